From an optimization exercise on the open Yosys and OpenROAD flow, aimed at small area and a short achievable clock period; shortcuts taken in it are not production practice.
Function was checked by simulation only, so behaviour that the tests miss may differ from the original.
The runs stand in the order in which they began. Some may have run side by side, so a run need not build on the results above it, and the first need not be the original design.
Some runs may be left out. An edit can pass the tests and still lose a function that they never use.
Power is estimated from default activity; no workload was simulated.

## config.mk

```make
export PLATFORM = sky130hd
export DESIGN_NAME = de_script_player
export DESIGN_NICKNAME = de_script_player
export VERILOG_FILES = /design/flow/design.v
export SDC_FILE = /design/flow/constraint.sdc
export NUM_CORES = 4
export LEC_CHECK = 0
export CAP_MARGIN = 20
export CORE_MARGIN = 2
export CORE_UTILIZATION = 40
export SLEW_MARGIN = 20
```

## constraint.sdc

```tcl
create_clock -name core_clock -period 5.0 [get_ports {clk_i}]
set_input_delay 1.0000 -clock core_clock [delete_from_list [all_inputs] [get_ports {clk_i}]]
set_output_delay 1.0000 -clock core_clock [all_outputs]
set_load 0.01 [all_outputs]
```

## design.v

```verilog
module de_script_player #(
  parameter int DEPTH = 16,
  parameter int AW    = 4,
  parameter int DW    = 32,
  parameter int EW    = 50 + 5 * DW
) (
  input  logic          clk_i,
  input  logic          rst_n_i,
  input  logic          tbl_we_i,
  input  logic [AW-1:0] tbl_addr_i,
  input  logic [EW-1:0] tbl_data_i,
  input  logic [AW:0]   prog_len_i,
  input  logic          start_i,
  input  logic          de_v_i,
  input  logic          reg_dep_i,
  input  logic          mem_dep_i,
  input  logic          mr_stall_i,
  input  logic          mw_stall_i,
  output logic          ld_ag_o,
  output logic          ag_vin_o,
  output logic          de_re_o,
  output logic          de_we_o,
  output logic          de_rmsel_o,
  output logic          ro_needed_o,
  output logic          rm_needed_o,
  output logic [1:0]    de_alusel_o,
  output logic [2:0]    de_jmp_o,
  output logic [7:0]    de_modrm_o,
  output logic [15:0]   de_sreg_o,
  output logic [15:0]   de_ptr_o,
  output logic [DW-1:0] de_dval_o,
  output logic [DW-1:0] de_sval_o,
  output logic [DW-1:0] de_disp_o,
  output logic [DW-1:0] de_flags_o,
  output logic [DW-1:0] de_flag_ld_o,
  output logic          busy_o,
  output logic          done_o,
  output logic [15:0]   retired_o
);
  typedef enum logic [1:0] {IDLE, RUN, DONE} state_t;
  localparam logic [AW:0] DEPTH_L = (AW+1)'(DEPTH);
  logic [EW-1:0] tbl_q [DEPTH];
  state_t        state_q, state_d;
  logic [AW-1:0] ptr_q, ptr_d;
  logic [AW:0]   len_q, len_d;
  logic [EW-1:0] entry_q, entry_d;
  logic [15:0]   retired_q, retired_d;
  logic          adv;
  logic          last;
  logic          restart;
  logic [AW-1:0] ptr_nxt;
  logic [AW:0]   len_clamp;
  always_ff @(posedge clk_i) begin
    if (tbl_we_i) begin
      tbl_q[tbl_addr_i] <= tbl_data_i;
    end
  end
  assign ld_ag_o  = ~(mem_dep_i | mr_stall_i | mw_stall_i);
  assign ag_vin_o = de_v_i & ~reg_dep_i & (state_q == RUN);
  assign busy_o   = (state_q == RUN);
  assign done_o   = (state_q == DONE);
  assign adv      = busy_o & ld_ag_o & ag_vin_o;
  assign ptr_nxt  = ptr_q + 1'b1;
  assign last     = ({1'b0, ptr_q} == (len_q - 1'b1));
  always_comb begin
    len_clamp = prog_len_i;
    if (prog_len_i == '0) begin
      len_clamp = (AW+1)'(1);
    end else if (prog_len_i > DEPTH_L) begin
      len_clamp = DEPTH_L;
    end
  end
  assign restart = start_i & (state_q != RUN);
  always_comb begin
    state_d   = state_q;
    ptr_d     = ptr_q;
    len_d     = len_q;
    entry_d   = entry_q;
    retired_d = retired_q;
    if (restart) begin
      state_d   = RUN;
      ptr_d     = '0;
      len_d     = len_clamp;
      entry_d   = tbl_q[0];
      retired_d = '0;
    end else if (adv) begin
      if (retired_q != 16'hFFFF) begin
        retired_d = retired_q + 16'd1;
      end
      if (!last) begin
        ptr_d   = ptr_nxt;
        entry_d = tbl_q[ptr_nxt];
      end else begin
        state_d = DONE;
        entry_d = '0;
      end
    end
  end
  always_ff @(posedge clk_i or negedge rst_n_i) begin
    if (!rst_n_i) begin
      state_q   <= IDLE;
      ptr_q     <= '0;
      len_q     <= '0;
      entry_q   <= '0;
      retired_q <= '0;
    end else begin
      state_q   <= state_d;
      ptr_q     <= ptr_d;
      len_q     <= len_d;
      entry_q   <= entry_d;
      retired_q <= retired_d;
    end
  end
  assign {de_re_o, de_we_o, de_rmsel_o, de_alusel_o, de_jmp_o, de_modrm_o,
          de_sreg_o, de_ptr_o, de_dval_o, de_sval_o, de_disp_o, de_flags_o,
          de_flag_ld_o, ro_needed_o, rm_needed_o} = entry_q;
  assign retired_o = retired_q;
endmodule
```

## run.sh

```bash
#!/bin/bash
# synth_recipe.tcl (not shown) runs the flow's synth.tcl, then flattens the netlist and writes it again
# the make line also repeats each setting of config.mk as NAME=value (left out here)
make -C /OpenROAD-flow-scripts/flow DESIGN_CONFIG=/design/flow/config.mk WORK_HOME=/design/flow/orfs CLKGATE_MAP_FILE= SYNTH_SCRIPT=/design/flow/synth_recipe.tcl finish
```

==> impl_metrics.yaml, run 1 <==
outcome:
  status: "no timing/DRC/antenna violations"
sta:
  fmax_mhz: 244
  hold_viol: 0
  fin_crit_ns: 4.09
  tightest_slew_ns: 1.12
  setup_tns_ns: 0
  setup_viol: 0
  rsz0062_at_grt: "false"
  relSlewSlack: 0.254
  finClkSkew_ns: 0.0458
  period_share: 0.818
  slew_viol_final: 0
route:
  ant_nets: 0
  firstDrtPassIters: 5
  totalWireLength_um: 375000
  drt_iter0_drc: 7590
  num_vias: 70700
  avgViaCountPerCell: 5.84
  drc: 0
  wl_per_cell_um: 30.9
global_routing:
  grt_max_degree: 105
  grt_pass1_wl_um: 532000
  grt_usage: 0.210
  antenna_found_initial: 81
  grt_pass1_vias: 72700
  overflow: 0
synth:
  ys_types: 56
  synthArstFlopShare: 0.0659
  synth_top_area_cell: "edfxtp_1"
  synth_area_sq_um: 138000
  ys_warn_count: 1
  ys.flop_type: "edfxtp_1"
  ys_ff_latch: 3597
  synthTopCellsByArea: "edfxtp_1 73%, mux4_2 14%, dfrtp_1 4.3%"
  synth_top_cell_area_share: 0.729
  synthCells: 6488
  synth_edf_count: 3360
  seq_area_frac_synth: 0.771
  syn_area_per_cell_sq_um: 21.3
worst_hold_path:
  whs_path_depth: 2
  min_to: "entry_q[191]"
  worstHoldStart: "entry_q[191]"
  hold_class: "flip-flop to flip-flop"
worst_setup_path:
  setup.worst_path.class: "flip-flop to flip-flop"
  r2r-start: "ptr_q[0]"
  arrival_ns: 4.88
  ff2ff_setup_slack_ns: 0.91
  start_kind: "flip-flop"
  r2r_end: "entry_q[0]"
  ff2ff_path_depth: 6
  endpoint_kind: "flip-flop"
  worstPathRequired_ns: 5.79
  path_max_fanout: 30
floorplanning:
  die_area_sq_um: 351000
  start_util: 0.401
  core_sq_um: 345000
  ios: 458
  die_h_um: 592
  num_rows: 216
  die_w_um: 592
placement:
  globalplace.congestion: 0.761
  io_buffer_count: 457
  place_hpwl_um: 200000
clock_tree:
  cts_max_path_buffers: 4
  htreeDepth: 5
  root_buffer: "clkbuf_16"
  clk_pin_slew_ns: 0.06
  cts.sinks: 3597
  ctsResizeCount: 0
  insertion_delay_ns: 0.96
  cts_buffers: 377
  cts_tree: "built"
pwr:
  cellInternalPower_mw: 63.3
  seqPwrFrac: 0.409
  switching_share: 0.278
  p_switching_mw: 24.4
  pwr-share-comb: 0.267
  p_per_area_nw_per_um2: 537
  ir_worst_vdd_mv: 0.436
  p_leak_nw: 51.4
  pwr-share-clk: 0.325
cells_and_area:
  nets: 7410
  layout-drive-gt1-share: 0.225
  post-route-util: 0.473
  area_growth_pct: 17.9
  final.fill_count: 28400
run:
  cap_violations: 0
-- power groups by stage --
stage | registers, mW | logic, mW | clock network, mW
CTS | 35.8 | 23.8 | 28.9
floorplan | 35.9 | 16.1 | 0
global placement | 36.4 | 23.5 | 0
global route | 35.9 | 25.1 | 30.0
finish | 35.8 | 23.4 | 28.5
detailed placement | 36.4 | 23.6 | 0
-- worst max-delay path, cell delays in order (launching register included) --
cell and delay (ns):
dfrtp_4 0.95, buf_4 0.63, buf_4 0.54, mux4_2 0.57, a21boi_0 0.15, nor4_1 0.80
o21ai_1 0.11
-- logic make-up (layout without fill, tap and decap cells) --
group           Yosys count  in the layout  share of synthesized area
xor+xnor                 17             17                    0.00108
mux                     844            844                      0.137
buf+inv                 411           1429                     0.0143
fa+ha+maj                 3              3                   0.000271
other cells               0             26                          0
flops                  3597           3597                      0.771
compound gates          873            873                     0.0435
simple gates            743            743                     0.0326
-- through the flow --
| step | hold WS, ns | total power, mW | cell area (sq um) | setup WS [ns] | cells |
|---|---|---|---|---|---|
| after global routing | 0.533 | 91.0 | 163000 | 0.713 | 12100 |
| after floorplan | 0.482 | 52.0 | 139000 | -2.26 | 6488 |
| after detailed placement | 0.504 | 60.1 | 150000 | 0.932 | 11400 |
| after CTS | 0.518 | 88.5 | 163000 | 0.871 | 12100 |
| final | 0.517 | 87.7 | 163000 | 0.910 | 12100 |
| after global placement | 0.494 | 59.9 | 150000 | 0.928 | 11400 |
-- flip-flops by register name, indices dropped and copies added (netlist names) --
signal	flops
tbl_q	3360
entry_q	210
ptr_q	4
len_q	5
retired_q	16
state_q	2
-- layer usage --
| layer | vias up | routed length (um) | global-route usage |
|---|---|---|---|
| met4 | 76 | 8580 | 0.0540 |
| met1 | 38500 | 159000 | 0.303 |
| met2 | 2975 | 175000 | 0.328 |
| met5 | - | 441 | 0 |
| met3 | 624 | 31500 | 0.0443 |
| li1 | 28500 | - | - |
-- layout by cell type, fill, tap and decap left out, types with 9 or more instances in the layout --
master           synthesis  final
buf_4                   27    141
clkdlybuf4s50_1          0    456
clkbuf_16                0    379
clkinv_2                 0     57
nor2_4                   0     13
buf_12                   0    117
a21boi_1                 9      9
dfrtp_1                237    236
edfxtp_1              3360   3360
xnor2_1                  9      9
nand2_1                 25     24
clkinv_8                 0      9
clkinvlp_4               0     14
clkinv_1                 0     53
bufinv_16                0     37
clkbuf_8                 0     36
o21ai_1                211    210
nor2_1                  34     22
mux4_2                 840    840
a21boi_0               409    409
a22oi_1                209    209
diode_2                  0     26
nor2b_1                421    421
nor4_1                 211    211
clkbuf_1               170     95
-- worst max-delay path by stage --
stage                     slack [ns]  cells after the start     startpoint           to
after floorplan                -2.26                      2  tbl_addr_i[3]  tbl_q[5][0]
after CTS                       0.87                      6       ptr_q[0]   entry_q[0]
after global placement          0.93                      6       ptr_q[0]   entry_q[0]
final                           0.91                      6       ptr_q[0]   entry_q[0]
after global routing            0.71                      6       ptr_q[0]   entry_q[0]
after detailed placement        0.93                      6       ptr_q[0]   entry_q[0]
-- synth_stat cells (all sizes together), types with 4 or more instances --
master   number
nor3         12
nor4        211
nor2         35
xnor2         9
and4          4
nand2b        5
a21boi      418
dfrtp       237
nand3b        8
mux2i         4
o21ai       218
and2          6
buf         233
edfxtp     3360
o2111ai       4
nand2        26
xor2          8
clkbuf      171
mux4        840
nor2b       421
inv           7
a21oi         6
a22oi       209
-- what timing repair did --
item,in CTS,in global routing
hold buffers,1,0
endpoints found under the hold margin,18,0
setup buffers,0,0
-- layout make-up --
cell class | count | area [sq um] | share of cell area
clock buffer | 510 | 10300 | 0.0633
timing repair buffer | 716 | 7990 | 0.0490
multi-input combinational | 2480 | 29900 | 0.183
tap | 4578 | 5730 | 0.0351
inverter | 7 | 26.3 | 0.000161
sequential | 3597 | 107000 | 0.654
antenna | 26 | 65.1 | 0.000399
clock inverter | 196 | 2340 | 0.0143
==> inputs of run 2 (changes only) <==
==> design.v (replaced) <==
module de_script_player #(
  parameter int DEPTH = 16,
  parameter int AW    = 4,
  parameter int DW    = 32,
  parameter int EW    = 50 + 5 * DW
) (
  input  logic          clk_i,
  input  logic          rst_n_i,
  input  logic          tbl_we_i,
  input  logic [AW-1:0] tbl_addr_i,
  input  logic [EW-1:0] tbl_data_i,
  input  logic [AW:0]   prog_len_i,
  input  logic          start_i,
  input  logic          de_v_i,
  input  logic          reg_dep_i,
  input  logic          mem_dep_i,
  input  logic          mr_stall_i,
  input  logic          mw_stall_i,
  output logic          ld_ag_o,
  output logic          ag_vin_o,
  output logic          de_re_o,
  output logic          de_we_o,
  output logic          de_rmsel_o,
  output logic          ro_needed_o,
  output logic          rm_needed_o,
  output logic [1:0]    de_alusel_o,
  output logic [2:0]    de_jmp_o,
  output logic [7:0]    de_modrm_o,
  output logic [15:0]   de_sreg_o,
  output logic [15:0]   de_ptr_o,
  output logic [DW-1:0] de_dval_o,
  output logic [DW-1:0] de_sval_o,
  output logic [DW-1:0] de_disp_o,
  output logic [DW-1:0] de_flags_o,
  output logic [DW-1:0] de_flag_ld_o,
  output logic          busy_o,
  output logic          done_o,
  output logic [15:0]   retired_o
);
  logic [EW-1:0] tbl_q [DEPTH];
  logic          run_q, run_d;
  logic          done_q, done_d;
  logic [AW:0]   ret_q, ret_d;       
  logic [AW-1:0] lenm1_q, lenm1_d;   
  logic [DEPTH-1:0] lsel_q, lsel_d;
  logic [EW-1:0] entry_q;
  logic [EW-1:0] cand;
  logic          adv;
  logic          load;
  logic          last;
  logic [AW-1:0] lenm1_in;
  always_ff @(posedge clk_i) begin
    if (tbl_we_i) begin
      tbl_q[tbl_addr_i] <= tbl_data_i;
    end
  end
  assign ld_ag_o  = ~(mem_dep_i | mr_stall_i | mw_stall_i);
  assign ag_vin_o = de_v_i & ~reg_dep_i & run_q;
  assign busy_o   = run_q;
  assign done_o   = done_q;
  assign adv      = ag_vin_o & ld_ag_o;
  assign load     = run_q ? (de_v_i & ~reg_dep_i & ld_ag_o) : start_i;
  assign last     = (ret_q[AW-1:0] == lenm1_q);
  always_comb begin
    if (prog_len_i == '0)
      lenm1_in = '0;
    else if (prog_len_i[AW])
      lenm1_in = '1;
    else
      lenm1_in = AW'(prog_len_i - 1'b1);
  end
  always_comb begin
    run_d   = run_q;
    done_d  = done_q;
    ret_d   = ret_q;
    lenm1_d = lenm1_q;
    if (!run_q) begin
      if (start_i) begin
        run_d   = 1'b1;
        done_d  = 1'b0;
        ret_d   = '0;
        lenm1_d = lenm1_in;
      end
    end else if (adv) begin
      ret_d = ret_q + 1'b1;
      if (last) begin
        run_d  = 1'b0;
        done_d = 1'b1;
      end
    end
  end
  always_comb begin
    lsel_d = '0;
    if (!run_d)
      lsel_d[0] = 1'b1;
    else if (ret_d[AW-1:0] != lenm1_d)
      lsel_d[ret_d[AW-1:0] + 1'b1] = 1'b1;
  end
  always_comb begin
    cand = '0;
    for (int i = 0; i < DEPTH; i++) begin
      cand = cand | (tbl_q[i] & {EW{lsel_q[i]}});
    end
  end
  always_ff @(posedge clk_i or negedge rst_n_i) begin
    if (!rst_n_i) begin
      run_q   <= 1'b0;
      done_q  <= 1'b0;
      ret_q   <= '0;
      lenm1_q <= '0;
      lsel_q  <= DEPTH'(1);
      entry_q <= '0;
    end else begin
      run_q   <= run_d;
      done_q  <= done_d;
      ret_q   <= ret_d;
      lenm1_q <= lenm1_d;
      lsel_q  <= lsel_d;
      if (load) entry_q <= cand;
    end
  end
  assign {de_re_o, de_we_o, de_rmsel_o, de_alusel_o, de_jmp_o, de_modrm_o,
          de_sreg_o, de_ptr_o, de_dval_o, de_sval_o, de_disp_o, de_flags_o,
          de_flag_ld_o, ro_needed_o, rm_needed_o} = entry_q;
  assign retired_o = {{(16-AW-1){1'b0}}, ret_q};
endmodule
==> run 2 against run 1 <==
  * Synthesized area fell by 8.1%
  * Global-route usage grew 2.4 points
  * Clock-buffer cell count increased by 3
  * Critical path type is now primary input to output pin
  * Largest power group unchanged
  * Routed wire length is 4.0% higher
  * Sequential power is 2% higher
  * Largest cell class unchanged
  * Cell count is 4.0% lower
  * Still clean on timing, DRC and antenna
  * Non-clock buffer count is 56 lower
  * Critical path depth down 2
  * Worst hold slack worse by 0.50 ns
==> impl_metrics.yaml, run 2 <==
outcome:
  status: "no timing/DRC/antenna violations"
worst_setup_path:
  worstPathRequired_ns: 4.00
  crit_buf_inv: 3
  crit_start: "mr_stall_i"
  cp_slowest_stage_delay_ns: 0.54
  setup.worst_path.class: "primary input to output pin"
  start_kind: "primary input"
  path_max_fanout: 9
  arrival_ns: 2.52
  path_cells: "clkdlybuf4s50_1 > or3_4 > inv_4 > clkdlybuf4s50_1"
  slowest_stage: "clkdlybuf4s50_1"
  endpoint_kind: "output pin"
  cp_common_cell: "clkdlybuf4s50_1"
  crit_family: "buffers and inverters"
  r2r-start: "run_q"
synth:
  yosysMostFrequentCell: "edfxtp_1"
  ys_ff_latch: 3597
  synth_top_area_cell: "edfxtp_1"
  seq_area_frac_synth: 0.839
  synthCells: 6497
  synthTopCellsByCount: "3360 x edfxtp_1, 1058 x a22oi_1, 392 x clkbuf_1"
  synth_edf_count: 3360
  ys.flop_type: "edfxtp_1"
  syn_area_per_cell_sq_um: 19.6
  synthArstFlopShare: 0.0659
  synthTopCellsByArea: "edfxtp_1 79%, a22oi_1 6.2%, dfrtp_1 4.6%"
  synth_top_cell_area_share: 0.793
  synth_area_sq_um: 127000
  ys_warn_count: 1
  ys_types: 51
route:
  drc: 0
  wl_per_cell_um: 33.5
  num_vias: 72600
  drt_iter0_drc: 9644
  ant_nets: 0
  avgViaCountPerCell: 6.24
  totalWireLength_um: 389000
  firstDrtPassIters: 6
worst_hold_path:
  hold_class: "primary input to async pin"
clock_tree:
  htreeDepth: 5
  cts.sinks: 3597
  cts_buffers: 367
  cts_tree: "built"
  cts_max_path_buffers: 4
  hold_buffers: 0
  post_cts_buffers: 0
  insertion_delay_ns: 0.96
  clk_pin_slew_ns: 0.06
  ctsResizeCount: 0
  root_buffer: "clkbuf_16"
cells_and_area:
  fin_area_sq_um: 150000
  largest_reg_flops: 3360
  final_common_cell: "edfxtp_1"
  final_cell_mix: "3360 x edfxtp_1, 1058 x a22oi_1, 445 x clkdlybuf4s50_1"
  layout-drive-gt1-share: 0.105
  final.fill_count: 26000
  regMostFlops: "tbl_q"
  reg_top3: "tbl_q x3360, entry_q x210, lsel_q x16"
  nets: 7340
  area_growth_pct: 18.0
sta:
  rsz0062_at_grt: "false"
  relSlewSlack: 0.287
  finClkSkew_ns: 0.0838
  period_share: 0.704
  slew_viol_final: 0
  finalWorstSetupSlack_ns: 1.48
  hold_viol: 0
  setup_viol: 0
  fin_crit_ns: 3.52
  fmax_mhz: 284
  tightest_slew_ns: 1.07
  setup_tns_ns: 0
floorplanning:
  num_rows: 207
  ios: 458
  die_area_sq_um: 323000
  core_sq_um: 317000
  die_w_um: 568
  die_h_um: 568
  start_util: 0.401
placement:
  place_hpwl_um: 198000
  placed_area_sq_um: 138000
  globalplace.congestion: 0.772
  io_buffer_count: 446
  place_ws_ns: 0.790
global_routing:
  grt_pass1_vias: 71700
  top_usage_layer: "met2"
  overflow: 0
  antenna_found_initial: 82
  grt_pass1_wl_um: 545000
  met2_usage: 0.383
  gr-usage-met1: 0.324
  grt_usage: 0.234
  grt_use_met3: 0.0416
  grt_max_degree: 99
pwr:
  total_power_mw: 76.4
  p_leak_nw: 46.1
  ir_worst_vdd_mv: 0.294
  p_per_area_nw_per_um2: 508
run:
  cap_violations: 0
-- run 2: logic make-up after synthesis --
family | Yosys count | share of synthesized area
other | 1 | 0.0000295
buffers and inverters | 444 | 0.0136
adder cells (fa/ha/maj) | 8 | 0.000787
XOR/XNOR | 12 | 0.00104
AO/OA/AOI/OAI | 1925 | 0.122
flip-flops | 3597 | 0.839
AND/OR/NAND/NOR | 510 | 0.0234
-- run 2: cell type report --
class,count,area (sq um),area share
flip-flops and latches,3597,107000,0.712
multi-input cells,2466,18900,0.126
clock buffers,513,10000,0.0668
repair buffers,660,7240,0.0482
well taps,4180,5230,0.0348
clock inverters,168,1730,0.0115
diodes,32,80.1,0.000533
inverters,12,47.5,0.000317
-- run 2: per-stage QoR --
step                      hold WS [ns]   util  instances
final                           0.0174  0.473      11600
after global routing            0.0170  0.473      11600
after global placement           0.495  0.436      10900
after detailed placement         0.497  0.436      10900
after floorplan                  0.470      -       6507
after CTS                      0.00707  0.473      11600
-- run 2: path summary, 6_finish.rpt --
kind | to | slack (ns) | cells after the start
max | ld_ag_o | 1.48 | 4
min | entry_q[36] | 0.02 | 1
max reg2reg | lsel_q[15] | 1.70 | 9
min reg2reg | entry_q[80] | 0.50 | 1
max in group asynchronous | entry_q[140] | 3.77 | 2
min in group core_clock | entry_q[80] | 0.50 | 1
-- run 2: metal layers --
metal / share of wire / wire length, um
met3: 0.094 / 36700
met5: 0.00097 / 379
met2: 0.48 / 188000
met4: 0.024 / 9170
met1: 0.40 / 155000
-- run 2: power breakdown --
| part | switching [mW] | internal, mW | leakage (nW) | total (mW) |
|---|---|---|---|---|
| registers | 2.06 | 34.4 | 33.0 | 36.5 |
| logic | 7.75 | 5.36 | 7.37 | 13.1 |
| clock network | 11.6 | 15.2 | 5.72 | 26.8 |
| total | 21.4 | 54.9 | 46.1 | 76.4 |
==> inputs of run 3 (changes only) <==
--- a/design.v
+++ b/design.v
@@ -60,4 +60,4 @@
   assign done_o   = done_q;
-  assign adv      = ag_vin_o & ld_ag_o;
-  assign load     = run_q ? (de_v_i & ~reg_dep_i & ld_ag_o) : start_i;
+  assign adv      = run_q & ~(~de_v_i | reg_dep_i | mem_dep_i | mr_stall_i | mw_stall_i);
+  assign load     = run_q ? ~(~de_v_i | reg_dep_i | mem_dep_i | mr_stall_i | mw_stall_i) : start_i;
   assign last     = (ret_q[AW-1:0] == lenm1_q);
@@ -91,8 +91,15 @@
   end
+  logic             nxt_last;
+  logic [DEPTH-1:0] lsel_sh;
+  logic [DEPTH-1:0] lsel_start;
+  assign nxt_last   = (AW'(ret_q[AW-1:0] + 1'b1) == lenm1_q);
+  assign lsel_sh    = nxt_last ? '0 : {lsel_q[DEPTH-2:0], 1'b0};
+  assign lsel_start = {{(DEPTH-2){1'b0}}, (lenm1_in != '0), 1'b0};
   always_comb begin
-    lsel_d = '0;
-    if (!run_d)
-      lsel_d[0] = 1'b1;
-    else if (ret_d[AW-1:0] != lenm1_d)
-      lsel_d[ret_d[AW-1:0] + 1'b1] = 1'b1;
+    if (!run_q)
+      lsel_d = start_i ? lsel_start : DEPTH'(1);
+    else if (adv)
+      lsel_d = last ? DEPTH'(1) : lsel_sh;
+    else
+      lsel_d = lsel_q;
   end
--- a/config.mk
+++ b/config.mk
@@ -9,3 +9,7 @@
 export CORE_MARGIN = 2
-export CORE_UTILIZATION = 40
+export CORE_UTILIZATION = 70
+export CTS_CLUSTER_DIAMETER = 60
+export CTS_CLUSTER_SIZE = 25
+export PLACE_DENSITY = 0.8
+export SETUP_SLACK_MARGIN = 2.6
 export SLEW_MARGIN = 20
==> run 3 against run 2 <==
  * Cell count decreased by 17%
  * First-iteration DRC count increased by 51%
  * Highest routed layer unchanged
  * Still clean on timing, DRC and antenna
  * Critical path type is now flip-flop to output pin
  * Total power decreased by 22%
==> impl_metrics.yaml, run 3 <==
synth:
  synthCells: 6457
  seq_area_frac_synth: 0.839
  synth_fa_ha_area_frac: 0.000295
  ys_warn_count: 1
  synth_edf_count: 3360
  synth_top_area_cell: "edfxtp_1"
  synth_comb_area_leader: "compound AO/OA/AOI/OAI gates"
  ys_types: 45
  yosysMostFrequentCell: "edfxtp_1"
  synthXorXnorAreaFrac: 0.000874
  synth_top_cell_area_share: 0.792
  synth_compound_area_frac: 0.124
  synthTopCellsByArea: "edfxtp_1 79%, a22oi_1 4.9%, dfrtp_1 4.6%"
  syn_area_per_cell_sq_um: 19.7
  ys_ff_latch: 3597
  synthMuxAreaShare: 0.0000786
  synthSimpleGateAreaFrac: 0.0209
  synthTopCellsByCount: "3360 x edfxtp_1, 838 x a22oi_1, 438 x a22o_1"
  synth_area_sq_um: 127000
  ys.flop_type: "edfxtp_1"
  synthArstFlopShare: 0.0659
cells_and_area:
  reg_top3: "tbl_q x3360, entry_q x210, lsel_q x16"
  area_growth_pct: 13.5
  final_cell_mix: "3360 x edfxtp_1, 838 x a22oi_1, 438 x a22o_1"
  final.fill_count: 8337
  largest_reg_flops: 3360
  finalNonFillerCells: 9629
  final_common_cell: "edfxtp_1"
  nets: 7300
  layout-drive-gt1-share: 0.145
  regMostFlops: "tbl_q"
route:
  wl_met3_um: 56700
  drt-met1-wl_um: 121000
  drc: 0
  totalWireLength_um: 379000
  wl_per_cell_um: 39.4
  firstDrtPassIters: 8
  ant_nets: 0
  num_vias: 76000
  drt_iter0_drc: 14600
  avgViaCountPerCell: 7.89
  highest_layer: "met5"
  wl_met2_um: 179000
worst_setup_path:
  worstPathRequired_ns: 4.00
  arrival_ns: 1.73
  setup.worst_path.class: "flip-flop to output pin"
  cp_slowest_stage_delay_ns: 0.42
  slowest_stage: "dfrtp_1"
  path_cells: "buf_6 > and3b_2 > buf_6"
  cp_common_cell: "buf_6"
  endpoint_kind: "output pin"
  path_max_fanout: 2
  start_kind: "flip-flop"
clock_tree:
  hold_buffers: 0
  root_buffer: "clkbuf_16"
  cts_max_path_buffers: 3
  cts_buffers: 183
  insertion_delay_ns: 0.87
  clk_pin_slew_ns: 0.10
  cts.sinks: 3597
  cts_tree: "built"
  htreeDepth: 4
floorplanning:
  die_h_um: 431
  num_rows: 156
  die_area_sq_um: 185000
  core_sq_um: 181000
  start_util: 0.705
  ios: 458
  die_w_um: 431
placement:
  io_buffer_count: 446
  dp.cells: 9025
  globalplace.congestion: 0.839
  place_hpwl_um: 185000
global_routing:
  grt_pass1_wl_um: 524000
  grt_max_degree: 110
  overflow: 0
  grt_pass1_vias: 74200
  grt_usage: 0.400
  antenna_found_initial: 38
sta:
  setup_viol: 0
  holdWs_ns: 0.0871
  relSlewSlack: 0.344
  tightest_slew_ns: 0.984
  hold_viol: 0
  fmax_mhz: 367
  slew_viol_final: 0
  rsz0062_at_grt: "true"
  period_share: 0.545
  fin_crit_ns: 2.73
  finClkSkew_ns: 0.0319
outcome:
  status: "no timing/DRC/antenna violations"
worst_hold_path:
  hold_class: "primary input to async pin"
run:
  cap_violations: 0
pwr:
  p_per_area_nw_per_um2: 413
  p_leak_nw: 45.1
  ir_worst_vdd_mv: 0.354
## run 3: cell types whose count changed after synthesis, moves of 110 or more
cell	previous run	this run
a22oi_1	1058	838
a22o_1	311	438
clkbuf_1	392	273
buf_2	2	119
a221oi_1	311	421
nand4_1	321	211
## run 3: worst paths after layout
kind                           endpoint  depth (start not counted)  slack [ns]       start
min in group core_clock      lenm1_q[0]                          2        0.50  lenm1_q[0]
max reg2reg                entry_q[199]                          5        2.50   lsel_q[7]
min                         entry_q[35]                          1        0.09     rst_n_i
max in group asynchronous  entry_q[142]                          2        3.66     rst_n_i
max                            ag_vin_o                          3        2.27       run_q
min reg2reg                  lenm1_q[0]                          2        0.50  lenm1_q[0]
## run 3: what timing repair did
action / in CTS / in global routing
setup buffers: 144 / 61
resized for setup: 1121 / 48
pin swaps: 13 / 3
setup endpoints to repair: 3278 / 1035
gates cloned: 14 / 10
## run 3: stage by stage
stage,TNS (ns),util,instance area (sq um),setup WS [ns],power (mW)
final,0,0.799,145000,2.27,59.7
after global routing,0,0.799,144000,2.25,60.8
after CTS,0,0.794,143000,2.25,59.0
after detailed placement,0,0.751,136000,1.15,41.8
after global placement,0,0.751,136000,1.16,41.6
after floorplan,-1558.95,-,128000,-1.93,38.0
## run 3: area by class of cell
| cell class | count | area, sq um | area share |
|---|---|---|---|
| flip-flops and latches | 3597 | 107000 | 0.740 |
| clock buffers | 246 | 5010 | 0.0347 |
| diodes | 36 | 90.1 | 0.000623 |
| clock inverters | 93 | 1150 | 0.00798 |
| repair buffers | 862 | 9480 | 0.0656 |
| well taps | 2370 | 2970 | 0.0205 |
| multi-input cells | 2421 | 18800 | 0.130 |
| inverters | 4 | 15.0 | 0.000104 |
## run 3: logic make-up (layout without fill, tap and decap cells)
family / count (synthesis) / count (layout)
other: 1 / 47
flip-flops: 3597 / 3597
multiplexers: 1 / 1
buffers and inverters: 450 / 1205
AO/OA/AOI/OAI: 1918 / 1919
adder cells (fa/ha/maj): 3 / 3
AND/OR/NAND/NOR: 476 / 476
XOR/XNOR: 11 / 11
## run 3: power breakdown
part / switching [mW] / leakage, nW / internal, mW / total [mW]
Combinational: 3.69 / 9.16 / 2.93 / 6.61
Sequential: 1.31 / 33.0 / 34.1 / 35.4
Clock: 9.56 / 2.97 / 8.06 / 17.6
## run 3: worst max-delay path, delay by kind of cell (launching register included)
| family | cells | cell delay (ns) |
|---|---|---|
| simple gates | 1 | 0.20 |
| buf+inv | 2 | 0.25 |
| flops | 1 | 0.42 |
## run 3: metal layers
layer / global-route usage / vias up
li1: - / 28800
met1: 0.539 / 38000
met2: 0.629 / 7983
met3: 0.0863 / 1146
met4: 0.203 / 14
met5: 0 / -
==> inputs of run 4 (changes only) <==
==> flow/run.sh (new file) <==
#!/bin/bash
set -euo pipefail
cd "$(dirname "$0")/.."
export BUFFER_PORTS_ARGS="-buffer_cell sky130_fd_sc_hd__buf_1"
bash standard.sh MATCH_CELL_FOOTPRINT=0 finish > flow_make.log 2>&1
==> standard.sh (new file) <==
#!/bin/bash
# synth_recipe.tcl (not shown) runs the flow's synth.tcl, then flattens the netlist and writes it again
# the make line also repeats each setting of config.mk as NAME=value (left out here)
make -C /OpenROAD-flow-scripts/flow DESIGN_CONFIG=/design/flow/config.mk WORK_HOME=/design/flow/orfs CLKGATE_MAP_FILE= SYNTH_SCRIPT=/design/flow/synth_recipe.tcl "${@:-finish}"
removed: run.sh
==> run 4 against run 3 <==
  * Fmax increased by 2.1%
  * Combinational power decreased by 2%
  * Sequential share of layout area grew 1.1 points
  * Still clean on timing, DRC and antenna
  * Worst setup slack better by 0.056 ns
  * Synthesized area unchanged
==> impl_metrics.yaml, run 4 <==
floorplanning:
  core_sq_um: 181000
  die_h_um: 431
  die_w_um: 431
  ios: 458
  start_util: 0.705
  die_area_sq_um: 185000
  num_rows: 156
clock_tree:
  clk_pin_slew_ns: 0.09
  insertion_delay_ns: 0.88
  cts_tree: "built"
  hold_buffers: 0
  cts_buffers: 182
  root_buffer: "clkbuf_16"
  cts.sinks: 3597
  htreeDepth: 4
  cts_max_path_buffers: 3
synth:
  ys_types: 45
  synth_top_cell_area_share: 0.792
  synthTopCellsByCount: "3360 x edfxtp_1, 838 x a22oi_1, 438 x a22o_1"
  synthTopCellsByArea: "edfxtp_1 79%, a22oi_1 4.9%, dfrtp_1 4.6%"
  synth_area_sq_um: 127000
  ys.flop_type: "edfxtp_1"
  synthArstFlopShare: 0.0659
  synth_top_area_cell: "edfxtp_1"
  ys_ff_latch: 3597
  synthCells: 6457
  syn_area_per_cell_sq_um: 19.7
  seq_area_frac_synth: 0.839
  yosysMostFrequentCell: "edfxtp_1"
  synth_edf_count: 3360
  ys_warn_count: 1
run:
  cap_violations: 0
pwr:
  p_leak_nw: 44.2
  p_per_area_nw_per_um2: 416
  total_power_mw: 59.2
  ir_worst_vdd_mv: 0.403
worst_setup_path:
  crit_buf_inv: 1
  start_kind: "flip-flop"
  slowest_stage: "dfrtp_1"
  r2r-start: "lsel_q[6]"
  setup.worst_path.class: "flip-flop to output pin"
  path_cells: "and3b_2 > buf_6"
  endpoint_kind: "output pin"
  worstPathRequired_ns: 4.00
  crit_family: "flip-flops"
  arrival_ns: 1.67
  ff2ff_setup_slack_ns: 2.42
  crit_start: "run_q"
  path_max_fanout: 5
  cp_slowest_stage_delay_ns: 0.43
route:
  avgViaCountPerCell: 7.81
  drt_iter0_drc: 14100
  num_vias: 75200
  wl_per_cell_um: 38.4
  totalWireLength_um: 369000
  ant_nets: 0
  firstDrtPassIters: 8
  drc: 0
global_routing:
  grt_pass1_vias: 73500
  grt_usage: 0.392
  grt_pass1_wl_um: 516000
  grt_max_degree: 104
  antenna_found_initial: 47
  overflow: 0
worst_hold_path:
  hold_class: "primary input to async pin"
cells_and_area:
  nets: 7285
  area_growth_pct: 11.7
  final.fill_count: 8583
  regMostFlops: "tbl_q"
  largest_reg_flops: 3360
  final_common_cell: "edfxtp_1"
  finalNonFillerCells: 9626
  final_cell_mix: "3360 x edfxtp_1, 838 x a22oi_1, 438 x a22o_1"
  layout-drive-gt1-share: 0.139
  regArea_sq_um: 107000
  multiInputGateArea_sq_um: 18800
  reg_top3: "tbl_q x3360, entry_q x210, lsel_q x16"
placement:
  place_hpwl_um: 180000
  io_buffer_count: 446
  dp.cells: 9009
  globalplace.congestion: 0.838
sta:
  fin_crit_ns: 2.67
  slew_viol_final: 0
  fmax_mhz: 374
  period_share: 0.534
  relSlewSlack: 0.351
  finClkSkew_ns: 0.0368
  setup_tns_ns: 0
  tightest_slew_ns: 0.973
  holdWs_ns: 0.0645
  hold_viol: 0
  setup_viol: 0
  rsz0062_at_grt: "true"
outcome:
  status: "no timing/DRC/antenna violations"
run 4: layout make-up:
type | count | share of cell area
Inverter | 4 | 0.000106
Sequential cell | 3597 | 0.752
Clock inverter | 83 | 0.00694
Timing Repair Buffer | 848 | 0.0513
Clock buffer | 255 | 0.0360
Antenna cell | 48 | 0.000844
Tap cell | 2370 | 0.0208
Multi-Input combinational cell | 2421 | 0.132
run 4: worst paths after layout:
check / end / cells past startpoint
min in group core_clock: lenm1_q[3] / 3
worst min-delay path: entry_q[19] / 1
worst min register to register: lenm1_q[0] / 2
worst max register to register: entry_q[141] / 5
max in group asynchronous: lsel_q[1] / 2
worst max-delay path: ag_vin_o / 2
run 4: worst register-to-register path: stages (launching register included):
cell,delay (ns)
dfrtp_4,0.70
buf_12,0.30
a22o_1,0.62
a221oi_1,0.46
nand4_1,0.16
o22a_1,0.21
run 4: kinds of logic (layout without fill, tap and decap cells):
kind of cell               Yosys count  count (layout)  synth area share
muxes                                1               1         0.0000786
and+or+nand+nor                    476             476            0.0209
adders and majority gates            3               3          0.000295
AOI/OAI and AO/OA                 1918            1919             0.124
xor gates and xnor gates            11              11          0.000874
other                                1              59         0.0000294
buffers and inverters              450            1190            0.0153
DFF                               3597            3597             0.839
run 4: metrics by stage:
stage / worst slack (ns) / utilization / cell area [sq um]
2_1_floorplan: -1.93 / - / 128000
3_3_place_gp: 1.32 / 0.734 / 133000
3_5_place_dp: 1.27 / 0.735 / 133000
4_1_cts: 2.26 / 0.780 / 141000
5_1_grt: 2.31 / 0.787 / 142000
6_report: 2.33 / 0.787 / 142000
run 4: repair_timing:
| action | CTS | global route |
|---|---|---|
| gates resized for setup | 461 | 95 |
| setup buffers | 144 | 83 |
| gates cloned | 2 | 2 |
| endpoints found under the setup margin | 2256 | 563 |
| endpoints found under the hold margin | 0 | 0 |
| pin swaps | 11 | 4 |
run 4: where the power goes:
| group | total, mW | switching, mW | internal, mW |
|---|---|---|---|
| registers | 35.3 | 1.20 | 34.1 |
| clock network | 17.4 | 9.49 | 7.95 |
| logic | 6.50 | 3.74 | 2.76 |
| total | 59.2 | 14.4 | 44.8 |
run 4: per-layer routing:
metal / track usage / share of wire
met5: 0 / 0.00024
met4: 0.206 / 0.053
met3: 0.0824 / 0.14
met2: 0.618 / 0.48
met1: 0.526 / 0.32
==> inputs of run 5 (changes only) <==
--- a/config.mk
+++ b/config.mk
@@ -10,6 +10,6 @@
 export CORE_UTILIZATION = 70
-export CTS_CLUSTER_DIAMETER = 60
-export CTS_CLUSTER_SIZE = 25
+export CTS_CLUSTER_DIAMETER = 70
+export CTS_CLUSTER_SIZE = 28
 export PLACE_DENSITY = 0.8
-export SETUP_SLACK_MARGIN = 2.6
+export SETUP_SLACK_MARGIN = 2.3
 export SLEW_MARGIN = 20
==> run 5 against run 4 <==
  * Critical path depth is 2 higher
  * Critical endpoint is now tbl_q[0][127]
  * Synthesized area stayed put
  * Critical path type is now primary input to flip-flop
  * Sequential cell count stayed put
==> impl_metrics.yaml, run 5 <==
pwr:
  p_leak_nw: 41.7
  cellInternalPower_mw: 42.6
  ir_worst_vdd_mv: 0.384
  pwr-share-clk: 0.279
  p_per_area_nw_per_um2: 406
  switching_share: 0.241
  seqPwrFrac: 0.629
  pwr-share-comb: 0.092
  p_switching_mw: 13.5
worst_setup_path:
  path_max_fanout: 23
  ff2ff_path_depth: 5
  arrival_ns: 3.20
  endpoint_kind: "flip-flop"
  start_kind: "primary input"
  r2r_end: "entry_q[190]"
  r2r-start: "lsel_q[8]"
  slowest_stage: "nor3_4"
  cp_slowest_stage_delay_ns: 0.73
  worstPathRequired_ns: 5.49
  ff2ff_setup_slack_ns: 2.30
  path_cells: "buf_1 > or3b_4 > nor3_4 > buf_4"
  setup.worst_path.class: "primary input to flip-flop"
sta:
  finalWorstSetupSlack_ns: 2.29
  setup_viol: 0
  finClkSkew_ns: 0.0451
  slew_viol_final: 0
  tightest_slew_ns: 1.15
  hold_viol: 0
  period_share: 0.542
  relSlewSlack: 0.232
  rsz0062_at_grt: "false"
  setup_tns_ns: 0
  fmax_mhz: 369
  holdWs_ns: 0.0765
  fin_crit_ns: 2.71
placement:
  globalplace.congestion: 0.838
  place_hpwl_um: 180000
  io_buffer_count: 446
  place_ws_ns: 1.27
clock_tree:
  cts_tree: "built"
  cts_buffers: 155
  cts_max_path_buffers: 3
  insertion_delay_ns: 0.87
  root_buffer: "clkbuf_16"
  clk_pin_slew_ns: 0.10
  htreeDepth: 4
  cts.sinks: 3597
route:
  num_vias: 73100
  firstDrtPassIters: 8
  drt_iter0_drc: 12700
  totalWireLength_um: 351000
  wl_per_cell_um: 37.6
  avgViaCountPerCell: 7.82
  drc: 0
  ant_nets: 0
global_routing:
  antenna_found_initial: 53
  grt_pass1_wl_um: 499000
  grt_usage: 0.378
  grt_max_degree: 106
  overflow: 0
  grt_pass1_vias: 71900
cells_and_area:
  nets: 7038
  layout-drive-gt1-share: 0.0632
  area_growth_pct: 8.41
  reg_top3: "tbl_q x3360, entry_q x210, lsel_q x16"
  final_cell_mix: "3360 x edfxtp_1, 838 x a22oi_1, 440 x buf_1"
  final_common_cell: "edfxtp_1"
  regMostFlops: "tbl_q"
  largest_reg_flops: 3360
run:
  cap_violations: 0
synth:
  ys.flop_type: "edfxtp_1"
  synthCells: 6457
  ys_warn_count: 1
  synth_top_cell_area_share: 0.792
  ys_types: 45
  synthArstFlopShare: 0.0659
  synthTopCellsByCount: "3360 x edfxtp_1, 838 x a22oi_1, 438 x a22o_1"
  synth_edf_count: 3360
  synthTopCellsByArea: "edfxtp_1 79%, a22oi_1 4.9%, dfrtp_1 4.6%"
  seq_area_frac_synth: 0.839
  ys_ff_latch: 3597
  syn_area_per_cell_sq_um: 19.7
  synth_area_sq_um: 127000
  synth_top_area_cell: "edfxtp_1"
  yosysMostFrequentCell: "edfxtp_1"
floorplanning:
  ios: 458
  num_rows: 156
  die_area_sq_um: 185000
  core_sq_um: 181000
  die_h_um: 431
  die_w_um: 431
  start_util: 0.705
outcome:
  status: "no timing/DRC/antenna violations"
worst_hold_path:
  hold_class: "primary input to async pin"
run 5: layout make-up:
| type | instances | area [sq um] |
|---|---|---|
| fillers | 9290 | 42700 |
| repair buffers | 629 | 4270 |
| diodes | 50 | 125 |
| multi-input cells | 2420 | 18800 |
| clock inverters | 43 | 569 |
| inverters | 4 | 15.0 |
| clock buffers | 236 | 4450 |
| well taps | 2370 | 2970 |
| flip-flops and latches | 3597 | 107000 |
run 5: per-stage QoR:
stage	total power, mW	utilization	area, sq um	std cells
after floorplan	38.0	-	128000	6467
after global placement	40.8	0.734	133000	9008
after detailed placement	41.0	0.735	133000	9009
after CTS	55.9	0.763	138000	9295
after global routing	57.3	0.764	138000	9336
final	56.1	0.764	138000	9349
run 5: worst max-delay path: cells and delay by family:
kind	cells	cell delay [ns]
and+or+nand+nor	2	1.25
buffers and inverters	2	0.88
run 5: per-layer routing:
| layer | vias up | GRT usage | part of all wire |
|---|---|---|---|
| met5 | - | 0 | 0.00026 |
| met4 | 18 | 0.185 | 0.051 |
| met3 | 906 | 0.0737 | 0.14 |
| met2 | 6972 | 0.599 | 0.48 |
| met1 | 36900 | 0.514 | 0.33 |
| li1 | 28200 | - | - |
run 5: what timing repair did:
item,CTS,global route
resized for setup,5,4
endpoints found under the setup margin,96,172
hold buffers,0,0
gates cloned,0,1
pin swaps,3,1
setup buffers,7,3
run 5: worst max path at each step:
stage / from / endpoint / slack [ns]
5_1_grt: run_q / ag_vin_o / 2.31
2_1_floorplan: tbl_addr_i[2] / tbl_q[0][0] / -1.93
4_1_cts: entry_q[62] / de_flags_o[28] / 2.31
6_report: tbl_we_i / tbl_q[0][127] / 2.29
3_3_place_gp: tbl_addr_i[1] / tbl_q[6][187] / 1.32
3_5_place_dp: tbl_addr_i[1] / tbl_q[10][184] / 1.27
run 5: power by group through the flow:
stage               sequential [mW]  clock, mW  combinational (mW)
global route                   35.3       16.5                5.45
global placement               35.8          0                4.93
detailed placement             35.9          0                5.09
finish                         35.3       15.6                5.19
CTS                            35.2       15.6                5.12
floorplan                      35.5          0                2.51
run 5: kinds of logic after synthesis:
logic type,Yosys count,share of synthesized area
AO/OA/AOI/OAI,1918,0.124
XOR/XNOR,11,0.000874
adder cells (fa/ha/maj),3,0.000295
buffers and inverters,450,0.0153
flip-flops,3597,0.839
multiplexers,1,0.0000786
other,1,0.0000294
AND/OR/NAND/NOR,476,0.0209
==> inputs of run 6 (changes only) <==
--- a/config.mk
+++ b/config.mk
@@ -10,4 +10,4 @@
 export CORE_UTILIZATION = 70
-export CTS_CLUSTER_DIAMETER = 70
-export CTS_CLUSTER_SIZE = 28
+export CTS_CLUSTER_DIAMETER = 60
+export CTS_CLUSTER_SIZE = 25
 export PLACE_DENSITY = 0.8
==> run 6 against run 5 <==
  * Still clean on timing, DRC and antenna
  * Clock-buffer cell count grew 19
  * Sequential cell count is the same
  * Final area grew 0.78%
  * Worst hold slack lost 0.019 ns
  * Critical path type unchanged
  * Critical endpoint is now tbl_q[3][84]
  * Largest power group unchanged
==> impl_metrics.yaml, run 6 <==
cells_and_area:
  reg_top3: "tbl_q x3360, entry_q x210, lsel_q x16"
  final.fill_count: 9094
  multiInputGateArea_sq_um: 18800
  layout-drive-gt1-share: 0.0728
  area_growth_pct: 9.25
  final_common_cell: "edfxtp_1"
  final_cell_mix: "3360 x edfxtp_1, 838 x a22oi_1, 440 x buf_1"
  regArea_sq_um: 107000
  finalNonFillerCells: 9407
  regMostFlops: "tbl_q"
  nets: 7066
  largest_reg_flops: 3360
synth:
  synth_edf_count: 3360
  ys.flop_type: "edfxtp_1"
  ys_types: 45
  synthTopCellsByArea: "edfxtp_1 79%, a22oi_1 4.9%, dfrtp_1 4.6%"
  syn_area_per_cell_sq_um: 19.7
  seq_area_frac_synth: 0.839
  yosysMostFrequentCell: "edfxtp_1"
  synthCells: 6457
  ys_warn_count: 1
  synthArstFlopShare: 0.0659
  synth_area_sq_um: 127000
  ys_ff_latch: 3597
  synth_top_cell_area_share: 0.792
  synth_top_area_cell: "edfxtp_1"
  synthTopCellsByCount: "3360 x edfxtp_1, 838 x a22oi_1, 438 x a22o_1"
global_routing:
  antenna_found_initial: 50
  grt_max_degree: 106
  grt_usage: 0.379
  overflow: 0
  grt_pass1_vias: 72000
  grt_pass1_wl_um: 502000
sta:
  holdWs_ns: 0.0579
  finClkSkew_ns: 0.0382
  hold_viol: 0
  rsz0062_at_grt: "true"
  tightest_slew_ns: 1.13
  period_share: 0.540
  slew_viol_final: 0
  setup_tns_ns: 0
  fin_crit_ns: 2.70
  relSlewSlack: 0.245
  fmax_mhz: 371
  setup_viol: 0
floorplanning:
  core_sq_um: 181000
  num_rows: 156
  die_w_um: 431
  start_util: 0.705
  ios: 458
  die_h_um: 431
  die_area_sq_um: 185000
placement:
  place_hpwl_um: 180000
  io_buffer_count: 446
  dp.cells: 9009
  globalplace.congestion: 0.838
worst_hold_path:
  hold_class: "primary input to async pin"
clock_tree:
  htreeDepth: 4
  cts_tree: "built"
  clk_pin_slew_ns: 0.10
  insertion_delay_ns: 0.87
  root_buffer: "clkbuf_16"
  cts_max_path_buffers: 3
  cts.sinks: 3597
  cts_buffers: 182
pwr:
  cellInternalPower_mw: 43.8
  total_power_mw: 57.8
  p_per_area_nw_per_um2: 416
  p_switching_mw: 14.0
  p_leak_nw: 42.2
  pwr-share-clk: 0.300
  ir_worst_vdd_mv: 0.407
  seqPwrFrac: 0.610
  pwr-share-comb: 0.090
  switching_share: 0.243
route:
  wl_per_cell_um: 37.5
  totalWireLength_um: 353000
  drc: 0
  ant_nets: 0
  num_vias: 73300
  avgViaCountPerCell: 7.79
  firstDrtPassIters: 6
  drt_iter0_drc: 12600
worst_setup_path:
  worstPathRequired_ns: 5.47
  start_kind: "primary input"
  arrival_ns: 3.17
  endpoint_kind: "flip-flop"
  setup.worst_path.class: "primary input to flip-flop"
  path_max_fanout: 92
outcome:
  status: "no timing/DRC/antenna violations"
run:
  cap_violations: 0
[run 6: power groups by stage]
stage	Clock, mW	Sequential [mW]	Combinational, mW
2_1_floorplan	0	35.5	2.51
3_3_place_gp	0	35.8	4.93
3_5_place_dp	0	35.9	5.09
4_1_cts	17.3	35.2	5.13
5_1_grt	18.3	35.3	5.44
6_report	17.4	35.3	5.19
[run 6: repair_timing]
item	4_1_cts	5_1_grt
setup buffers	6	6
resized for setup	6	1
pin swaps	2	3
hold buffers	0	0
endpoints found under the setup margin	54	55
cloned	0	0
[run 6: metrics by stage]
stage               area (sq um)  utilization  setup slack [ns]
finish                    139000        0.770              2.30
global route              139000        0.770              2.27
CTS                       139000        0.769              2.25
detailed placement        133000        0.735              1.27
global placement          133000        0.734              1.32
floorplan                 128000            -             -1.93
[run 6: layer usage]
metal | share of wire | GRT usage
met1 | 0.33 | 0.517
met2 | 0.48 | 0.604
met3 | 0.13 | 0.0712
met4 | 0.051 | 0.181
met5 | 0.00031 | 0
[run 6: layout make-up]
type | count | share of cell area
diodes | 48 | 0.000863
clock buffers | 255 | 0.0368
clock inverters | 83 | 0.00710
inverters | 4 | 0.000108
multi-input cells | 2420 | 0.135
flip-flops and latches | 3597 | 0.768
well taps | 2370 | 0.0213
repair buffers | 630 | 0.0307
[run 6: path summary, 6_finish.rpt]
check	startpoint	cells after the start	slack (ns)	endpoint
max in group asynchronous	rst_n_i	2	3.61	lsel_q[1]
max reg2reg	lsel_q[12]	5	2.34	entry_q[38]
min reg2reg	lenm1_q[0]	2	0.50	lenm1_q[0]
min in group core_clock	prog_len_i[4]	3	0.49	lenm1_q[3]
min	rst_n_i	1	0.06	entry_q[40]
max	tbl_addr_i[0]	4	2.30	tbl_q[3][84]
[run 6: logic make-up (layout without fill, tap and decap cells)]
kind of cell | count (synthesis) | after routing | share of synthesized area
other | 1 | 59 | 0.0000294
buffers and inverters | 450 | 972 | 0.0153
DFF | 3597 | 3597 | 0.839
muxes | 1 | 1 | 0.0000786
adders and majority gates | 3 | 3 | 0.000295
xor gates and xnor gates | 11 | 11 | 0.000874
AOI/OAI and AO/OA | 1918 | 1918 | 0.124
and+or+nand+nor | 476 | 476 | 0.0209
[run 6: critical path, cell delays in order]
cell	delay, ns
buf_1	0.52
nand2_1	0.42
nor2_4	0.48
buf_16	0.57
==> inputs of run 7 (changes only) <==
--- a/config.mk
+++ b/config.mk
@@ -13,3 +13,3 @@
 export PLACE_DENSITY = 0.8
-export SETUP_SLACK_MARGIN = 2.3
+export SETUP_SLACK_MARGIN = 3.0
 export SLEW_MARGIN = 20
==> run 7 against run 6 <==
  * Still clean on timing, DRC and antenna
  * Register-to-register slack better by 0.31 ns
  * Synthesized cell count unchanged
  * Via count up 12%
  * First-iteration DRC count up 52%
  * Combinational power up 45%
  * Clock power up 3%
  * Routed wire length up 26%
  * Sequential share of layout area down 3.8 points
  * Non-clock buffer count up 383
==> impl_metrics.yaml, run 7 <==
synth:
  synth_comb_area_leader: "compound AO/OA/AOI/OAI gates"
  ys_ff_latch: 3597
  synthXorXnorAreaFrac: 0.000874
  synthTopCellsByArea: "edfxtp_1 79%, a22oi_1 4.9%, dfrtp_1 4.6%"
  ys.flop_type: "edfxtp_1"
  synth_fa_ha_area_frac: 0.000295
  synth_compound_area_frac: 0.124
  synthCells: 6457
  synth_area_sq_um: 127000
  synth_top_area_cell: "edfxtp_1"
  synthSimpleGateAreaFrac: 0.0209
  synthMuxAreaShare: 0.0000786
  ys_types: 45
  syn_area_per_cell_sq_um: 19.7
  synth_edf_count: 3360
  synthTopCellsByCount: "3360 x edfxtp_1, 838 x a22oi_1, 438 x a22o_1"
  synthArstFlopShare: 0.0659
  synth_top_cell_area_share: 0.792
  seq_area_frac_synth: 0.839
  yosysMostFrequentCell: "edfxtp_1"
  ys_warn_count: 1
worst_setup_path:
  ff2ff_path_depth: 4
  setup.worst_path.class: "flip-flop to output pin"
  start_kind: "flip-flop"
  r2r-start: "lsel_q[6]"
  endpoint_kind: "output pin"
  arrival_ns: 1.65
  r2r_end: "entry_q[193]"
  crit_start: "run_q"
  worstPathRequired_ns: 4.00
  ff2ff_setup_slack_ns: 2.65
  path_max_fanout: 2
placement:
  globalplace.congestion: 0.838
  place_hpwl_um: 180000
  io_buffer_count: 446
  placed_area_sq_um: 133000
  dp.cells: 9009
  place_ws_ns: 1.27
sta:
  hold_viol: 0
  period_share: 0.531
  finalWorstSetupSlack_ns: 2.35
  tightest_slew_ns: 1.06
  setup_viol: 0
  fmax_mhz: 377
  rsz0062_at_grt: "true"
  fin_crit_ns: 2.65
  relSlewSlack: 0.294
  slew_viol_final: 0
  finClkSkew_ns: 0.0557
cells_and_area:
  largest_reg_flops: 3360
  final_cell_mix: "3360 x edfxtp_1, 836 x a22oi_1, 438 x a22o_1"
  fin_area_sq_um: 146000
  area_growth_pct: 14.9
  finalNonFillerCells: 9813
  final_common_cell: "edfxtp_1"
  reg_top3: "tbl_q x3360, entry_q x210, lsel_q x16"
  layout-drive-gt1-share: 0.177
  final.fill_count: 7810
  nets: 7450
  regMostFlops: "tbl_q"
floorplanning:
  num_rows: 156
  ios: 458
  die_w_um: 431
  die_area_sq_um: 185000
  core_sq_um: 181000
  die_h_um: 431
  start_util: 0.705
global_routing:
  grt_pass1_wl_um: 559000
  grt_max_degree: 85
  overflow: 0
  antenna_found_initial: 67
  grt_usage: 0.432
  grt_pass1_vias: 76400
route:
  drc: 0
  firstDrtPassIters: 10
  drt_iter0_drc: 19200
  num_vias: 82500
  avgViaCountPerCell: 8.40
  wl_per_cell_um: 45.3
  totalWireLength_um: 445000
  ant_nets: 0
pwr:
  total_power_mw: 60.7
  p_leak_nw: 46.0
  p_per_area_nw_per_um2: 414
  ir_worst_vdd_mv: 0.407
clock_tree:
  root_buffer: "clkbuf_16"
  cts.sinks: 3597
  cts_tree: "built"
  clk_pin_slew_ns: 0.10
  htreeDepth: 4
  cts_buffers: 182
  insertion_delay_ns: 0.92
  cts_max_path_buffers: 3
outcome:
  status: "no timing/DRC/antenna violations"
worst_hold_path:
  hold_class: "primary input to async pin"
run:
  cap_violations: 0
[run 7: cell counts after synthesis]
No cell type changed its count.
[run 7: what timing repair did]
action	in CTS	in global routing
cloned	30	38
gates resized for setup	582	277
hold buffers	0	0
pin swaps	29	43
endpoints found under the setup margin	3645	2031
endpoints found under the hold margin	0	0
setup buffers	241	87
[run 7: cell families (layout without fill, tap and decap cells)]
| kind of cell | Yosys count | in the layout |
|---|---|---|
| AOI/OAI and AO/OA | 1918 | 1919 |
| adders and majority gates | 3 | 3 |
| DFF | 3597 | 3597 |
| xor gates and xnor gates | 11 | 11 |
| other | 1 | 81 |
| and+or+nand+nor | 476 | 476 |
| muxes | 1 | 1 |
| buffers and inverters | 450 | 1355 |
[run 7: worst max-delay path, cell delays in order (launching register included)]
cell	delay, ns
dfrtp_1	0.41
and3b_2	0.23
clkbuf_2	0.13
[run 7: where the power goes]
part           internal (mW)  switching, mW
logic                   3.05           4.48
clock network           7.95           9.92
registers               34.1           1.16
total                   45.1           15.6
[run 7: how the worst max path moves through the flow]
stage	to	slack (ns)
CTS	ag_vin_o	2.38
global route	de_disp_o[1]	2.33
global placement	tbl_q[6][187]	1.32
detailed placement	tbl_q[10][184]	1.27
finish	ag_vin_o	2.35
floorplan	tbl_q[0][0]	-1.93
[run 7: metrics by stage]
stage	hold WS, ns	util	setup TNS (ns)
5_1_grt	0.0264	0.810	0
3_5_place_dp	0.480	0.735	0
3_3_place_gp	0.475	0.734	0
4_1_cts	0.0180	0.793	0
6_report	0.0368	0.810	0
2_1_floorplan	0.460	-	-1558.95
[run 7: layout make-up]
class                      count  area [sq um]  share of cell area
clock inverter                83           987             0.00674
antenna                       70           175             0.00120
multi-input combinational   2421         19700               0.135
tap                         2370          2970              0.0203
inverter                       4          15.0            0.000103
timing repair buffer        1013         10500              0.0715
sequential                  3597        107000               0.731
clock buffer                 255          5120              0.0350
[run 7: layer usage]
metal	part of all wire	vias up	global-route usage
met5	0.00048	-	0
met4	0.097	32	0.288
met3	0.18	2626	0.116
met2	0.44	11100	0.655
met1	0.28	39500	0.559
li1	-	29200	-
==> inputs of run 8 (changes only) <==
--- a/config.mk
+++ b/config.mk
@@ -10,6 +10,6 @@
 export CORE_UTILIZATION = 70
-export CTS_CLUSTER_DIAMETER = 60
-export CTS_CLUSTER_SIZE = 25
+export CTS_CLUSTER_DIAMETER = 80
+export CTS_CLUSTER_SIZE = 30
 export PLACE_DENSITY = 0.8
-export SETUP_SLACK_MARGIN = 3.0
+export SETUP_SLACK_MARGIN = 2.8
 export SLEW_MARGIN = 20
==> run 8 against run 7 <==
  * Clock-buffer cell count decreased by 20
  * Utilization decreased by 2.8 points
  * Total power is 6.6% lower
  * Sequential cell count unchanged
  * Routed wire length is 15% lower
  * Worst setup slack gained 0.056 ns
  * Highest routed layer unchanged
==> impl_metrics.yaml, run 8 <==
outcome:
  status: "no timing/DRC/antenna violations"
global_routing:
  grt_pass1_vias: 73000
  overflow: 0
  grt_pass1_wl_um: 525000
  grt_usage: 0.401
  antenna_found_initial: 59
  grt_max_degree: 106
synth:
  synth_top_area_cell: "edfxtp_1"
  synthCells: 6457
  ys_warn_count: 1
  synthXorXnorAreaFrac: 0.000874
  synthTopCellsByCount: "3360 x edfxtp_1, 838 x a22oi_1, 438 x a22o_1"
  synth_top_cell_area_share: 0.792
  synth_fa_ha_area_frac: 0.000295
  ys_ff_latch: 3597
  synth_compound_area_frac: 0.124
  seq_area_frac_synth: 0.839
  synthMuxAreaShare: 0.0000786
  synthSimpleGateAreaFrac: 0.0209
  yosysMostFrequentCell: "edfxtp_1"
  synth_comb_area_leader: "compound AO/OA/AOI/OAI gates"
  synthArstFlopShare: 0.0659
  ys_types: 45
  ys.flop_type: "edfxtp_1"
  syn_area_per_cell_sq_um: 19.7
  synthTopCellsByArea: "edfxtp_1 79%, a22oi_1 4.9%, dfrtp_1 4.6%"
  synth_edf_count: 3360
  synth_area_sq_um: 127000
route:
  totalWireLength_um: 379000
  avgViaCountPerCell: 7.90
  firstDrtPassIters: 7
  drt_iter0_drc: 15600
  wl_per_cell_um: 39.5
  num_vias: 75900
  ant_nets: 0
  drc: 0
floorplanning:
  core_sq_um: 181000
  num_rows: 156
  start_util: 0.705
  die_w_um: 431
  ios: 458
  die_area_sq_um: 185000
  die_h_um: 431
clock_tree:
  cts_tree: "built"
  clk_pin_slew_ns: 0.11
  insertion_delay_ns: 0.88
  cts_max_path_buffers: 3
  htreeDepth: 4
  root_buffer: "clkbuf_16"
  cts.sinks: 3597
  hold_buffers: 0
  cts_buffers: 141
cells_and_area:
  area_growth_pct: 11.0
  layout-drive-gt1-share: 0.133
  regArea_sq_um: 107000
  finalNonFillerCells: 9602
  regMostFlops: "tbl_q"
  final_cell_mix: "3360 x edfxtp_1, 838 x a22oi_1, 437 x a22o_1"
  final.fill_count: 8733
  multiInputGateArea_sq_um: 18800
  final_common_cell: "edfxtp_1"
  fin_area_sq_um: 141000
  nets: 7291
  reg_top3: "tbl_q x3360, entry_q x210, lsel_q x16"
  largest_reg_flops: 3360
sta:
  tightest_slew_ns: 1.01
  holdWs_ns: 0.0677
  period_share: 0.519
  fin_crit_ns: 2.60
  setup_tns_ns: 0
  fmax_mhz: 385
  slew_viol_final: 0
  setup_viol: 0
  rsz0062_at_grt: "true"
  finClkSkew_ns: 0.0512
  relSlewSlack: 0.326
  hold_viol: 0
worst_setup_path:
  slowest_stage: "dfrtp_1"
  worstPathRequired_ns: 4.00
  timing.critical_path.to: "ag_vin_o"
  crit_cells: 2
  r2r-start: "run_q"
  arrival_ns: 1.60
  setup.worst_path.class: "flip-flop to output pin"
  ff2ff_setup_slack_ns: 2.73
  r2r_end: "entry_q[3]"
  endpoint_kind: "output pin"
  start_kind: "flip-flop"
  cp_slowest_stage_delay_ns: 0.40
  path_max_fanout: 2
  crit_buf_inv: 1
  ff2ff_path_depth: 7
  crit_family: "flip-flops"
  path_cells: "and3b_2 > clkbuf_2"
  crit_start: "run_q"
placement:
  io_buffer_count: 446
  placed_area_sq_um: 133000
  dp.cells: 9009
  place_hpwl_um: 180000
  globalplace.congestion: 0.838
run:
  cap_violations: 0
pwr:
  ir_worst_vdd_mv: 0.381
  p_per_area_nw_per_um2: 401
  total_power_mw: 56.7
  p_leak_nw: 43.7
worst_hold_path:
  hold_class: "primary input to async pin"
==> run 8: timing repair <==
item | in CTS | in global routing
setup buffers | 181 | 82
resized for setup | 480 | 94
setup endpoints to repair | 3329 | 789
pin swaps | 15 | 5
endpoints found under the hold margin | 0 | 0
cloned | 10 | 5
==> run 8: final cells by class <==
class | count | share of cell area
tap | 2370 | 0.0210
inverter | 4 | 0.000106
sequential | 3597 | 0.757
clock buffer | 235 | 0.0296
antenna | 62 | 0.00110
timing repair buffer | 895 | 0.0567
multi-input combinational | 2421 | 0.133
clock inverter | 18 | 0.00148
==> run 8: cells by family after synthesis <==
| family | count (synthesis) |
|---|---|
| fa+ha+maj | 3 |
| flops | 3597 |
| mux | 1 |
| other cells | 1 |
| buf+inv | 450 |
| simple gates | 476 |
| xor+xnor | 11 |
| compound gates | 1918 |
==> run 8: where the power goes <==
part / internal (mW) / switching (mW) / total, mW
Combinational: 2.80 / 3.94 / 6.73
Sequential: 34.1 / 1.11 / 35.2
Clock: 5.95 / 8.77 / 14.7
==> run 8: routing by layer <==
metal | vias up | GRT usage | part of all wire
met2 | 8100 | 0.620 | 0.47
met4 | 18 | 0.228 | 0.061
li1 | 28700 | - | -
met3 | 1198 | 0.0872 | 0.15
met5 | - | 0 | 0.00033
met1 | 37900 | 0.542 | 0.32
==> run 8: worst min-delay path by stage <==
stage                              to  slack, ns       start
after CTS                 entry_q[32]       0.02     rst_n_i
after global routing      entry_q[32]       0.05     rst_n_i
after floorplan            lenm1_q[0]       0.46  lenm1_q[0]
after detailed placement   lenm1_q[0]       0.48  lenm1_q[0]
after global placement     lenm1_q[0]       0.48  lenm1_q[0]
final                     entry_q[32]       0.07     rst_n_i
==> run 8: worst register-to-register path, delay by kind of cell (launching register included) <==
kind	cells	cell delay [ns]
AND/OR/NAND/NOR	2	0.73
flip-flops	1	0.40
AO/OA/AOI/OAI	2	0.44
buffers and inverters	3	0.60
==> run 8: stage by stage <==
step	setup WS [ns]	utilization
after CTS	2.38	0.775
after global routing	2.37	0.782
after global placement	1.32	0.734
after detailed placement	1.27	0.735
final	2.40	0.782
after floorplan	-1.93	-
==> inputs of run 9 (changes only) <==
--- a/config.mk
+++ b/config.mk
@@ -10,4 +10,4 @@
 export CORE_UTILIZATION = 70
-export CTS_CLUSTER_DIAMETER = 80
-export CTS_CLUSTER_SIZE = 30
+export CTS_CLUSTER_DIAMETER = 70
+export CTS_CLUSTER_SIZE = 28
 export PLACE_DENSITY = 0.8
==> run 9 against run 8 <==
  * Die area unchanged
  * Critical path depth down 1
  * Utilization grew 0.46 points
  * Sequential cell count unchanged
  * Total power grew 2.1%
  * First-iteration DRC count down 2.3%
  * Global-route usage up 0.31 points
  * Final area increased by 0.59%
  * Register-to-register slack lost 0.08 ns
  * Fmax shrank 1.8%
==> impl_metrics.yaml, run 9 <==
outcome:
  status: "no timing/DRC/antenna violations"
global_routing:
  grt_pass1_wl_um: 529000
  grt_pass1_vias: 73800
  grt_usage: 0.405
  overflow: 0
  grt_max_degree: 106
  antenna_found_initial: 57
sta:
  tightest_slew_ns: 1.01
  finClkSkew_ns: 0.0488
  rsz0062_at_grt: "true"
  slew_viol_final: 0
  setup_viol: 0
  hold_viol: 0
  relSlewSlack: 0.323
  fin_crit_ns: 2.64
  fmax_mhz: 378
  setup_tns_ns: 0
  period_share: 0.529
worst_setup_path:
  start_kind: "flip-flop"
  setup.worst_path.class: "flip-flop to output pin"
  arrival_ns: 1.64
  path_cells: "clkbuf_2"
  r2r-start: "lsel_q[2]"
  worstPathRequired_ns: 4.00
  endpoint_kind: "output pin"
  crit_buf_inv: 1
  path_max_fanout: 2
  cp_slowest_stage_delay_ns: 0.58
  slowest_stage: "dfrtp_1"
  crit_family: "flip-flops"
  crit_start: "entry_q[60]"
synth:
  synthTopCellsByCount: "3360 x edfxtp_1, 838 x a22oi_1, 438 x a22o_1"
  ys_warn_count: 1
  ys_types: 45
  ys.flop_type: "edfxtp_1"
  synthArstFlopShare: 0.0659
  ys_ff_latch: 3597
  synth_edf_count: 3360
  synth_top_area_cell: "edfxtp_1"
  synthCells: 6457
  seq_area_frac_synth: 0.839
  yosysMostFrequentCell: "edfxtp_1"
  syn_area_per_cell_sq_um: 19.7
  synthTopCellsByArea: "edfxtp_1 79%, a22oi_1 4.9%, dfrtp_1 4.6%"
  synth_area_sq_um: 127000
  synth_top_cell_area_share: 0.792
clock_tree:
  cts_buffers: 155
  cts_tree: "built"
  hold_buffers: 0
  insertion_delay_ns: 0.87
  cts.sinks: 3597
  root_buffer: "clkbuf_16"
  clk_pin_slew_ns: 0.11
  htreeDepth: 4
  cts_max_path_buffers: 3
cells_and_area:
  finalNonFillerCells: 9628
  nets: 7318
  area_growth_pct: 11.6
  final_cell_mix: "3360 x edfxtp_1, 838 x a22oi_1, 438 x a22o_1"
  regMostFlops: "tbl_q"
  layout-drive-gt1-share: 0.139
  largest_reg_flops: 3360
  reg_top3: "tbl_q x3360, entry_q x210, lsel_q x16"
  fin_area_sq_um: 142000
  final_common_cell: "edfxtp_1"
placement:
  io_buffer_count: 446
  placed_area_sq_um: 133000
  dp.cells: 9009
  place_hpwl_um: 180000
  globalplace.congestion: 0.838
floorplanning:
  num_rows: 156
  die_w_um: 431
  start_util: 0.705
  die_area_sq_um: 185000
  die_h_um: 431
  ios: 458
  core_sq_um: 181000
route:
  drt_iter0_drc: 15200
  wl_per_cell_um: 40.2
  wl_met2_um: 182000
  drt-met1-wl_um: 120000
  highest_layer: "met5"
  num_vias: 76700
  totalWireLength_um: 387000
  ant_nets: 0
  wl_met3_um: 60400
  avgViaCountPerCell: 7.96
  drc: 0
  firstDrtPassIters: 8
pwr:
  p_per_area_nw_per_um2: 407
  total_power_mw: 57.9
  ir_worst_vdd_mv: 0.383
  p_leak_nw: 44.2
worst_hold_path:
  hold_class: "primary input to async pin"
run:
  cap_violations: 0
==> run 9: changes by cell type in the layout (fill, tap and decap cells not counted), moves of 4 or more <==
cell       previous run  this run
clkbuf_16           167       182
diode_2              62        49
clkbuf_1             78        66
buf_12              118       111
buf_16               14        21
buf_4               277       283
bufinv_16             1         7
clkbuf_2            127       123
clkinv_2              2         6
clkinv_4              0         4
==> run 9: where the power goes <==
part / internal (mW) / leakage [nW] / switching (mW)
clock network: 6.73 / 2.42 / 9.09
logic: 2.82 / 8.72 / 3.96
registers: 34.1 / 33.0 / 1.15
==> run 9: final timing paths <==
path,endpoint,slack (ns),cells after the start
worst max-delay path,de_flags_o[26],2.36,1
worst min-delay path,entry_q[32],0.07,1
worst max register to register,entry_q[151],2.65,4
worst min register to register,entry_q[114],0.52,1
max in group asynchronous,lsel_q[1],3.51,2
min in group core_clock,ret_q[3],0.48,3
==> run 9: kinds of logic after synthesis <==
family,share of synthesized area
compound gates,0.124
xor+xnor,0.000874
fa+ha+maj,0.000295
buf+inv,0.0153
flops,0.839
mux,0.0000786
other cells,0.0000294
simple gates,0.0209
==> run 9: through the flow <==
stage	worst slack [ns]	utilization	hold slack (ns)
global route	2.35	0.786	0.0495
floorplan	-1.93	-	0.460
CTS	2.36	0.779	0.0235
detailed placement	1.27	0.735	0.480
global placement	1.32	0.734	0.475
finish	2.36	0.787	0.0651
==> run 9: area by class of cell <==
cell class	instances	area [sq um]
Timing Repair Buffer	908	8260
Fill cell	8623	38600
Clock buffer	236	4450
Clock inverter	43	569
Sequential cell	3597	107000
Inverter	4	15.0
Antenna cell	49	123
Multi-Input combinational cell	2421	18800
Tap cell	2370	2970
==> run 9: what timing repair did <==
item,in CTS,in global routing
endpoints found under the hold margin,0,0
pin swaps,16,7
endpoints found under the setup margin,3405,909
gates resized for setup,487,108
setup buffers,184,88
gates cloned,10,9
==> run 9: layer usage <==
layer	up-vias	GRT usage
met5	-	0
met4	22	0.231
met3	1296	0.0876
met2	8571	0.628
met1	38000	0.543
li1	28800	-
==> inputs of run 10 (changes only) <==
--- a/config.mk
+++ b/config.mk
@@ -13,3 +13,3 @@
 export PLACE_DENSITY = 0.8
-export SETUP_SLACK_MARGIN = 2.8
+export SETUP_SLACK_MARGIN = 2.6
 export SLEW_MARGIN = 20
==> run 10 against run 9 <==
  * Still clean
  * Utilization is 0.62 points lower
  * Sequential cell count stayed put
  * Sequential share of layout area is 0.60 points higher
  * Final area is 0.79% lower
  * Via count is 2.5% lower
  * Clock skew is 0.0034 ns lower
  * Combinational power is 4.6% lower
  * Non-clock buffer count is 73 lower
  * Total power is 0.68% lower
  * Worst setup slack better by 0.042 ns
  * Highest routed layer unchanged
==> impl_metrics.yaml, run 10 <==
global_routing:
  grt_pass1_wl_um: 513000
  antenna_found_initial: 54
  grt_usage: 0.390
  grt_max_degree: 104
  overflow: 0
  grt_pass1_vias: 73200
worst_setup_path:
  ff2ff_setup_slack_ns: 2.55
  slowest_stage: "dfrtp_1"
  r2r_end: "entry_q[38]"
  setup.worst_path.class: "flip-flop to output pin"
  cp_slowest_stage_delay_ns: 0.40
  start_kind: "flip-flop"
  ff2ff_path_depth: 5
  path_max_fanout: 2
  endpoint_kind: "output pin"
  path_cells: "and3b_2 > buf_6"
  arrival_ns: 1.60
  crit_start: "run_q"
  r2r-start: "lsel_q[12]"
  worstPathRequired_ns: 4.00
synth:
  synthCells: 6457
  synth_area_sq_um: 127000
  synthTopCellsByCount: "3360 x edfxtp_1, 838 x a22oi_1, 438 x a22o_1"
  synthTopCellsByArea: "edfxtp_1 79%, a22oi_1 4.9%, dfrtp_1 4.6%"
  yosysMostFrequentCell: "edfxtp_1"
  seq_area_frac_synth: 0.839
  syn_area_per_cell_sq_um: 19.7
  ys.flop_type: "edfxtp_1"
  synth_top_cell_area_share: 0.792
  synthArstFlopShare: 0.0659
  ys_ff_latch: 3597
  synth_top_area_cell: "edfxtp_1"
  synth_edf_count: 3360
  ys_warn_count: 1
  ys_types: 45
clock_tree:
  cts_max_path_buffers: 3
  htreeDepth: 4
  hold_buffers: 0
  insertion_delay_ns: 0.89
  cts.sinks: 3597
  clk_pin_slew_ns: 0.10
  root_buffer: "clkbuf_16"
  cts_tree: "built"
  cts_buffers: 155
floorplanning:
  ios: 458
  die_h_um: 431
  core_sq_um: 181000
  die_area_sq_um: 185000
  die_w_um: 431
  start_util: 0.705
  num_rows: 156
sta:
  period_share: 0.520
  fmax_mhz: 384
  fin_crit_ns: 2.60
  hold_viol: 0
  setup_viol: 0
  relSlewSlack: 0.322
  holdWs_ns: 0.0577
  rsz0062_at_grt: "true"
  finClkSkew_ns: 0.0454
  tightest_slew_ns: 1.02
  slew_viol_final: 0
outcome:
  status: "no timing/DRC/antenna violations"
run:
  cap_violations: 0
pwr:
  p_leak_nw: 43.6
  total_power_mw: 57.5
  ir_worst_vdd_mv: 0.381
  p_per_area_nw_per_um2: 407
route:
  wl_per_cell_um: 38.3
  drc: 0
  num_vias: 74700
  drt_iter0_drc: 13700
  ant_nets: 0
  totalWireLength_um: 367000
  firstDrtPassIters: 6
  avgViaCountPerCell: 7.82
worst_hold_path:
  hold_class: "primary input to async pin"
cells_and_area:
  nets: 7245
  area_growth_pct: 10.8
  final_cell_mix: "3360 x edfxtp_1, 838 x a22oi_1, 438 x a22o_1"
  reg_top3: "tbl_q x3360, entry_q x210, lsel_q x16"
  regMostFlops: "tbl_q"
  final.fill_count: 8866
  final_common_cell: "edfxtp_1"
  multiInputGateArea_sq_um: 18800
  layout-drive-gt1-share: 0.129
  regArea_sq_um: 107000
  post-route-util: 0.780
  largest_reg_flops: 3360
  finalNonFillerCells: 9560
placement:
  place_hpwl_um: 180000
  io_buffer_count: 446
  dp.cells: 9009
  globalplace.congestion: 0.838
==> run 10: changes by cell type in the layout (fill, tap and decap cells not counted), moves of 2 or more <==
cell,before,now
dfrtp_2,53,55
clkbuf_2,123,118
clkbuf_16,182,168
buf_12,111,113
buf_16,21,8
buf_4,283,257
buf_1,221,224
diode_2,49,54
dfrtp_1,168,166
buf_8,7,2
buf_6,117,102
==> run 10: power breakdown <==
group / internal, mW / leakage [nW] / total (mW) / switching, mW
combinational: 2.73 / 8.16 / 6.47 / 3.74
clock: 6.73 / 2.42 / 15.7 / 8.99
sequential: 34.1 / 33.0 / 35.3 / 1.17
==> run 10: kinds of logic after synthesis <==
logic type | share of synthesized area
flops | 0.839
compound gates | 0.124
simple gates | 0.0209
buf+inv | 0.0153
xor+xnor | 0.000874
fa+ha+maj | 0.000295
other cells | 0.0000294
mux | 0.0000786
==> run 10: critical path: cells and delay by family (launching register included) <==
family / cells / cell delay (ns)
buffers and inverters: 1 / 0.12
flip-flops: 1 / 0.40
AND/OR/NAND/NOR: 1 / 0.22
==> run 10: metrics by stage <==
stage,instance area (sq um),setup TNS [ns],worst slack [ns]
finish,141000,0,2.40
global route,141000,0,2.36
CTS,140000,0,2.36
detailed placement,133000,0,1.27
global placement,133000,0,1.32
floorplan,128000,-1558.95,-1.93
==> run 10: area by class of cell <==
cell class,count,share of cell area
Clock inverter,43,0.00404
Clock buffer,236,0.0315
Inverter,4,0.000106
Tap cell,2370,0.0210
Sequential cell,3597,0.758
Multi-Input combinational cell,2421,0.133
Timing Repair Buffer,835,0.0506
Antenna cell,54,0.000958
==> run 10: worst max path at each step <==
stage,end,slack (ns),depth (start not counted)
after CTS,ag_vin_o,2.36,2
after global routing,ag_vin_o,2.36,2
after floorplan,tbl_q[0][0],-1.93,2
after global placement,tbl_q[6][187],1.32,4
after detailed placement,tbl_q[10][184],1.27,5
final,ag_vin_o,2.40,2
==> run 10: routing by layer <==
metal	up-vias	track usage	wire length (um)
li1	28600	-	-
met1	37600	0.524	119000
met2	7445	0.616	175000
met3	1015	0.0809	52500
met4	14	0.204	20200
met5	-	0	91
==> run 10: timing repair <==
item / in CTS / in global routing
gates resized for setup: 464 / 89
pin swaps: 11 / 4
gates cloned: 3 / 1
setup buffers: 146 / 68
setup endpoints to repair: 2372 / 517

[what the ideal ports hide]
How much do the figures lean on ideal ports? The routed layouts below were timed once more, with nothing changed but the port constraints.
Step 1 sets driving cells, clkbuf_16 on the clock port and buf_2 on the other inputs (assumed; they add their load-dependent delay and slew).
Step 2, shift: input delay + t, output delay - t, t = (earliest + latest rising clock arrival at the registers) / 2. This alone moves slack from input paths to output paths.
Slacks: ideal / step 1 / step 2; pairs: ideal / step 1.
| run | t, ns | setup WS [ns] | hold slack, ns | worst slew at a driven data input, ns | cell pins on the clock port's net |
|---|---|---|---|---|---|
| run 1 | 1.027 | 0.910 / 0.910 / 0.910 | 0.517 / 0.517 / 0.517 | 0.23 | 1 |
| run 2 | 1.020 | 1.481 / 1.453 / 0.768 | 0.017 / -0.029 / 0.505 | 0.21 | 1 |
| run 3 | 0.946 | 2.274 / 2.184 / 1.703 | 0.087 / 0.046 / 0.505 | 0.20 | 1 |
| run 4 | 0.954 | 2.329 / 2.236 / 1.576 | 0.065 / -0.004 / 0.505 | 0.20 | 1 |
| run 5 | 0.936 | 2.289 / 2.232 / 1.393 | 0.077 / 0.008 / 0.498 | 0.20 | 1 |
| run 6 | 0.949 | 2.302 / 2.228 / 1.374 | 0.058 / -0.011 / 0.496 | 0.19 | 1 |
| run 7 | 0.986 | 2.347 / 2.252 / 1.865 | 0.037 / -0.033 / 0.510 | 0.23 | 1 |
| run 8 | 0.943 | 2.403 / 2.310 / 1.793 | 0.068 / 0.000 / 0.503 | 0.20 | 1 |
| run 9 | 0.950 | 2.356 / 2.259 / 1.805 | 0.065 / -0.007 / 0.515 | 0.21 | 1 |
| run 10 | 0.956 | 2.398 / 2.301 / 1.553 | 0.058 / -0.013 / 0.512 | 0.20 | 1 |
After both steps every run listed still meets setup and hold. The setup slack of run 6, which loses most, moves by -0.074 ns with the drivers and by -0.928 ns with both steps.
